This is an optimization exercise on Yosys and OpenROAD, whose aim is small area, not a production implementation. Function was checked by simulation only, so behaviour that the tests miss may differ from the original. The runs stand in the order in which they began. Some may have run side by side, so a run need not build on the results above it, and the first need not be the original design. The series may have gaps, and a smaller design here may also do less where the tests do not look. Power and IR drop assume default switching activity. The flow treats the clock pin as an ideal source, which a real chip does not have.

--- flow/config.mk ---
export PLATFORM = sky130hd
export DESIGN_NAME = freq_div_multi
export DESIGN_NICKNAME = freq_div_multi
export VERILOG_FILES = /design/flow/design.v
export SDC_FILE = /design/flow/constraint.sdc
export NUM_CORES = 4
export LEC_CHECK = 0
export CAP_MARGIN = 20
export CORE_MARGIN = 2
export CORE_UTILIZATION = 40
export SLEW_MARGIN = 20
--- flow/constraint.sdc ---
create_clock -name core_clock -period 7.0 [get_ports {i_clk}]
set_input_delay 1.4000 -clock core_clock [delete_from_list [all_inputs] [get_ports {i_clk}]]
set_output_delay 1.4000 -clock core_clock [all_outputs]
set_load 0.01 [all_outputs]
--- flow/design.v ---
package freq_div_pkg;
    localparam int unsigned CNT_W_DEF  = 32;
    localparam int unsigned MAX_CNT_W  = 64;
    localparam int unsigned MIN_PERIOD = 2;
    typedef logic [MAX_CNT_W-1:0] cnt_max_t;
    typedef enum logic [1:0] {
        CH_OFF  = 2'd0,
        CH_RUN  = 2'd1,
        CH_PEND = 2'd2
    } ch_state_e;
    function automatic logic [MAX_CNT_W-1:0] clamp_period(input logic [MAX_CNT_W-1:0] period);
        if (period < MAX_CNT_W'(MIN_PERIOD)) begin
            clamp_period = MAX_CNT_W'(MIN_PERIOD);
        end else begin
            clamp_period = period;
        end
    endfunction
endpackage
module freq_div_channel
#(
    parameter int unsigned CNT_W      = freq_div_pkg::CNT_W_DEF,
    parameter int unsigned DEF_PERIOD = 2,
    parameter int unsigned DEF_HIGH   = 1
) (
    input  logic             i_clk,
    input  logic             i_rst_n,
    input  logic             i_enable,
    input  logic             i_load,
    input  logic             i_sync,
    input  logic [CNT_W-1:0] i_period,
    input  logic [CNT_W-1:0] i_high,
    output logic             o_clk,
    output logic             o_tick,
    output logic             o_pending
);
    freq_div_pkg::ch_state_e        state_q, state_d;
    logic [CNT_W-1:0] cnt_q, cnt_d;
    logic [CNT_W-1:0] per_q, per_d;
    logic [CNT_W-1:0] high_q, high_d;
    logic [CNT_W-1:0] pper_q, pper_d;
    logic [CNT_W-1:0] phigh_q, phigh_d;
    logic             clk_q, clk_d;
    logic             tick_q, tick_d;
    logic [CNT_W-1:0] per_eff;
    logic             running;
    logic             wrap;
    always_comb begin
        per_eff = CNT_W'(freq_div_pkg::clamp_period(freq_div_pkg::MAX_CNT_W'(per_q)));
        running = (state_q != freq_div_pkg::CH_OFF);
        wrap    = running && (cnt_q == (per_eff - CNT_W'(1)));
    end
    always_ff @(posedge i_clk or negedge i_rst_n) begin
        if (!i_rst_n) begin
            state_q <= freq_div_pkg::CH_OFF;
            cnt_q   <= '0;
            per_q   <= CNT_W'(DEF_PERIOD);
            high_q  <= CNT_W'(DEF_HIGH);
            pper_q  <= '0;
            phigh_q <= '0;
            clk_q   <= 1'b0;
            tick_q  <= 1'b0;
        end else begin
            state_q <= state_d;
            cnt_q   <= cnt_d;
            per_q   <= per_d;
            high_q  <= high_d;
            pper_q  <= pper_d;
            phigh_q <= phigh_d;
            clk_q   <= clk_d;
            tick_q  <= tick_d;
        end
    end
    always_comb begin
        state_d = state_q;
        cnt_d   = cnt_q;
        per_d   = per_q;
        high_d  = high_q;
        pper_d  = pper_q;
        phigh_d = phigh_q;
        if (!i_enable) begin
            state_d = freq_div_pkg::CH_OFF;
            cnt_d   = '0;
            if (i_load) begin
                per_d  = i_period;
                high_d = i_high;
            end else if (state_q == freq_div_pkg::CH_PEND) begin
                per_d  = pper_q;
                high_d = phigh_q;
            end
        end else if (!running || wrap || i_sync) begin
            state_d = freq_div_pkg::CH_RUN;
            cnt_d   = '0;
            if (i_load) begin
                per_d  = i_period;
                high_d = i_high;
            end else if (state_q == freq_div_pkg::CH_PEND) begin
                per_d  = pper_q;
                high_d = phigh_q;
            end
        end else begin
            cnt_d = cnt_q + CNT_W'(1);
            if (i_load) begin
                pper_d  = i_period;
                phigh_d = i_high;
                state_d = freq_div_pkg::CH_PEND;
            end
        end
        clk_d  = i_enable && (cnt_d < high_d);
        tick_d = i_enable && (cnt_d == '0);
    end
    assign o_clk     = clk_q;
    assign o_tick    = tick_q;
    assign o_pending = (state_q == freq_div_pkg::CH_PEND);
endmodule
module freq_div_multi
#(
    parameter int unsigned CHANNELS   = 4,
    parameter int unsigned CNT_W      = freq_div_pkg::CNT_W_DEF,
    parameter int unsigned DEF_PERIOD = 2,
    parameter int unsigned DEF_HIGH   = 1
) (
    input  logic                      i_clk,
    input  logic                      i_rst_n,
    input  logic [CHANNELS-1:0]       i_enable,
    input  logic [CHANNELS-1:0]       i_load,
    input  logic [CHANNELS*CNT_W-1:0] i_period,
    input  logic [CHANNELS*CNT_W-1:0] i_high,
    input  logic                      i_sync,
    output logic [CHANNELS-1:0]       o_clk,
    output logic [CHANNELS-1:0]       o_tick,
    output logic [CHANNELS-1:0]       o_pending
);
    logic sync_w;
    assign sync_w = i_sync;
    for (genvar c = 0; c < CHANNELS; c++) begin : g_ch
        freq_div_channel #(
            .CNT_W      (CNT_W),
            .DEF_PERIOD (DEF_PERIOD),
            .DEF_HIGH   (DEF_HIGH)
        ) u_ch (
            .i_clk     (i_clk),
            .i_rst_n   (i_rst_n),
            .i_enable  (i_enable[c]),
            .i_load    (i_load[c]),
            .i_sync    (sync_w),
            .i_period  (i_period[c*CNT_W +: CNT_W]),
            .i_high    (i_high[c*CNT_W +: CNT_W]),
            .o_clk     (o_clk[c]),
            .o_tick    (o_tick[c]),
            .o_pending (o_pending[c])
        );
    end
endmodule
--- flow/run.sh ---
#!/bin/bash
# synth_recipe.tcl (not shown) runs the flow's synth.tcl, then flattens the netlist and writes it again
# the make line also repeats each setting of config.mk as NAME=value (left out here)
make -C /OpenROAD-flow-scripts/flow DESIGN_CONFIG=/design/flow/config.mk WORK_HOME=/design/flow/orfs CLKGATE_MAP_FILE= SYNTH_SCRIPT=/design/flow/synth_recipe.tcl finish
==> flow_summary.yaml, run 1 <==
outcome:
  outcome: "finished clean"
yosys:
  synth-seq-area-share_pct: 40.5
  synth_flop_cell: "dfrtp_1"
  synthCells: 4183
  ys_types: 85
  postSynth.asyncResetShare_pct: 100
  ys_warn_count: 1
  synth_fp_nets: 4582
  syn_area_sq_um: 40600
  synth_edf_count: 0
  synth_area_leader_cell: "dfrtp_1"
  ys_ff_latch: 656
  synth.most_common_cell: "dfrtp_1"
  synthTopCellsByCount: "648 x dfrtp_1, 294 x mux2_2, 267 x clkbuf_1, 267 x nor2_1, 244 x nand2_1"
  netlist_top_cells_area: "dfrtp_1 40%, mux2_2 8.2%, ha_1 4.1%, xnor2_1 3.8%, a211o_1 2.7%"
  avgSynthCellArea_sq_um: 9.71
  netlist.area_leader.share_pct: 39.9
worst_hold_path:
  min_path_type: "reg -> reg"
  holdPathStages: 1
  min-delay-start: "g_ch[3].u_ch.pper_q[1]"
  min_to: "g_ch[3].u_ch.pper_q[1]"
setup_path:
  crit_chain: "or3_1 > or4_1 > or3_4 > nand2_1 > ha_2 > or4b_2 > nor3_1 > mux2_2 > mux2i_1 > o32ai_1 > nor4bb_2 > a41oi_4 > and2_4 > buf_4 > buf_4 > o22ai_1 > ha_1 > nor2b_1 > o21ai_0 > o2111ai_1 > a211oi_1 > a311oi_1 > a31oi_1"
  path_class: "reg -> reg"
  slowest_stage: "or4b_2"
  cp.required_ns: 7.56
  r2r_cells: 23
  crit_fanout: 24
  crit_path_end_kind: "flip-flop"
  cp_common_cell: "buf_4"
  crit_family: "simple AND/OR/NAND/NOR gates"
  rrSetupSlack_ns: 0.34
  max_stage_delay_ns: 0.61
  startpoint_type: "flip-flop"
  cp.buffers_inverters: 2
  timing.rr.start: "g_ch[1].u_ch.per_q[17]"
  reg2reg_to: "g_ch[1].u_ch.clk_q"
  arrival_ns: 7.21
cts:
  clock_latency_ns: 0.65
  clockRootBuffer: "clkbuf_16"
  ctsHoldBuffers: 0
  clkTransAtPathRegs_ns: 0.06
  clock_sinks: 656
  tritoncts: "done"
  h-tree-depth: 3
  cts_buffer_depth: 3
  cts_buffers: 79
grt:
  grt_max_degree: 128
  grtUsageTotal_pct: 21.1
  grt_pass1_vias: 31500
  grt_first_pass_wirelength_microns: 178000
  antenna_found_initial: 14
  grt_remaining_overflow: 0
sta:
  whs_ns: 0.488
  slew_viol_final: 0
  hold_violations: 0
  worstMarginPinSlew_ns: 1.03
  layout_min_cycle_time_ns: 6.66
  max_freq_mhz: 150
  final.setup_skew_ns: 0.0167
  relSlewSlack_pct: 31.1
  setup-tns-final_ns: 0
  rsz0062_at_grt: "true"
  finalSetupViolCount: 0
  min_period_over_period_pct: 95.1
power:
  power_density_nw_per_um2: 236
  clkPwrFrac_pct: 38.5
  p_int_mw: 8.08
  switchingPower_mw: 3.16
  power.leakage_nw: 20.1
  power_frac_seq_pct: 43.3
  combPwrFrac_pct: 18.2
  peakVddDrop_v: 0.000211
  switching_share_pct: 28.1
detailed_routing:
  drt_iter0_drc: 2190
  drc: 0
  wl_per_cell_microns: 19.4
  via_per_inst: 5.72
  drt_wl_total_microns: 112000
  dr.pass1.iters: 5
  ant_nets: 0
  vias: 32800
die:
  die_w_microns: 323
  io_pins: 279
  fp.dieH_microns: 323
  start_util_pct: 40.5
  rows: 116
  fp.dieArea_sq_um: 104000
  core_sq_um: 100000
placement:
  portBuffers: 278
  routabilityCongestion: 0.920
  postPlaceCellArea_sq_um: 44700
  dpl.hpwl_microns: 79100
flow_run:
  cap_violations: 0
finish:
  fin_nets: 4720
  fin_area_sq_um: 47700
  drive_gt1_share_pct: 14.5
  syn_to_final_growth_pct: 17.4
-- placed cells by master, fill, tap and decap left out, types with 48 or more instances in the layout --
cell             count
ha_1               131
o22a_1              67
buf_4              110
nand2_1            241
nor3b_1             96
and3_1              81
a211oi_1           134
a22oi_1             95
nand3b_1           103
a21oi_1            167
nor2_1             266
a211o_1            127
a21o_1              48
nand3_1            108
mux2_2             294
clkbuf_16           83
o21ai_0            110
xnor2_1            176
inv_1               91
nand4_1             76
xor2_1             106
dfrtp_1            648
clkdlybuf4s50_1    273
nor4_1              54
mux2i_1             62
nor3_1             144
-- logic make-up after synthesis --
logic type      Yosys count  synth area share (%)
simple gates           1384                  18.5
compound gates          911                  16.0
flops                   656                  40.5
buf+inv                 435                  4.43
mux                     382                  10.4
xor+xnor                283                  6.14
fa+ha+maj               132                  4.07
-- registers in the layout (all words and copies together) (netlist names) --
signal	count
g_ch.u_ch.clk_q	4
g_ch.u_ch.cnt_q	128
g_ch.u_ch.high_q	128
g_ch.u_ch.per_q	128
g_ch.u_ch.phigh_q	128
g_ch.u_ch.pper_q	128
g_ch.u_ch.state_q	8
g_ch.u_ch.tick_q	4
-- stage by stage --
step / power [mW] / std cells / setup WS [ns] / util (%)
2_1_floorplan: 6.20 / 4183 / 0.330 / -
3_3_place_gp: 6.90 / 5593 / 0.199 / 44.6
3_5_place_dp: 6.96 / 5593 / 0.0410 / 44.6
4_1_cts: 11.3 / 5734 / 0.0199 / 47.3
5_1_grt: 11.8 / 5740 / -0.00328 / 47.5
6_report: 11.2 / 5743 / 0.343 / 47.5
-- metal layers --
| layer | track usage, % | wire, microns |
|---|---|---|
| met1 | 30.1 | 52800 |
| met2 | 33.1 | 50200 |
| met3 | 3.74 | 6100 |
| met4 | 5.37 | 2330 |
| met5 | 0 | 114 |
-- worst max-delay path by stage --
stage / start / endpoint / slack, ns / cells after the start
3_3_place_gp: g_ch[1].u_ch.per_q[17] / g_ch[1].u_ch.clk_q / 0.20 / 24
4_1_cts: g_ch[1].u_ch.per_q[17] / g_ch[1].u_ch.clk_q / 0.02 / 24
3_5_place_dp: g_ch[1].u_ch.per_q[17] / g_ch[1].u_ch.clk_q / 0.04 / 24
5_1_grt: g_ch[0].u_ch.per_q[11] / g_ch[0].u_ch.clk_q / -0.003 / 26
6_report: g_ch[1].u_ch.per_q[17] / g_ch[1].u_ch.clk_q / 0.34 / 23
2_1_floorplan: g_ch[0].u_ch.per_q[11] / g_ch[0].u_ch.clk_q / 0.33 / 26
-- power by group through the flow --
stage	registers [mW]	clock network [mW]	logic, mW
floorplan	4.76	0	1.44
global placement	4.89	0	2.01
detailed placement	4.92	0	2.03
CTS	4.86	4.44	2.04
global route	4.96	4.59	2.27
finish	4.87	4.32	2.04
-- worst reg2reg max path, stage by stage (launching register included) --
cell and delay, ns:
dfrtp_1 0.36, or3_1 0.42, or4_1 0.46, or3_4 0.42
nand2_1 0.09, ha_2 0.22, or4b_2 0.61, nor3_1 0.30
mux2_2 0.38, mux2i_1 0.13, o32ai_1 0.10, nor4bb_2 0.20
a41oi_4 0.35, and2_4 0.32, buf_4 0.23, buf_4 0.29
o22ai_1 0.14, ha_1 0.31, nor2b_1 0.13, o21ai_0 0.22
o2111ai_1 0.26, a211oi_1 0.31, a311oi_1 0.15, a31oi_1 0.17
-- area by class of cell --
class | count | area [sq um]
clock inverter | 30 | 362
sequential | 656 | 16400
inverter | 94 | 353
antenna | 5 | 12.5
clock buffer | 111 | 2360
fill | 9360 | 52600
timing repair buffer | 397 | 3820
multi-input combinational | 3093 | 22600
tap | 1357 | 1700
-- timing repair --
action | in CTS | in global routing
setup buffers | 0 | 2
setup endpoints to repair | 0 | 4
resized for setup | 0 | 40
==> run 2: changes to the inputs <==
==> flow/design.v (replaced) <==
package freq_div_pkg;
    localparam int unsigned CNT_W_DEF  = 32;
    localparam int unsigned MAX_CNT_W  = 64;
    localparam int unsigned MIN_PERIOD = 2;
    typedef logic [MAX_CNT_W-1:0] cnt_max_t;
    typedef enum logic [1:0] {
        CH_OFF  = 2'd0,
        CH_RUN  = 2'd1,
        CH_PEND = 2'd2
    } ch_state_e;
    function automatic logic [MAX_CNT_W-1:0] clamp_period(input logic [MAX_CNT_W-1:0] period);
        if (period < MAX_CNT_W'(MIN_PERIOD)) begin
            clamp_period = MAX_CNT_W'(MIN_PERIOD);
        end else begin
            clamp_period = period;
        end
    endfunction
endpackage
module freq_div_channel
#(
    parameter int unsigned CNT_W      = freq_div_pkg::CNT_W_DEF,
    parameter int unsigned DEF_PERIOD = 2,
    parameter int unsigned DEF_HIGH   = 1
) (
    input  logic             i_clk,
    input  logic             i_rst_n,
    input  logic             i_enable,
    input  logic             i_load,
    input  logic             i_sync,
    input  logic [CNT_W-1:0] i_period,
    input  logic [CNT_W-1:0] i_high,
    output logic             o_clk,
    output logic             o_tick,
    output logic             o_pending
);
    logic             run_q;       
    logic             pend_q;      
    logic             use_stg_q;   
    logic             clk_q, clk_d;
    logic             tick_q;
    logic [CNT_W-1:0] cnt_q;
    logic [CNT_W-1:0] act_per_q;
    logic [CNT_W-1:0] act_high_q;
    logic             act_hz_q;    
    logic [CNT_W-1:0] stg_per_q;
    logic [CNT_W-1:0] stg_high_q;
    logic             stg_hz_q;    
    logic             stg_h1_q;    
    logic [CNT_W-1:0] cnt_inc;
    logic [CNT_W-1:0] per_eff;
    logic             in_hz, in_h1;
    logic             wrap;
    logic             bnd;
    logic             apply;
    logic             new_hz;
    always_comb begin
        cnt_inc = cnt_q + CNT_W'(1);
        per_eff = CNT_W'(freq_div_pkg::clamp_period(freq_div_pkg::MAX_CNT_W'(act_per_q)));
        wrap    = (cnt_inc == per_eff);
        bnd     = !run_q || wrap || i_sync;
        apply   = !i_enable || bnd;
        in_hz   = (i_high == CNT_W'(0));
        in_h1   = (i_high == CNT_W'(1));
        if (i_load && apply)
            new_hz = in_hz;
        else if (pend_q || use_stg_q)
            new_hz = stg_hz_q;
        else
            new_hz = act_hz_q;
        if (!i_enable)
            clk_d = 1'b0;
        else if (bnd)
            clk_d = !new_hz;
        else if (use_stg_q)
            clk_d = clk_q && !stg_h1_q;           
        else
            clk_d = clk_q && (cnt_inc != act_high_q);
    end
    always_ff @(posedge i_clk or negedge i_rst_n) begin
        if (!i_rst_n) begin
            run_q      <= 1'b0;
            pend_q     <= 1'b0;
            use_stg_q  <= 1'b0;
            clk_q      <= 1'b0;
            tick_q     <= 1'b0;
            act_per_q  <= CNT_W'(DEF_PERIOD);
            act_high_q <= CNT_W'(DEF_HIGH);
            act_hz_q   <= (DEF_HIGH == 0);
        end else begin
            run_q     <= i_enable;
            pend_q    <= i_enable && !bnd && (i_load || pend_q);
            use_stg_q <= apply && (i_load || pend_q);
            clk_q     <= clk_d;
            tick_q    <= i_enable && bnd;
            if (use_stg_q) begin
                act_per_q  <= stg_per_q;
                act_high_q <= stg_high_q;
                act_hz_q   <= stg_hz_q;
            end
        end
    end
    always_ff @(posedge i_clk) begin
        cnt_q <= bnd ? '0 : cnt_inc;
        if (i_load) begin
            stg_per_q  <= i_period;
            stg_high_q <= i_high;
            stg_hz_q   <= in_hz;
            stg_h1_q   <= in_h1;
        end
    end
    assign o_clk     = clk_q;
    assign o_tick    = tick_q;
    assign o_pending = pend_q;
endmodule
module freq_div_multi
#(
    parameter int unsigned CHANNELS   = 4,
    parameter int unsigned CNT_W      = freq_div_pkg::CNT_W_DEF,
    parameter int unsigned DEF_PERIOD = 2,
    parameter int unsigned DEF_HIGH   = 1
) (
    input  logic                      i_clk,
    input  logic                      i_rst_n,
    input  logic [CHANNELS-1:0]       i_enable,
    input  logic [CHANNELS-1:0]       i_load,
    input  logic [CHANNELS*CNT_W-1:0] i_period,
    input  logic [CHANNELS*CNT_W-1:0] i_high,
    input  logic                      i_sync,
    output logic [CHANNELS-1:0]       o_clk,
    output logic [CHANNELS-1:0]       o_tick,
    output logic [CHANNELS-1:0]       o_pending
);
    logic sync_w;
    assign sync_w = i_sync;
    for (genvar c = 0; c < CHANNELS; c++) begin : g_ch
        freq_div_channel #(
            .CNT_W      (CNT_W),
            .DEF_PERIOD (DEF_PERIOD),
            .DEF_HIGH   (DEF_HIGH)
        ) u_ch (
            .i_clk     (i_clk),
            .i_rst_n   (i_rst_n),
            .i_enable  (i_enable[c]),
            .i_load    (i_load[c]),
            .i_sync    (sync_w),
            .i_period  (i_period[c*CNT_W +: CNT_W]),
            .i_high    (i_high[c*CNT_W +: CNT_W]),
            .o_clk     (o_clk[c]),
            .o_tick    (o_tick[c]),
            .o_pending (o_pending[c])
        );
    end
endmodule
==> run 2 against run 1 <==
Register-to-register slack gained 1.9 ns. Maximum frequency grew 40%. Utilization grew 0.87 points. Worst setup slack gained 1.9 ns. Still clean on timing, DRC and antenna. Final cell count shrank 31%. Critical path depth shrank 14. Sequential share of layout area grew 12 points. Sequential power is essentially flat. Clock power shrank 2%. Flip-flop and latch count grew 16. Highest routed layer unchanged. Synthesized area shrank 23%. Largest cell class is now flip-flops and latches. Via count shrank 33%.
==> flow_summary.yaml, run 2 <==
placement:
  dp_slack_ns: 2.34
  routabilityCongestion: 0.939
  dpl.cell_count: 3822
  dpl.hpwl_microns: 64400
  portBuffers: 278
yosys:
  ys_warn_count: 1
  synth_edf_count: 264
  synth_xor_area_share_pct: 9.80
  ys_ff_latch: 672
  ys_types: 89
  synthTopCellsByCount: "272 x dfrtp_1, 264 x edfxtp_1, 255 x mux2_2, 202 x nor2_1, 193 x xnor2_1"
  syn_area_sq_um: 31200
  synth_flop_cell: "dfrtp_1"
  netlist_top_cells_area: "edfxtp_1 25%, dfrtp_1 22%, mux2_2 9.2%, dfxtp_1 8.2%, xnor2_1 5.4%"
  synth-seq-area-share_pct: 56.1
  muxShareOfSynthArea_pct: 9.78
  synthCells: 2622
  synth-adder-area-share_pct: 0.160
  avgSynthCellArea_sq_um: 11.9
  synthSimpleGateAreaFrac_pct: 14.7
  synth_comb_area_leader: "simple AND/OR/NAND/NOR gates"
  synth.most_common_cell: "dfrtp_1"
  netlist.area_leader.share_pct: 25.4
  synth_fp_nets: 2893
  postSynth.asyncResetShare_pct: 41.7
  synth-compound-area-share_pct: 6.59
  synth_area_leader_cell: "edfxtp_1"
detailed_routing:
  wl_per_cell_microns: 22.1
  drc: 0
  dr.pass1.iters: 5
  drt_iter0_drc: 1656
  drt_wl_total_microns: 87800
  vias: 21900
  via_per_inst: 5.53
  ant_nets: 0
sta:
  worst_slack_ns: 2.26
  whs_ns: 0.455
  slew_viol_final: 0
  max_freq_mhz: 211
  hold_violations: 0
  rsz0062_at_grt: "false"
  min_period_over_period_pct: 67.8
  finalSetupViolCount: 0
  final.setup_skew_ns: 0.0218
  worstMarginPinSlew_ns: 1.05
  relSlewSlack_pct: 29.5
  layout_min_cycle_time_ns: 4.74
  setup-tns-final_ns: 0
finish:
  layout_common_cells: "273 x clkdlybuf4s50_1, 268 x dfrtp_1, 264 x edfxtp_1"
  syn_to_final_growth_pct: 19.9
  drive_gt1_share_pct: 15.2
  n_fill_cell: 6943
  regArea_sq_um: 17500
  final_common_cell: "clkdlybuf4s50_1"
  multi_input_area_sq_um: 12800
  fin_nets: 3132
  stdcell_count: 3967
  final_util_pct: 48.4
worst_hold_path:
  min_to: "g_ch[1].u_ch.act_high_q[21]"
  min-delay-start: "g_ch[1].u_ch.stg_high_q[21]"
  holdPathStages: 2
  min_path_type: "reg -> reg"
grt:
  antenna_found_initial: 8
  grtUsageTotal_pct: 21.8
  grt_remaining_overflow: 0
  grt_pass1_vias: 22200
  grt_first_pass_wirelength_microns: 136000
  grt_max_degree: 135
setup_path:
  cp.required_ns: 7.53
  arrival_ns: 5.27
  reg2reg_to: "g_ch[3].u_ch.clk_q"
  crit_family: "simple AND/OR/NAND/NOR gates"
  cp.buffers_inverters: 0
  startpoint_type: "flip-flop"
  crit_fanout: 36
  timing.rr.start: "g_ch[3].u_ch.cnt_q[0]"
  max_stage_delay_ns: 0.88
  crit_chain: "nand3_1 > nor4_1 > nand2_1 > nand3b_1 > o21ai_0 > or4_1 > nor4_1 > a31o_2 > mux2i_1"
  path_class: "reg -> reg"
  crit_path_end_kind: "flip-flop"
  r2r_cells: 9
  slowest_stage: "a31o_2"
  cp_common_cell: "nor4_1"
  crit_start: "g_ch[3].u_ch.cnt_q[0]"
  rrSetupSlack_ns: 2.26
cts:
  ctsHoldBuffers: 0
  clock_sinks: 672
  h-tree-depth: 3
  clockRootBuffer: "clkbuf_16"
  cts_buffers: 77
  clkTransAtPathRegs_ns: 0.07
  tritoncts: "done"
  clock_latency_ns: 0.63
  cts_buffer_depth: 3
  cts_setup_buffers: 0
  cts-resized-gates: 0
flow_run:
  cap_violations: 0
die:
  fp.dieH_microns: 283
  core_sq_um: 77300
  io_pins: 279
  fp.dieArea_sq_um: 80300
  die_w_microns: 283
  start_util_pct: 40.4
  rows: 102
power:
  peakVddDrop_v: 0.000144
  power_density_nw_per_um2: 270
  power.leakage_nw: 13.1
outcome:
  outcome: "finished clean"
run 2: cell types whose count changed after synthesis, sizes merged, moves of 65 or more:
cell    previous run  this run
ha               132         4
a211oi           135         7
nand3b           103        18
a22oi             96         3
a21oi            171        45
nor3b             98        11
edfxtp             0       264
a211o            127         6
dfxtp              0       128
nor3             150        78
mux2             320       255
nand2            244       122
clkbuf           267        82
dfrtp            648       272
run 2: worst max-delay path by stage:
stage               slack (ns)                      to  cells past startpoint
floorplan                 3.42  g_ch[0].u_ch.cnt_q[14]                     12
global placement          2.22      g_ch[0].u_ch.clk_q                     11
detailed placement        2.34      g_ch[3].u_ch.clk_q                      9
CTS                       2.30      g_ch[3].u_ch.clk_q                      9
global route              1.92      g_ch[3].u_ch.clk_q                      9
finish                    2.26      g_ch[3].u_ch.clk_q                      9
run 2: worst register-to-register path, stage by stage, from the launching register on:
cell      delay [ns]
dfxtp_1         0.52
nand3_1         0.45
nor4_1          0.84
nand2_1         0.38
nand3b_1        0.18
o21ai_0         0.12
or4_1           0.53
nor4_1          0.45
a31o_2          0.88
mux2i_1         0.30
run 2: cell families after synthesis:
kind of cell,Yosys count
buffers and inverters,193
xor gates and xnor gates,330
adders and majority gates,4
AOI/OAI and AO/OA,294
and+or+nand+nor,856
muxes,273
DFF,672
run 2: layout make-up:
| cell class | instances | share of cell area [%] |
|---|---|---|
| Timing Repair Buffer | 303 | 7.93 |
| Sequential cell | 672 | 46.8 |
| Inverter | 50 | 0.501 |
| Multi-Input combinational cell | 1757 | 34.2 |
| Tap cell | 1040 | 3.48 |
| Clock inverter | 41 | 1.50 |
| Clock buffer | 103 | 5.62 |
| Antenna cell | 1 | 0.00668 |
run 2: through the flow:
step | power, mW | cell area [sq um]
final | 10.1 | 37400
after global placement | 5.93 | 34800
after CTS | 10.2 | 37400
after detailed placement | 5.95 | 34800
after floorplan | 5.39 | 31200
after global routing | 10.5 | 37400
run 2: layer usage:
metal	vias up	routed length, microns	track usage (%)
li1	10200	-	-
met1	10900	40600	31.1
met2	671	40100	34.2
met3	130	4700	3.47
met4	6	2260	6.26
met5	-	38	0
run 2: report_power, final:
part	internal, mW	switching [mW]
Sequential	4.47	0.374
Combinational	0.581	0.442
Clock	2.55	1.69
Total	7.60	2.51
==> run 3: changes to the inputs <==
==> flow/flow/run.sh (new file) <==
#!/bin/bash
# Layout flow: the standard ORFS flow, with two changes to how the
# layout is built:
#  - port buffers use the smallest buffer cell (every port is still buffered);
#  - clock tree synthesis does not add dummy loads.
# Each tool's full output goes to a log file in the work folder.
set -euo pipefail
export BUFFER_PORTS_ARGS="-buffer_cell sky130_fd_sc_hd__buf_1"
export CTS_ARGS="-sink_clustering_enable -repair_clock_nets -dont_use_dummy_load"
bash standard.sh synth > synth.log 2>&1
bash standard.sh finish > layout.log 2>&1
==> flow/standard.sh (new file) <==
#!/bin/bash
# synth_recipe.tcl (not shown) runs the flow's synth.tcl, then flattens the netlist and writes it again
# the make line also repeats each setting of config.mk as NAME=value (left out here)
make -C /OpenROAD-flow-scripts/flow DESIGN_CONFIG=/design/flow/config.mk WORK_HOME=/design/flow/orfs CLKGATE_MAP_FILE= SYNTH_SCRIPT=/design/flow/synth_recipe.tcl "${@:-finish}"
removed: flow/run.sh
==> run 3 against run 2 <==
Still clean on timing, DRC and antenna. Clock power down 22%. Clock-buffer cell count down 29. Die area unchanged. Via count down 0.72%. Combinational power down about 10%. Maximum frequency down 1.7%. Cell area down 6.8%. Worst setup slack worse by 0.082 ns. Global-route usage down 0.99 points. Flip-flop and latch count unchanged. Synthesized area unchanged. Hold slack worse by 0.020 ns. Largest power group unchanged.
==> flow_summary.yaml, run 3 <==
sta:
  min_period_over_period_pct: 68.9
  max_freq_mhz: 207
  layout_min_cycle_time_ns: 4.82
  worstMarginPinSlew_ns: 1.10
  whs_ns: 0.434
  setup-tns-final_ns: 0
  rsz0062_at_grt: "false"
  final.setup_skew_ns: 0.0405
  relSlewSlack_pct: 26.7
  slew_viol_final: 0
  hold_violations: 0
  finalSetupViolCount: 0
finish:
  regArea_sq_um: 17500
  multi_input_area_sq_um: 12800
  syn_to_final_growth_pct: 11.8
  n_fill_cell: 7268
  layout_common_cells: "273 x buf_1, 268 x dfrtp_1, 264 x edfxtp_1"
  drive_gt1_share_pct: 13.9
  fin_nets: 3126
  fin_area_sq_um: 34900
  final_common_cell: "buf_1"
power:
  switchingPower_mw: 2.25
  power_density_nw_per_um2: 259
  power.leakage_nw: 12.0
  power_frac_seq_pct: 53.5
  p_total_mw: 9.05
  peakVddDrop_v: 0.000169
  combPwrFrac_pct: 10.1
  switching_share_pct: 24.8
  clkPwrFrac_pct: 36.4
  p_int_mw: 6.80
detailed_routing:
  drc: 0
  ant_nets: 0
  via_per_inst: 5.59
  drt_iter0_drc: 1686
  wl_per_cell_microns: 21.6
  vias: 21800
  dr.pass1.iters: 8
  drt_wl_total_microns: 84100
yosys:
  synth_area_leader_cell: "edfxtp_1"
  synth-seq-area-share_pct: 56.1
  postSynth.asyncResetShare_pct: 41.7
  ys_ff_latch: 672
  ys_warn_count: 1
  netlist_top_cells_area: "edfxtp_1 25%, dfrtp_1 22%, mux2_2 9.2%, dfxtp_1 8.2%, xnor2_1 5.4%"
  avgSynthCellArea_sq_um: 11.9
  netlist.area_leader.share_pct: 25.4
  synthCells: 2622
  synthTopCellsByCount: "272 x dfrtp_1, 264 x edfxtp_1, 255 x mux2_2, 202 x nor2_1, 193 x xnor2_1"
  synth_edf_count: 264
  synth_fp_nets: 2893
  ys_types: 89
  synth.most_common_cell: "dfrtp_1"
  syn_area_sq_um: 31200
  synth_flop_cell: "dfrtp_1"
die:
  io_pins: 279
  rows: 102
  fp.dieH_microns: 283
  start_util_pct: 40.4
  core_sq_um: 77300
  fp.dieArea_sq_um: 80300
  die_w_microns: 283
grt:
  grt_first_pass_wirelength_microns: 132000
  grt_max_degree: 146
  grt_remaining_overflow: 0
  grt_pass1_vias: 22100
  antenna_found_initial: 6
  grtUsageTotal_pct: 20.8
cts:
  cts_buffers: 74
  cts_setup_buffers: 0
  ctsHoldBuffers: 0
  cts-resized-gates: 0
  cts_buffer_depth: 3
  h-tree-depth: 3
  clock_latency_ns: 0.62
  tritoncts: "done"
  clock_sinks: 672
  clkTransAtPathRegs_ns: 0.06
  clockRootBuffer: "clkbuf_16"
placement:
  postPlaceCellArea_sq_um: 33000
  dpl.hpwl_microns: 61600
  portBuffers: 278
  routabilityCongestion: 0.977
flow_run:
  cap_violations: 0
setup_path:
  arrival_ns: 5.34
  startpoint_type: "flip-flop"
  crit_fanout: 20
  path_class: "reg -> reg"
  crit_path_end_kind: "flip-flop"
  cp.required_ns: 7.51
outcome:
  outcome: "finished clean"
worst_hold_path:
  min_path_type: "reg -> reg"
-- run 3: cell counts after synthesis --
No cell type changed its count.
-- run 3: metal layers --
metal	vias to the layer above	wire length, microns	GRT usage [%]
met5	-	71	0
met4	10	2220	6.27
met3	156	5470	3.82
met2	755	39000	33.3
met1	10800	37400	28.8
li1	10100	-	-
-- run 3: layout make-up --
class                   count  area share (%)
flip-flops and latches    672            50.2
multi-input cells        1757            36.7
clock buffers              74            5.31
well taps                1040            3.73
repair buffers            300            3.56
inverters                  50           0.538
diodes                      1         0.00717
-- run 3: kinds of logic (layout without fill, tap and decap cells) --
group           after synthesis  count (layout)  synth area share, %
simple gates                856             856                 14.7
flops                       672             672                 56.1
mux                         273             273                 9.78
other cells                   0               1                    0
buf+inv                     193             424                 2.92
compound gates              294             294                 6.59
xor+xnor                    330             330                 9.80
fa+ha+maj                     4               4                0.160
-- run 3: final timing paths --
| kind | depth (start not counted) | to | slack, ns | startpoint |
|---|---|---|---|---|
| min in group asynchronous | 2 | g_ch[0].u_ch.act_high_q[14] | 0.81 | i_rst_n |
| worst max-delay path | 11 | g_ch[1].u_ch.clk_q | 2.18 | g_ch[1].u_ch.cnt_q[0] |
| worst min register to register | 2 | g_ch[1].u_ch.act_per_q[6] | 0.43 | g_ch[1].u_ch.stg_per_q[6] |
| worst min-delay path | 2 | g_ch[1].u_ch.act_per_q[6] | 0.43 | g_ch[1].u_ch.stg_per_q[6] |
| worst max register to register | 11 | g_ch[1].u_ch.clk_q | 2.18 | g_ch[1].u_ch.cnt_q[0] |
| max in group asynchronous | 2 | g_ch[2].u_ch.use_stg_q | 5.14 | i_rst_n |
-- run 3: power by group through the flow --
stage	Clock, mW	Sequential, mW	Combinational [mW]
after CTS	3.40	4.84	0.928
after detailed placement	0	4.92	0.920
after global routing	3.54	4.89	1.01
after global placement	0	4.91	0.905
after floorplan	0	4.74	0.645
final	3.30	4.84	0.917
-- run 3: worst max-delay path, stage by stage, from the launching register on --
cell       delay (ns)
dfxtp_1          0.49
ha_1             0.34
nand3_1          0.29
nor4_4           0.71
nand3_2          0.33
a221oi_1         0.34
o2111ai_1        0.15
or4_1            0.56
nor4_1           0.31
a211o_1          0.63
buf_4            0.38
mux2i_1          0.21
-- run 3: through the flow --
| step | setup slack [ns] | utilization (%) | std cells |
|---|---|---|---|
| after floorplan | 3.42 | - | 2622 |
| after global placement | 2.29 | 42.7 | 3819 |
| after detailed placement | 2.18 | 42.7 | 3819 |
| after CTS | 2.17 | 45.1 | 3893 |
| after global routing | 1.88 | 45.1 | 3893 |
| final | 2.18 | 45.1 | 3894 |
==> run 4: changes to the inputs <==
--- a/flow/design.v
+++ b/flow/design.v
@@ -36,6 +36,7 @@
     logic             run_q;       
     logic             pend_q;      
     logic             use_stg_q;   
+    logic             dflt_q;      
     logic             clk_q, clk_d;
     logic             tick_q;
     logic [CNT_W-1:0] cnt_q;
@@ -52,51 +53,49 @@
     logic             wrap;
     logic             bnd;
     logic             apply;
+    logic             take_new;
     logic             new_hz;
     always_comb begin
-        cnt_inc = cnt_q + CNT_W'(1);
-        per_eff = CNT_W'(freq_div_pkg::clamp_period(freq_div_pkg::MAX_CNT_W'(act_per_q)));
-        wrap    = (cnt_inc == per_eff);
-        bnd     = !run_q || wrap || i_sync;
-        apply   = !i_enable || bnd;
-        in_hz   = (i_high == CNT_W'(0));
-        in_h1   = (i_high == CNT_W'(1));
+        cnt_inc  = cnt_q + CNT_W'(1);
+        per_eff  = CNT_W'(freq_div_pkg::clamp_period(freq_div_pkg::MAX_CNT_W'(act_per_q)));
+        wrap     = dflt_q ? cnt_q[0] : (cnt_inc == per_eff);
+        bnd      = !run_q || wrap || i_sync;
+        apply    = !i_enable || bnd;
+        take_new = apply && (i_load || pend_q);
+        in_hz    = (i_high == CNT_W'(0));
+        in_h1    = (i_high == CNT_W'(1));
         if (i_load && apply)
             new_hz = in_hz;
         else if (pend_q || use_stg_q)
             new_hz = stg_hz_q;
         else
-            new_hz = act_hz_q;
+            new_hz = act_hz_q && !dflt_q;
         if (!i_enable)
             clk_d = 1'b0;
         else if (bnd)
             clk_d = !new_hz;
         else if (use_stg_q)
             clk_d = clk_q && !stg_h1_q;           
+        else if (dflt_q)
+            clk_d = 1'b0;                         
         else
             clk_d = clk_q && (cnt_inc != act_high_q);
     end
     always_ff @(posedge i_clk or negedge i_rst_n) begin
         if (!i_rst_n) begin
-            run_q      <= 1'b0;
-            pend_q     <= 1'b0;
-            use_stg_q  <= 1'b0;
-            clk_q      <= 1'b0;
-            tick_q     <= 1'b0;
-            act_per_q  <= CNT_W'(DEF_PERIOD);
-            act_high_q <= CNT_W'(DEF_HIGH);
-            act_hz_q   <= (DEF_HIGH == 0);
+            run_q     <= 1'b0;
+            pend_q    <= 1'b0;
+            use_stg_q <= 1'b0;
+            dflt_q    <= 1'b1;
+            clk_q     <= 1'b0;
+            tick_q    <= 1'b0;
         end else begin
             run_q     <= i_enable;
             pend_q    <= i_enable && !bnd && (i_load || pend_q);
-            use_stg_q <= apply && (i_load || pend_q);
+            use_stg_q <= take_new;
+            dflt_q    <= dflt_q && !take_new;
             clk_q     <= clk_d;
             tick_q    <= i_enable && bnd;
-            if (use_stg_q) begin
-                act_per_q  <= stg_per_q;
-                act_high_q <= stg_high_q;
-                act_hz_q   <= stg_hz_q;
-            end
         end
     end
     always_ff @(posedge i_clk) begin
@@ -106,6 +105,11 @@
             stg_high_q <= i_high;
             stg_hz_q   <= in_hz;
             stg_h1_q   <= in_h1;
+        end
+        if (use_stg_q) begin
+            act_per_q  <= stg_per_q;
+            act_high_q <= stg_high_q;
+            act_hz_q   <= stg_hz_q;
         end
     end
     assign o_clk     = clk_q;
==> flow/flow/run.sh (replaced) <==
#!/bin/bash
# Layout flow: the standard ORFS flow, with two changes to how the
# layout is built:
#  - port buffers use the smallest buffer cell (every port is still buffered);
#  - clock tree synthesis uses clkbuf_8 leaf clusters of at most 16 sinks
#    and adds no dummy loads.
# Each tool's full output goes to a log file in the work folder.
set -euo pipefail
export BUFFER_PORTS_ARGS="-buffer_cell sky130_fd_sc_hd__buf_1"
export CTS_ARGS="-sink_clustering_enable -repair_clock_nets -dont_use_dummy_load -buf_list sky130_fd_sc_hd__clkbuf_8 -sink_clustering_size 16 -sink_clustering_max_diameter 60"
bash standard.sh synth > synth.log 2>&1
bash standard.sh finish > layout.log 2>&1
==> run 4 against run 3 <==
Still clean on timing, DRC and antenna. Via count is 8.5% lower. First-iteration DRC count is 14% higher. Flip-flop and latch count is 4 higher. Combinational power is 54% lower. Clock skew is 0.067 ns higher. Clock-buffer cell count is 14 lower. Routed wire length is 3.9% lower. Sequential power is 1% lower. Cell area is 6.8% lower. Sequential share of layout area is 8.0 points higher. Hold slack worse by 0.046 ns. Clock power is about 40% lower. Highest routed layer unchanged.
==> flow_summary.yaml, run 4 <==
outcome:
  outcome: "finished clean"
flow_run:
  cap_violations: 0
detailed_routing:
  drt_iter0_drc: 1924
  drt_wl_total_microns: 80900
  drc: 0
  wl_per_cell_microns: 22.8
  ant_nets: 0
  dr.pass1.iters: 6
  via_per_inst: 5.62
  vias: 19900
setup_path:
  path_class: "reg -> reg"
  rrSetupSlack_ns: 2.28
  cp_common_cell: "nand4_1"
  cp.required_ns: 7.48
  timing.rr.start: "g_ch[0].u_ch.cnt_q[5]"
  crit_path_end_kind: "flip-flop"
  crit_chain: "nand4_1 > or4_4 > or3_1 > xor2_1 > a2111o_1 > nor4_2 > nand4_1 > nand2_2 > a21oi_1"
  crit_start: "g_ch[0].u_ch.cnt_q[5]"
  arrival_ns: 5.20
  cp.buffers_inverters: 0
  startpoint_type: "flip-flop"
  crit_family: "simple AND/OR/NAND/NOR gates"
  crit_fanout: 32
  slowest_stage: "or4_4"
  reg2reg_to: "g_ch[0].u_ch.cnt_q[9]"
  r2r_cells: 9
  max_stage_delay_ns: 0.86
yosys:
  synth-seq-area-share_pct: 63.3
  ys_warn_count: 1
  netlist_top_cells_area: "edfxtp_1 53%, dfxtp_1 8.6%, xnor2_1 5.6%, xor2_1 3.2%, nor2_1 2.4%"
  ys_ff_latch: 676
  netlist.area_leader.share_pct: 52.7
  synth_edf_count: 524
  synth.most_common_cell: "edfxtp_1"
  synthTopCellsByCount: "524 x edfxtp_1, 194 x nor2_1, 192 x xnor2_1, 128 x dfxtp_1, 112 x nor4_1"
  synth_fp_nets: 2607
  synth_flop_cell: "edfxtp_1"
  synthCells: 2336
  ys_types: 88
  postSynth.asyncResetShare_pct: 3.55
  avgSynthCellArea_sq_um: 12.8
  syn_area_sq_um: 29900
  synth_area_leader_cell: "edfxtp_1"
worst_hold_path:
  min_to: "g_ch[1].u_ch.act_hz_q"
  min_path_type: "reg -> reg"
  min-delay-start: "g_ch[1].u_ch.stg_hz_q"
  holdPathStages: 0
sta:
  final.setup_skew_ns: 0.108
  layout_min_cycle_time_ns: 4.72
  max_freq_mhz: 212
  min_period_over_period_pct: 67.4
  slew_viol_final: 0
  hold_violations: 0
  relSlewSlack_pct: 26.7
  rsz0062_at_grt: "false"
  finalSetupViolCount: 0
  setup-tns-final_ns: 0
  worstMarginPinSlew_ns: 1.08
finish:
  syn_to_final_growth_pct: 8.88
  fin_area_sq_um: 32500
  final_common_cell: "edfxtp_1"
  layout_common_cells: "524 x edfxtp_1, 273 x buf_1, 194 x nor2_1"
  drive_gt1_share_pct: 4.98
  fin_nets: 2845
die:
  start_util_pct: 40.3
  die_w_microns: 277
  fp.dieH_microns: 277
  io_pins: 279
  core_sq_um: 74200
  fp.dieArea_sq_um: 76900
  rows: 100
power:
  power.leakage_nw: 10.2
  peakVddDrop_v: 0.000166
  power_density_nw_per_um2: 222
cts:
  cts_buffers: 60
  tritoncts: "done"
  h-tree-depth: 2
  cts_buffer_depth: 3
  clock_sinks: 676
  clockRootBuffer: "clkbuf_8"
  clock_latency_ns: 0.73
  cts_setup_buffers: 0
  clkTransAtPathRegs_ns: 0.10
  ctsHoldBuffers: 0
  cts-resized-gates: 0
placement:
  portBuffers: 278
  dpl.hpwl_microns: 60300
  routabilityCongestion: 0.916
  postPlaceCellArea_sq_um: 31700
grt:
  antenna_found_initial: 6
  grt_max_degree: 70
  grtUsageTotal_pct: 20.5
  grt_remaining_overflow: 0
  grt_pass1_vias: 19300
  grt_first_pass_wirelength_microns: 121000
## run 4: routing by layer
layer | wire [microns] | vias to the layer above | GRT usage, %
li1 | - | 9243 | -
met1 | 37200 | 9785 | 30.3
met2 | 36200 | 772 | 31.6
met3 | 5720 | 115 | 3.04
met4 | 1770 | 8 | 5.00
met5 | 50 | - | 0
## run 4: worst register-to-register path, cell delays in order (launching register included)
cell      delay, ns
dfxtp_1        0.60
nand4_1        0.62
or4_4          0.87
or3_1          0.47
xor2_1         0.18
a2111o_1       0.44
nor4_2         0.34
nand4_1        0.26
nand2_2        0.64
a21oi_1        0.11
## run 4: worst max path at each step
stage | end | slack [ns] | cells past startpoint
after detailed placement | g_ch[0].u_ch.cnt_q[25] | 2.39 | 9
final | g_ch[0].u_ch.cnt_q[9] | 2.28 | 9
after CTS | g_ch[0].u_ch.pend_q | 2.31 | 9
after global routing | g_ch[0].u_ch.cnt_q[9] | 2.09 | 9
after floorplan | g_ch[0].u_ch.cnt_q[12] | 3.76 | 12
after global placement | g_ch[0].u_ch.cnt_q[29] | 2.51 | 9
## run 4: layout make-up
| type | count | area (sq um) |
|---|---|---|
| tap | 969 | 1210 |
| antenna | 2 | 5.00 |
| fill | 6865 | 41700 |
| sequential | 676 | 18900 |
| multi-input combinational | 1487 | 10200 |
| inverter | 56 | 210 |
| clock buffer | 60 | 826 |
| timing repair buffer | 293 | 1160 |
## run 4: through the flow
step	hold WS (ns)	cells	utilization (%)	worst slack, ns	power, mW
floorplan	0.400	2336	-	3.76	5.04
global placement	0.401	3481	42.7	2.51	5.30
detailed placement	0.405	3481	42.7	2.39	5.31
CTS	0.393	3541	43.8	2.31	7.32
global route	0.398	3543	43.8	2.09	7.50
finish	0.388	3543	43.8	2.28	7.21
## run 4: logic make-up (layout without fill, tap and decap cells)
kind of cell / after synthesis / in the layout / share of synthesized area [%]
mux: 23 / 23 / 0.796
compound gates: 255 / 255 / 6.24
flops: 676 / 676 / 63.3
simple gates: 878 / 878 / 16.1
xor+xnor: 327 / 327 / 10.8
other cells: 0 / 2 / 0
fa+ha+maj: 4 / 4 / 0.168
buf+inv: 173 / 409 / 2.58
## run 4: report_power, final
| group | switching, mW | internal, mW | leakage [nW] |
|---|---|---|---|
| clock | 1.23 | 0.756 | 0.431 |
| sequential | 0.167 | 4.62 | 6.43 |
| combinational | 0.253 | 0.171 | 3.31 |
==> run 5: changes to the inputs <==
==> flow/flow/run.sh (replaced) <==
#!/bin/bash
# Layout flow: the standard ORFS flow, with two changes to how the
# layout is built:
#  - port buffers use the smallest buffer cell (every port is still buffered);
#  - clock tree synthesis uses clkbuf_16 leaf clusters of at most 25 sinks
#    and adds no dummy loads.
# Each tool's full output goes to a log file in the work folder.
set -euo pipefail
export BUFFER_PORTS_ARGS="-buffer_cell sky130_fd_sc_hd__buf_1"
export CTS_ARGS="-sink_clustering_enable -repair_clock_nets -dont_use_dummy_load -buf_list sky130_fd_sc_hd__clkbuf_16 -sink_clustering_size 25 -sink_clustering_max_diameter 100"
bash standard.sh synth > synth.log 2>&1
bash standard.sh finish > layout.log 2>&1
--- a/flow/config.mk
+++ b/flow/config.mk
@@ -7,5 +7,5 @@
 export LEC_CHECK = 0
 export CAP_MARGIN = 20
 export CORE_MARGIN = 2
-export CORE_UTILIZATION = 40
+export CORE_UTILIZATION = 60
 export SLEW_MARGIN = 20
==> run 5 against run 4 <==
Sequential power about the same. Critical path type unchanged. Non-clock buffer count shrank 1. Synthesized area stayed put. Critical endpoint is now g_ch[0].u_ch.pend_q. Still clean. Combinational power down 2%. Largest cell class unchanged. Die area decreased by 33%. Clock power decreased by 4%.
==> flow_summary.yaml, run 5 <==
worst_hold_path:
  min_path_type: "reg -> reg"
die:
  die_w_microns: 227
  rows: 81
  core_sq_um: 49100
  fp.dieH_microns: 227
  io_pins: 279
  fp.dieArea_sq_um: 51600
  start_util_pct: 60.9
sta:
  worst_slack_ns: 2.45
  relSlewSlack_pct: 37.1
  layout_min_cycle_time_ns: 4.55
  final.setup_skew_ns: 0.0690
  max_freq_mhz: 220
  slew_viol_final: 0
  whs_ns: 0.409
  rsz0062_at_grt: "false"
  setup-tns-final_ns: 0
  worstMarginPinSlew_ns: 0.934
  min_period_over_period_pct: 65.1
  finalSetupViolCount: 0
  hold_violations: 0
detailed_routing:
  drt_wl_total_microns: 73600
  via_per_inst: 6.18
  dr.pass1.iters: 5
  ant_nets: 0
  vias: 19800
  wl_per_cell_microns: 22.9
  drc: 0
  drt_iter0_drc: 1890
grt:
  grt_max_degree: 70
  grt_remaining_overflow: 0
  grtUsageTotal_pct: 28.4
  grt_pass1_vias: 19000
  grt_first_pass_wirelength_microns: 111000
  antenna_found_initial: 7
finish:
  final_common_cell: "edfxtp_1"
  layout_common_cells: "524 x edfxtp_1, 273 x buf_1, 194 x nor2_1"
  n_fill_cell: 3759
  drive_gt1_share_pct: 3.86
  fin_area_sq_um: 32100
  syn_to_final_growth_pct: 7.42
  fin_nets: 2815
setup_path:
  startpoint_type: "flip-flop"
  slowest_stage: "or4_4"
  cp.required_ns: 7.45
  crit_fanout: 32
  arrival_ns: 5.00
  crit_chain: "nand4_1 > or4_4 > or3_1 > xor2_1 > a2111o_1 > nor4_2 > nand4_1 > nand2_2 > nor3_1"
  crit_path_end_kind: "flip-flop"
  path_class: "reg -> reg"
  cp_common_cell: "nand4_1"
  max_stage_delay_ns: 0.84
yosys:
  synthTopCellsByCount: "524 x edfxtp_1, 194 x nor2_1, 192 x xnor2_1, 128 x dfxtp_1, 112 x nor4_1"
  synthCells: 2336
  ys_ff_latch: 676
  postSynth.asyncResetShare_pct: 3.55
  synth_area_leader_cell: "edfxtp_1"
  synth_fp_nets: 2607
  syn_area_sq_um: 29900
  netlist.area_leader.share_pct: 52.7
  synth.most_common_cell: "edfxtp_1"
  ys_types: 88
  synth-seq-area-share_pct: 63.3
  avgSynthCellArea_sq_um: 12.8
  synth_edf_count: 524
  ys_warn_count: 1
  synth_flop_cell: "edfxtp_1"
  netlist_top_cells_area: "edfxtp_1 53%, dfxtp_1 8.6%, xnor2_1 5.6%, xor2_1 3.2%, nor2_1 2.4%"
placement:
  routabilityCongestion: 0.974
  portBuffers: 278
  dp_slack_ns: 2.49
  postPlaceCellArea_sq_um: 31300
  dpl.hpwl_microns: 55200
cts:
  clkTransAtPathRegs_ns: 0.10
  cts-resized-gates: 0
  clock_sinks: 676
  cts_setup_buffers: 0
  h-tree-depth: 1
  cts_buffers: 31
  ctsHoldBuffers: 0
  cts_buffer_depth: 3
  tritoncts: "done"
  clockRootBuffer: "clkbuf_16"
  clock_latency_ns: 0.64
power:
  power.leakage_nw: 10.1
  power_density_nw_per_um2: 222
  p_total_mw: 7.12
  peakVddDrop_v: 0.000316
flow_run:
  cap_violations: 0
outcome:
  outcome: "finished clean"
[run 5: cells by family (layout without fill, tap and decap cells)]
family                   count (synthesis)  after routing  synth area share, %
multiplexers                            23             23                0.796
AND/OR/NAND/NOR                        878            878                 16.1
other                                    0              4                    0
adder cells (fa/ha/maj)                  4              4                0.168
buffers and inverters                  173            379                 2.58
flip-flops                             676            676                 63.3
AO/OA/AOI/OAI                          255            255                 6.24
XOR/XNOR                               327            327                 10.8
[run 5: through the flow]
| stage | std cells | utilization [%] |
|---|---|---|
| detailed placement | 3175 | 63.8 |
| global placement | 3175 | 63.8 |
| global route | 3210 | 65.4 |
| floorplan | 2336 | - |
| CTS | 3206 | 65.4 |
| finish | 3210 | 65.4 |
[run 5: final cells by class]
type / count / area [sq um] / share of cell area (%)
diodes: 4 / 10.0 / 0.0312
clock buffers: 31 / 776 / 2.42
inverters: 56 / 210 / 0.655
multi-input cells: 1487 / 10200 / 31.8
flip-flops and latches: 676 / 18900 / 58.9
well taps: 664 / 831 / 2.59
repair buffers: 292 / 1150 / 3.60
[run 5: critical path: cells and delay by family (launching register included)]
| family | cells | cell delay, ns |
|---|---|---|
| compound gates | 1 | 0.44 |
| flops | 1 | 0.61 |
| xor+xnor | 1 | 0.18 |
| simple gates | 7 | 3.19 |
[run 5: routing by layer]
layer / share of wire [%] / GRT usage (%) / routed length, microns
met1: 43 / 41.4 / 31800
met5: 0.031 / 0 / 23
met3: 8.1 / 4.81 / 5980
met2: 46 / 44.1 / 33500
met4: 3.1 / 8.58 / 2300
[run 5: path summary, 6_finish.rpt]
path | startpoint | endpoint | slack [ns] | cells after the start
max in group asynchronous | i_rst_n | g_ch[1].u_ch.use_stg_q | 5.67 | 1
max reg2reg | g_ch[0].u_ch.cnt_q[5] | g_ch[0].u_ch.pend_q | 2.45 | 9
max | g_ch[0].u_ch.cnt_q[5] | g_ch[0].u_ch.pend_q | 2.45 | 9
min reg2reg | g_ch[2].u_ch.stg_high_q[28] | g_ch[2].u_ch.act_high_q[28] | 0.41 | 0
min in group asynchronous | i_rst_n | g_ch[2].u_ch.clk_q | 0.76 | 1
min | g_ch[2].u_ch.stg_high_q[28] | g_ch[2].u_ch.act_high_q[28] | 0.41 | 0
[run 5: power breakdown]
part           leakage, nW  internal [mW]  switching [mW]
sequential            6.43           4.62           0.163
combinational         3.31          0.171           0.245
clock                0.382          0.787            1.14
==> run 6: changes to the inputs <==
--- a/flow/design.v
+++ b/flow/design.v
@@ -48,6 +48,7 @@
     logic             stg_hz_q;    
     logic             stg_h1_q;    
     logic [CNT_W-1:0] cnt_inc;
+    logic [CNT_W:0]   cnt_cy;      
     logic [CNT_W-1:0] per_eff;
     logic             in_hz, in_h1;
     logic             wrap;
@@ -56,9 +57,13 @@
     logic             take_new;
     logic             new_hz;
     always_comb begin
-        cnt_inc  = cnt_q + CNT_W'(1);
+        cnt_cy[0] = 1'b1;
+        for (int i = 0; i < CNT_W; i++) begin
+            cnt_inc[i]  = cnt_q[i] ^ cnt_cy[i];
+            cnt_cy[i+1] = cnt_q[i] & cnt_cy[i];
+        end
         per_eff  = CNT_W'(freq_div_pkg::clamp_period(freq_div_pkg::MAX_CNT_W'(act_per_q)));
-        wrap     = dflt_q ? cnt_q[0] : (cnt_inc == per_eff);
+        wrap     = dflt_q ? cnt_q[0] : ((per_eff & ~cnt_inc) == '0);
         bnd      = !run_q || wrap || i_sync;
         apply    = !i_enable || bnd;
         take_new = apply && (i_load || pend_q);
@@ -79,7 +84,7 @@
         else if (dflt_q)
             clk_d = 1'b0;                         
         else
-            clk_d = clk_q && (cnt_inc != act_high_q);
+            clk_d = clk_q && ((act_high_q & ~cnt_inc) != '0);
     end
     always_ff @(posedge i_clk or negedge i_rst_n) begin
         if (!i_rst_n) begin
==> run 6 against run 5 <==
Still clean on timing, DRC and antenna. Worst setup slack worse by 2.3 ns. Utilization is 5.8 points higher. Total power fell by 1.2%. Cell area fell by 11%. Die area decreased by 18%. Non-clock buffer count grew 41. Routed wire length decreased by 30%. First-iteration DRC count decreased by 52%. Largest cell class unchanged. Largest power group unchanged. Highest routed layer unchanged.
==> flow_summary.yaml, run 6 <==
finish:
  n_fill_cell: 2663
  syn_to_final_growth_pct: 16.6
  fin_nets: 2226
  final_common_cell: "edfxtp_1"
  layout_common_cells: "524 x edfxtp_1, 273 x buf_1, 177 x inv_1"
  fin_area_sq_um: 28500
  drive_gt1_share_pct: 13.0
  stdcell_count: 2365
detailed_routing:
  highest_layer: "met5"
  drc: 0
  dr.pass1.iters: 5
  wl_per_cell_microns: 21.8
  dr_wl_met3_microns: 3300
  drt-met1-wl_microns: 21900
  drt_wl_total_microns: 51600
  ant_nets: 0
  drt_iter0_drc: 908
  vias: 13300
  via_per_inst: 5.64
  wl_met2_microns: 24600
sta:
  slew_viol_final: 0
  whs_ns: 0.362
  layout_min_cycle_time_ns: 6.85
  worstMarginPinSlew_ns: 1.04
  relSlewSlack_pct: 30.6
  setup-tns-final_ns: 0
  max_freq_mhz: 146
  finalSetupViolCount: 0
  final.setup_skew_ns: 0.0475
  min_period_over_period_pct: 97.9
  hold_violations: 0
cts:
  h-tree-depth: 1
  clock_sinks: 676
  clockRootBuffer: "clkbuf_16"
  clock_latency_ns: 0.60
  clkTransAtPathRegs_ns: 0.10
  tritoncts: "done"
  ctsHoldBuffers: 0
  cts_buffers: 31
  cts_buffer_depth: 3
yosys:
  ys_warn_count: 1
  synth_area_leader_cell: "edfxtp_1"
  synth_fp_nets: 1881
  ys_types: 42
  avgSynthCellArea_sq_um: 16.4
  synth_flop_cell: "edfxtp_1"
  netlist_top_cells_area: "edfxtp_1 64%, dfxtp_1 10%, ha_1 6.1%, inv_1 2.7%, and2_1 2.5%"
  synthTopCellsByCount: "524 x edfxtp_1, 178 x inv_1, 128 x dfxtp_1, 120 x ha_1, 98 x and2_1"
  postSynth.asyncResetShare_pct: 3.55
  synth.most_common_cell: "edfxtp_1"
  synth_edf_count: 524
  netlist.area_leader.share_pct: 64.4
  ys_ff_latch: 676
  synth-seq-area-share_pct: 77.4
  syn_area_sq_um: 24400
  synthCells: 1494
power:
  switchingPower_mw: 1.47
  clkPwrFrac_pct: 27.0
  p_total_mw: 7.04
  power_density_nw_per_um2: 247
  p_int_mw: 5.56
  peakVddDrop_v: 0.000237
  switching_share_pct: 20.9
  power.leakage_nw: 10.2
  combPwrFrac_pct: 5.4
  power_frac_seq_pct: 67.6
setup_path:
  arrival_ns: 7.35
  crit_start: "g_ch[3].u_ch.cnt_q[0]"
  slowest_stage: "and4_4"
  crit_fanout: 8
  timing.rr.start: "g_ch[3].u_ch.cnt_q[0]"
  startpoint_type: "flip-flop"
  cp.required_ns: 7.50
  reg2reg_to: "g_ch[3].u_ch.cnt_q[22]"
  rrSetupSlack_ns: 0.15
  cp_common_cell: "ha_4"
  crit_path_end_kind: "flip-flop"
  path_class: "reg -> reg"
  max_stage_delay_ns: 0.36
  r2r_cells: 37
die:
  fp.dieArea_sq_um: 42400
  start_util_pct: 61.1
  io_pins: 279
  die_w_microns: 206
  rows: 73
  fp.dieH_microns: 206
  core_sq_um: 40000
grt:
  antenna_found_initial: 5
  grtUsageTotal_pct: 24.3
  grt_first_pass_wirelength_microns: 76500
  grt_pass1_vias: 13300
  grt_remaining_overflow: 0
  grt_max_degree: 70
worst_hold_path:
  min_path_type: "reg -> reg"
  holdPathStages: 0
  min-delay-start: "g_ch[1].u_ch.stg_per_q[31]"
  min_to: "g_ch[1].u_ch.act_per_q[31]"
outcome:
  outcome: "finished clean"
placement:
  dpl.hpwl_microns: 37400
  portBuffers: 278
  dpl.cell_count: 2315
  postPlaceCellArea_sq_um: 26500
  routabilityCongestion: 0.895
flow_run:
  cap_violations: 0
[run 6: cell count changes in the layout (fill, tap and decap cells not counted), sizes merged, moves of 39 or more]
cell	change
nor3	-56
nor4	-54
nand3	-88
nor2	-148
inv	+122
nand2	-82
xor2	-109
o22ai	+46
xnor2	-188
nand4	-71
o21ai	-43
ha	+116
and2	+86
buf	+39
[run 6: worst max path at each step]
stage | endpoint | slack, ns | depth (start not counted)
floorplan | g_ch[2].u_ch.cnt_q[11] | 0.01 | 38
global placement | g_ch[1].u_ch.cnt_q[28] | -0.37 | 37
detailed placement | g_ch[3].u_ch.clk_q | -0.57 | 35
CTS | g_ch[3].u_ch.cnt_q[22] | 0.004 | 37
global route | g_ch[3].u_ch.cnt_q[22] | -0.07 | 37
finish | g_ch[3].u_ch.cnt_q[22] | 0.15 | 37
[run 6: kinds of logic after synthesis]
family	Yosys count	share of synthesized area (%)
and+or+nand+nor	330	7.84
DFF	676	77.4
buffers and inverters	202	3.39
muxes	12	0.492
AOI/OAI and AO/OA	150	4.63
xor gates and xnor gates	4	0.143
adders and majority gates	120	6.14
[run 6: per-stage QoR]
step	setup slack, ns	utilization (%)
global route	-0.0684	71.2
global placement	-0.374	66.3
floorplan	0.0119	-
finish	0.148	71.2
CTS	0.00394	70.2
detailed placement	-0.572	66.3
[run 6: cell type report]
| cell class | instances | area [sq um] | share of cell area (%) |
|---|---|---|---|
| Multi-Input combinational cell | 619 | 5870 | 20.6 |
| Tap cell | 525 | 657 | 2.31 |
| Timing Repair Buffer | 333 | 1590 | 5.59 |
| Antenna cell | 3 | 7.51 | 0.0264 |
| Sequential cell | 676 | 18900 | 66.4 |
| Inverter | 178 | 671 | 2.35 |
| Clock buffer | 31 | 776 | 2.72 |
[run 6: worst max-delay path, delay by kind of cell, from the launching register on]
| kind | cells | cell delay [ns] |
|---|---|---|
| fa+ha+maj | 30 | 5.09 |
| compound gates | 3 | 0.65 |
| simple gates | 3 | 0.53 |
| flops | 1 | 0.34 |
| buf+inv | 1 | 0.14 |
[run 6: power groups by stage]
stage / logic [mW] / clock network [mW] / registers [mW]
after floorplan: 0.129 / 0 / 4.82
after global placement: 0.336 / 0 / 4.84
after detailed placement: 0.343 / 0 / 4.85
after CTS: 0.376 / 1.95 / 4.76
after global routing: 0.417 / 2.07 / 4.78
final: 0.378 / 1.90 / 4.76
[run 6: repair_timing]
| item | 4_1_cts | 5_1_grt |
|---|---|---|
| endpoints found under the setup margin | 144 | 137 |
| gates resized for setup | 113 | 49 |
| cloned | 8 | 1 |
| setup buffers | 4 | 4 |
| pin swaps | 53 | 14 |
[run 6: per-layer routing]
layer  vias up  GRT usage [%]
met5         -              0
met4         4           8.27
met3       104           4.36
met2       493           39.1
met1      6473           34.0
li1       6256              -
==> run 7: changes to the inputs <==
==> flow/flow/run.sh (replaced) <==
#!/bin/bash
# Layout flow: the standard ORFS flow, with two changes to how the
# layout is built:
#  - port buffers use the smallest buffer cell (every port is still buffered);
#  - clock tree synthesis uses clkbuf_16 leaf clusters of at most 30 sinks
#    and adds no dummy loads.
# Each tool's full output goes to a log file in the work folder.
set -euo pipefail
export BUFFER_PORTS_ARGS="-buffer_cell sky130_fd_sc_hd__buf_1"
export CTS_ARGS="-sink_clustering_enable -repair_clock_nets -dont_use_dummy_load -buf_list sky130_fd_sc_hd__clkbuf_16 -sink_clustering_size 30 -sink_clustering_max_diameter 100"
bash standard.sh synth > synth.log 2>&1
bash standard.sh finish > layout.log 2>&1
--- a/flow/config.mk
+++ b/flow/config.mk
@@ -7,5 +7,6 @@
 export LEC_CHECK = 0
 export CAP_MARGIN = 20
 export CORE_MARGIN = 2
-export CORE_UTILIZATION = 60
+export CORE_UTILIZATION = 75
+export PLACE_DENSITY = 0.8
 export SLEW_MARGIN = 20
==> run 7 against run 6 <==
Still clean on timing, DRC and antenna. Critical path depth up 1. Routed wire length rose by 7.1%. First-iteration DRC count increased by 86%. Maximum frequency fell by 1.5%. Sequential power barely moved. Hold slack improved by 0.031 ns. Synthesized cell count stayed put. Final cell count decreased by 3.5%. Total power is 1.7% lower. Largest cell class unchanged.
==> flow_summary.yaml, run 7 <==
power:
  power_density_nw_per_um2: 243
  power.leakage_nw: 10.2
  peakVddDrop_v: 0.000224
  p_total_mw: 6.91
yosys:
  synthTopCellsByCount: "524 x edfxtp_1, 178 x inv_1, 128 x dfxtp_1, 120 x ha_1, 98 x and2_1"
  synth_fp_nets: 1881
  avgSynthCellArea_sq_um: 16.4
  ys_types: 42
  netlist_top_cells_area: "edfxtp_1 64%, dfxtp_1 10%, ha_1 6.1%, inv_1 2.7%, and2_1 2.5%"
  ys_warn_count: 1
  synth_edf_count: 524
  synth_area_leader_cell: "edfxtp_1"
  ys_ff_latch: 676
  synth-seq-area-share_pct: 77.4
  syn_area_sq_um: 24400
  synthCells: 1494
  synth.most_common_cell: "edfxtp_1"
  synth_flop_cell: "edfxtp_1"
  netlist.area_leader.share_pct: 64.4
  postSynth.asyncResetShare_pct: 3.55
sta:
  finalSetupViolCount: 0
  min_period_over_period_pct: 99.4
  slew_viol_final: 0
  hold_violations: 0
  max_freq_mhz: 144
  final.setup_skew_ns: 0.0404
  layout_min_cycle_time_ns: 6.95
  relSlewSlack_pct: 27.6
  worstMarginPinSlew_ns: 1.09
cts:
  tritoncts: "done"
  clockRootBuffer: "clkbuf_16"
  cts_buffers: 26
  h-tree-depth: 1
  cts_buffer_depth: 3
  clock_sinks: 676
  ctsHoldBuffers: 0
  clkTransAtPathRegs_ns: 0.11
  clock_latency_ns: 0.59
worst_hold_path:
  min_to: "g_ch[1].u_ch.act_per_q[18]"
  min_path_type: "reg -> reg"
  holdPathStages: 0
  min-delay-start: "g_ch[1].u_ch.stg_per_q[18]"
die:
  fp.dieH_microns: 185
  die_w_microns: 185
  rows: 66
  start_util_pct: 75.7
  core_sq_um: 32300
  io_pins: 279
  fp.dieArea_sq_um: 34000
placement:
  portBuffers: 278
  routabilityCongestion: 0.940
  postPlaceCellArea_sq_um: 26400
  dpl.hpwl_microns: 37200
grt:
  grt_first_pass_wirelength_microns: 79500
  grtUsageTotal_pct: 31.7
  antenna_found_initial: 3
  grt_pass1_vias: 14300
  grt_max_degree: 70
  grt_remaining_overflow: 0
detailed_routing:
  dr.pass1.iters: 9
  drt-met1-wl_microns: 20700
  via_per_inst: 6.23
  ant_nets: 0
  highest_layer: "met5"
  dr_wl_met3_microns: 4060
  drt_wl_total_microns: 55300
  wl_per_cell_microns: 24.2
  drt_iter0_drc: 1686
  drc: 0
  wl_met2_microns: 27900
  vias: 14200
setup_path:
  crit_family: "adder cells"
  timing.rr.start: "g_ch[2].u_ch.cnt_q[0]"
  crit_path_end_kind: "flip-flop"
  cp.buffers_inverters: 3
  rrSetupSlack_ns: 0.05
  path_class: "reg -> reg"
  reg2reg_to: "g_ch[2].u_ch.cnt_q[8]"
  startpoint_type: "flip-flop"
  slowest_stage: "dfxtp_2"
  cp_common_cell: "ha_4"
  max_stage_delay_ns: 0.36
  r2r_cells: 38
  arrival_ns: 7.42
  crit_fanout: 11
  cp.required_ns: 7.46
finish:
  fin_area_sq_um: 28500
  layout_common_cells: "524 x edfxtp_1, 273 x buf_1, 177 x inv_1"
  final_common_cell: "edfxtp_1"
  n_fill_cell: 1273
  drive_gt1_share_pct: 13.6
  fin_nets: 2228
  syn_to_final_growth_pct: 16.5
outcome:
  outcome: "finished clean"
flow_run:
  cap_violations: 0
-- run 7: cell counts after synthesis --
Identical to the previous run, type by type.
-- run 7: worst max path at each step --
| stage | start | endpoint | slack, ns | cells past startpoint |
|---|---|---|---|---|
| after floorplan | g_ch[2].u_ch.cnt_q[0] | g_ch[2].u_ch.cnt_q[11] | 0.01 | 38 |
| after global placement | g_ch[1].u_ch.cnt_q[0] | g_ch[1].u_ch.cnt_q[1] | -0.42 | 37 |
| after detailed placement | g_ch[3].u_ch.cnt_q[0] | g_ch[3].u_ch.clk_q | -0.51 | 35 |
| after CTS | g_ch[1].u_ch.cnt_q[0] | g_ch[1].u_ch.cnt_q[30] | 0.001 | 37 |
| after global routing | g_ch[3].u_ch.cnt_q[0] | g_ch[3].u_ch.cnt_q[18] | -0.05 | 38 |
| final | g_ch[2].u_ch.cnt_q[0] | g_ch[2].u_ch.cnt_q[8] | 0.05 | 38 |
-- run 7: power breakdown --
part / internal, mW / leakage [nW] / switching, mW
clock network: 0.670 / 0.320 / 1.08
registers: 4.64 / 6.43 / 0.119
logic: 0.146 / 3.42 / 0.257
total: 5.46 / 10.2 / 1.46
-- run 7: per-stage QoR --
step,setup WS (ns),std cells,setup TNS [ns],hold WS (ns),utilization [%]
after floorplan,0.0119,1494,0,0.400,-
after global placement,-0.416,2229,-35.24,0.401,81.8
after detailed placement,-0.514,2229,-53.85,0.405,81.8
after CTS,0.00105,2272,0,0.394,86.5
after global routing,-0.0488,2283,-0.664,0.397,88.2
final,0.0454,2283,0,0.393,88.2
-- run 7: final cells by class --
type / count / area (sq um) / area share [%]
inverter: 178 / 668 / 2.35
antenna: 2 / 5.00 / 0.0176
sequential: 676 / 18900 / 66.4
tap: 442 / 553 / 1.94
multi-input combinational: 619 / 6010 / 21.1
clock buffer: 26 / 651 / 2.28
timing repair buffer: 340 / 1680 / 5.89
-- run 7: kinds of logic (layout without fill, tap and decap cells) --
| kind of cell | count (synthesis) | count (layout) | share of synthesized area (%) |
|---|---|---|---|
| muxes | 12 | 12 | 0.492 |
| adders and majority gates | 120 | 120 | 6.14 |
| DFF | 676 | 676 | 77.4 |
| other | 0 | 2 | 0 |
| buffers and inverters | 202 | 544 | 3.39 |
| and+or+nand+nor | 330 | 330 | 7.84 |
| xor gates and xnor gates | 4 | 4 | 0.143 |
| AOI/OAI and AO/OA | 150 | 153 | 4.63 |
-- run 7: worst reg2reg max path: cells and delay by family (launching register included) --
kind / cells / cell delay [ns]
flops: 1 / 0.36
buf+inv: 3 / 0.34
fa+ha+maj: 30 / 5.11
simple gates: 2 / 0.48
compound gates: 3 / 0.58
-- run 7: routing by layer --
| layer | vias to the layer above | global-route usage, % |
|---|---|---|
| li1 | 6247 | - |
| met1 | 6956 | 41.2 |
| met2 | 859 | 54.7 |
| met3 | 156 | 4.37 |
| met4 | 2 | 13.0 |
| met5 | - | 0 |
-- run 7: timing repair --
| item | in CTS | in global routing |
|---|---|---|
| resized for setup | 123 | 66 |
| cloned | 10 | 0 |
| setup endpoints to repair | 144 | 144 |
| pin swaps | 55 | 22 |
| setup buffers | 7 | 9 |
==> run 8: changes to the inputs <==
--- a/flow/design.v
+++ b/flow/design.v
@@ -39,7 +39,7 @@
     logic             dflt_q;      
     logic             clk_q, clk_d;
     logic             tick_q;
-    logic [CNT_W-1:0] cnt_q;
+    logic [CNT_W-1:0] ncnt1_q;     
     logic [CNT_W-1:0] act_per_q;
     logic [CNT_W-1:0] act_high_q;
     logic             act_hz_q;    
@@ -47,8 +47,8 @@
     logic [CNT_W-1:0] stg_high_q;
     logic             stg_hz_q;    
     logic             stg_h1_q;    
-    logic [CNT_W-1:0] cnt_inc;
-    logic [CNT_W:0]   cnt_cy;      
+    logic [CNT_W-1:0] ncnt1_dec;
+    logic [CNT_W:0]   cnt_bw;      
     logic [CNT_W-1:0] per_eff;
     logic             in_hz, in_h1;
     logic             wrap;
@@ -57,13 +57,13 @@
     logic             take_new;
     logic             new_hz;
     always_comb begin
-        cnt_cy[0] = 1'b1;
+        cnt_bw[0] = 1'b1;
         for (int i = 0; i < CNT_W; i++) begin
-            cnt_inc[i]  = cnt_q[i] ^ cnt_cy[i];
-            cnt_cy[i+1] = cnt_q[i] & cnt_cy[i];
+            ncnt1_dec[i] = ncnt1_q[i] ^ cnt_bw[i];
+            cnt_bw[i+1]  = !ncnt1_q[i] && cnt_bw[i];
         end
         per_eff  = CNT_W'(freq_div_pkg::clamp_period(freq_div_pkg::MAX_CNT_W'(act_per_q)));
-        wrap     = dflt_q ? cnt_q[0] : ((per_eff & ~cnt_inc) == '0);
+        wrap     = dflt_q ? !ncnt1_q[1] : ((per_eff & ncnt1_q) == '0);
         bnd      = !run_q || wrap || i_sync;
         apply    = !i_enable || bnd;
         take_new = apply && (i_load || pend_q);
@@ -84,7 +84,7 @@
         else if (dflt_q)
             clk_d = 1'b0;                         
         else
-            clk_d = clk_q && ((act_high_q & ~cnt_inc) != '0);
+            clk_d = clk_q && ((act_high_q & ncnt1_q) != '0);
     end
     always_ff @(posedge i_clk or negedge i_rst_n) begin
         if (!i_rst_n) begin
@@ -104,7 +104,7 @@
         end
     end
     always_ff @(posedge i_clk) begin
-        cnt_q <= bnd ? '0 : cnt_inc;
+        ncnt1_q <= bnd ? {{(CNT_W-1){1'b1}}, 1'b0} : ncnt1_dec;
         if (i_load) begin
             stg_per_q  <= i_period;
             stg_high_q <= i_high;
==> flow/flow/run.sh (replaced) <==
#!/bin/bash
# Layout flow: the standard ORFS flow, with two changes to how the
# layout is built:
#  - port buffers use the smallest buffer cell (every port is still buffered);
#  - clock tree synthesis uses clkbuf_16 leaf clusters of at most 25 sinks
#    and adds no dummy loads.
# Each tool's full output goes to a log file in the work folder.
set -euo pipefail
export BUFFER_PORTS_ARGS="-buffer_cell sky130_fd_sc_hd__buf_1"
export CTS_ARGS="-sink_clustering_enable -repair_clock_nets -dont_use_dummy_load -buf_list sky130_fd_sc_hd__clkbuf_16 -sink_clustering_size 25 -sink_clustering_max_diameter 100"
bash standard.sh synth > synth.log 2>&1
bash standard.sh finish > layout.log 2>&1
--- a/flow/config.mk
+++ b/flow/config.mk
@@ -7,6 +7,5 @@
 export LEC_CHECK = 0
 export CAP_MARGIN = 20
 export CORE_MARGIN = 2
-export CORE_UTILIZATION = 75
-export PLACE_DENSITY = 0.8
+export CORE_UTILIZATION = 60
 export SLEW_MARGIN = 20
==> run 8 against run 7 <==
First-iteration DRC count is 37% lower. Non-clock buffer count is 53 lower. Critical path depth is 5 lower. Total power is 0.62% higher. Clock power is 7% higher. Highest routed layer unchanged. Maximum frequency is 11% higher. Sequential share of layout area is 4.6 points higher. Worst setup slack better by 0.70 ns.
==> flow_summary.yaml, run 8 <==
outcome:
  outcome: "finished clean"
setup_path:
  cp.buffers_inverters: 1
  crit_fanout: 3
  max_stage_delay_ns: 0.37
  crit_path_end_kind: "flip-flop"
  crit_family: "adder cells"
  cp_common_cell: "ha_1"
  path_class: "reg -> reg"
  arrival_ns: 6.72
  slowest_stage: "dfxtp_1"
  startpoint_type: "flip-flop"
  cp.required_ns: 7.47
detailed_routing:
  drt_wl_total_microns: 48200
  dr.pass1.iters: 7
  wl_per_cell_microns: 21.5
  drc: 0
  ant_nets: 0
  drt_iter0_drc: 1065
  vias: 12700
  via_per_inst: 5.66
yosys:
  synthCells: 1431
  ys_warn_count: 1
  synth_edf_count: 524
  synth-seq-area-share_pct: 77.4
  synthTopCellsByCount: "524 x edfxtp_1, 132 x inv_1, 128 x dfxtp_1, 120 x ha_1, 120 x nand2_2"
  synth_flop_cell: "edfxtp_1"
  netlist.area_leader.share_pct: 64.4
  syn_area_sq_um: 24400
  netlist_top_cells_area: "edfxtp_1 64%, dfxtp_1 10%, ha_1 6.1%, nand2_2 3.1%, a22oi_1 2.7%"
  avgSynthCellArea_sq_um: 17.1
  postSynth.asyncResetShare_pct: 3.55
  synth_fp_nets: 1818
  synth_area_leader_cell: "edfxtp_1"
  ys_ff_latch: 676
  synth.most_common_cell: "edfxtp_1"
  ys_types: 40
die:
  rows: 73
  io_pins: 279
  fp.dieArea_sq_um: 42400
  core_sq_um: 40000
  start_util_pct: 61.1
  fp.dieH_microns: 206
  die_w_microns: 206
cts:
  cts_setup_buffers: 0
  clock_sinks: 676
  tritoncts: "done"
  clkTransAtPathRegs_ns: 0.10
  ctsHoldBuffers: 0
  cts_buffer_depth: 3
  cts_buffers: 31
  cts-resized-gates: 0
  h-tree-depth: 1
  clock_latency_ns: 0.61
  clockRootBuffer: "clkbuf_16"
worst_hold_path:
  min_path_type: "reg -> reg"
power:
  power.leakage_nw: 10.6
  power_density_nw_per_um2: 261
  peakVddDrop_v: 0.000244
sta:
  min_period_over_period_pct: 89.3
  finalSetupViolCount: 0
  hold_violations: 0
  slew_viol_final: 0
  max_freq_mhz: 160
  worstMarginPinSlew_ns: 0.997
  whs_ns: 0.417
  final.setup_skew_ns: 0.0608
  layout_min_cycle_time_ns: 6.25
  relSlewSlack_pct: 33.5
  worst_slack_ns: 0.750
  rsz0062_at_grt: "false"
  setup-tns-final_ns: 0
finish:
  layout_common_cells: "524 x edfxtp_1, 273 x buf_1, 132 x inv_1"
  fin_nets: 2110
  fin_area_sq_um: 26600
  drive_gt1_share_pct: 11.3
  diodes: 0
  final_common_cell: "edfxtp_1"
  stdcell_count: 2246
  syn_to_final_growth_pct: 8.98
placement:
  dpl.cell_count: 2215
  postPlaceCellArea_sq_um: 25900
  dpl.hpwl_microns: 35900
  routabilityCongestion: 0.875
  dp_slack_ns: 0.740
  portBuffers: 278
grt:
  grt_remaining_overflow: 0
  grt_pass1_vias: 12500
  grt_first_pass_wirelength_microns: 72300
  antenna_found_initial: 1
  grt_max_degree: 70
  grtUsageTotal_pct: 23.1
flow_run:
  cap_violations: 0
[run 8: cell types whose count changed after synthesis, sizes merged, moves of 15 or more]
| cell | previous run | this run |
|---|---|---|
| nand2 | 14 | 132 |
| nor2 | 46 | 24 |
| inv | 178 | 132 |
| and2 | 98 | 4 |
| nand4 | 21 | 36 |
| nor2b | 26 | 9 |
| a22oi | 6 | 88 |
| o22ai | 58 | 0 |
| nand2b | 23 | 4 |
[run 8: cell type report]
class | count | area [sq um]
Multi-Input combinational cell | 595 | 4670
Sequential cell | 676 | 18900
Clock buffer | 31 | 776
Timing Repair Buffer | 287 | 1120
Inverter | 132 | 495
Tap cell | 525 | 657
Fill cell | 2820 | 13400
[run 8: worst paths after layout]
check                      cells after the start  slack, ns                         from                           to
max                                           33       0.75      g_ch[0].u_ch.ncnt1_q[0]     g_ch[0].u_ch.ncnt1_q[31]
max in group asynchronous                      1       5.67                      i_rst_n       g_ch[0].u_ch.use_stg_q
min reg2reg                                    0       0.42  g_ch[1].u_ch.stg_high_q[25]  g_ch[1].u_ch.act_high_q[25]
min                                            0       0.42  g_ch[1].u_ch.stg_high_q[25]  g_ch[1].u_ch.act_high_q[25]
min in group asynchronous                      1       0.83                      i_rst_n       g_ch[2].u_ch.use_stg_q
max reg2reg                                   33       0.75      g_ch[0].u_ch.ncnt1_q[0]     g_ch[0].u_ch.ncnt1_q[31]
[run 8: cells by family (layout without fill, tap and decap cells)]
family                   Yosys count  in the layout  synth area share [%]
AO/OA/AOI/OAI                    167            167                  5.27
flip-flops                       676            676                  77.4
adder cells (fa/ha/maj)          120            120                  6.15
buffers and inverters            160            450                  3.50
XOR/XNOR                           4              4                 0.143
AND/OR/NAND/NOR                  300            300                  7.40
multiplexers                       4              4                 0.164
[run 8: per-layer routing]
layer  share of wire [%]  wire length, microns  global-route usage (%)
met5               0.031                    15                       0
met1                  44                 21000                    33.5
met2                  46                 22400                    36.5
met4                 3.4                  1650                    7.35
met3                 6.6                  3160                    3.63
[run 8: through the flow]
step	util, %	power [mW]
6_report	66.6	6.96
5_1_grt	66.6	7.21
4_1_cts	66.6	7.02
3_5_place_dp	64.6	5.17
3_3_place_gp	64.6	5.16
2_1_floorplan	-	4.97
[run 8: where the power goes]
group	switching, mW	leakage [nW]	internal, mW	total (mW)
Clock	1.10	0.382	0.787	1.88
Combinational	0.210	3.82	0.0979	0.307
Sequential	0.123	6.43	4.64	4.76
Total	1.43	10.6	5.53	6.96
==> run 9: changes to the inputs <==
--- a/flow/design.v
+++ b/flow/design.v
@@ -48,7 +48,7 @@
     logic             stg_hz_q;    
     logic             stg_h1_q;    
     logic [CNT_W-1:0] ncnt1_dec;
-    logic [CNT_W:0]   cnt_bw;      
+    logic [CNT_W:0]   cnt_nbw;     
     logic [CNT_W-1:0] per_eff;
     logic             in_hz, in_h1;
     logic             wrap;
@@ -57,10 +57,10 @@
     logic             take_new;
     logic             new_hz;
     always_comb begin
-        cnt_bw[0] = 1'b1;
+        cnt_nbw[0] = 1'b0;
         for (int i = 0; i < CNT_W; i++) begin
-            ncnt1_dec[i] = ncnt1_q[i] ^ cnt_bw[i];
-            cnt_bw[i+1]  = !ncnt1_q[i] && cnt_bw[i];
+            ncnt1_dec[i] = !(ncnt1_q[i] ^ cnt_nbw[i]);
+            cnt_nbw[i+1] = ncnt1_q[i] || cnt_nbw[i];
         end
         per_eff  = CNT_W'(freq_div_pkg::clamp_period(freq_div_pkg::MAX_CNT_W'(act_per_q)));
         wrap     = dflt_q ? !ncnt1_q[1] : ((per_eff & ncnt1_q) == '0);
==> flow/flow/run.sh (replaced) <==
#!/bin/bash
# Layout flow: the standard ORFS flow, with two changes to how the
# layout is built:
#  - port buffers use the smallest buffer cell (every port is still buffered);
#  - clock tree synthesis uses clkbuf_16 leaf clusters of at most 30 sinks
#    and adds no dummy loads.
# Each tool's full output goes to a log file in the work folder.
set -euo pipefail
export BUFFER_PORTS_ARGS="-buffer_cell sky130_fd_sc_hd__buf_1"
export CTS_ARGS="-sink_clustering_enable -repair_clock_nets -dont_use_dummy_load -buf_list sky130_fd_sc_hd__clkbuf_16 -sink_clustering_size 30 -sink_clustering_max_diameter 100"
bash standard.sh synth > synth.log 2>&1
bash standard.sh finish > layout.log 2>&1
==> run 9 against run 8 <==
Global-route usage is 0.18 points higher. Routed wire length shrank 1.5%. Clock power shrank 7%. Critical path depth is the same. Cell area is 1.8% lower.
==> flow_summary.yaml, run 9 <==
finish:
  final_common_cell: "edfxtp_1"
  n_fill_cell: 2830
  fin_nets: 2102
  stdcell_count: 2239
  layout_common_cells: "524 x edfxtp_1, 273 x buf_1, 132 x inv_1, 132 x nand2_1, 128 x dfxtp_1"
  syn_to_final_growth_pct: 9.11
  drive_gt1_share_pct: 3.15
yosys:
  netlist.area_leader.share_pct: 65.7
  synth_area_leader_cell: "edfxtp_1"
  netlist_top_cells_area: "edfxtp_1 66%, dfxtp_1 11%, ha_1 6.3%, a22oi_1 2.6%, dfrtp_1 2.1%"
  ys_warn_count: 1
  ys_types: 37
  syn_area_sq_um: 24000
  synthTopCellsByCount: "524 x edfxtp_1, 132 x inv_1, 132 x nand2_1, 128 x dfxtp_1, 120 x ha_1"
  postSynth.asyncResetShare_pct: 3.55
  synth-seq-area-share_pct: 78.9
  avgSynthCellArea_sq_um: 16.8
  synth_flop_cell: "edfxtp_1"
  synth.most_common_cell: "edfxtp_1"
  ys_ff_latch: 676
  synth_fp_nets: 1815
  synth_edf_count: 524
  synthCells: 1428
setup_path:
  arrival_ns: 6.71
  crit_fanout: 3
  crit_path_end_kind: "flip-flop"
  max_stage_delay_ns: 0.40
  crit_family: "adder cells"
  crit_start: "g_ch[0].u_ch.ncnt1_q[0]"
  slowest_stage: "dfxtp_1"
  cp.depth: 33
  r2r_cells: 33
  reg2reg_to: "g_ch[0].u_ch.ncnt1_q[31]"
  crit_end: "g_ch[0].u_ch.ncnt1_q[31]"
  timing.rr.start: "g_ch[0].u_ch.ncnt1_q[0]"
  cp_common_cell: "ha_1"
  cp.buffers_inverters: 1
  startpoint_type: "flip-flop"
  rrSetupSlack_ns: 0.76
  cp.required_ns: 7.47
  path_class: "reg -> reg"
grt:
  grt_pass1_vias: 12400
  grt_max_degree: 70
  grt_first_pass_wirelength_microns: 72100
  grtUsageTotal_pct: 23.3
  grt_remaining_overflow: 0
  antenna_found_initial: 1
detailed_routing:
  drc: 0
  wl_per_cell_microns: 21.2
  drt_wl_total_microns: 47500
  via_per_inst: 5.60
  vias: 12500
  ant_nets: 0
  drt_iter0_drc: 889
  dr.pass1.iters: 5
sta:
  hold_violations: 0
  setup-tns-final_ns: 0
  finalSetupViolCount: 0
  whs_ns: 0.395
  worstMarginPinSlew_ns: 0.968
  slew_viol_final: 0
  final.setup_skew_ns: 0.0313
  min_period_over_period_pct: 89.2
  max_freq_mhz: 160
  rsz0062_at_grt: "false"
  relSlewSlack_pct: 35.5
  layout_min_cycle_time_ns: 6.24
cts:
  clkTransAtPathRegs_ns: 0.11
  cts_buffers: 26
  tritoncts: "done"
  cts_setup_buffers: 0
  ctsHoldBuffers: 0
  cts_buffer_depth: 3
  cts-resized-gates: 0
  clock_sinks: 676
  h-tree-depth: 1
  clockRootBuffer: "clkbuf_16"
  clock_latency_ns: 0.59
flow_run:
  cap_violations: 0
outcome:
  outcome: "finished clean"
die:
  rows: 73
  fp.dieH_microns: 204
  core_sq_um: 39500
  die_w_microns: 204
  fp.dieArea_sq_um: 41600
  start_util_pct: 60.6
  io_pins: 279
placement:
  portBuffers: 278
  routabilityCongestion: 0.883
  dpl.hpwl_microns: 35500
  dpl.cell_count: 2212
worst_hold_path:
  min_path_type: "reg -> reg"
power:
  power_density_nw_per_um2: 260
  peakVddDrop_v: 0.000264
  power.leakage_nw: 10.5
-- run 9: changes by cell type after synthesis, sizes merged, moves of 2 or more --
cell,before,now
a22oi,88,82
a221oi,16,19
a22o,16,19
o21a,2,4
-- run 9: per-layer routing --
| metal | up-vias | wire, microns | GRT usage (%) |
|---|---|---|---|
| li1 | 5937 | - | - |
| met1 | 6105 | 20500 | 33.2 |
| met2 | 413 | 22800 | 38.0 |
| met3 | 75 | 2830 | 3.44 |
| met4 | 0 | 1370 | 6.54 |
| met5 | - | 0 | 0 |
-- run 9: how the worst min path moves through the flow --
stage                                startpoint                           to  cells past startpoint
finish              g_ch[0].u_ch.stg_high_q[14]  g_ch[0].u_ch.act_high_q[14]                      0
global placement    g_ch[1].u_ch.stg_high_q[21]  g_ch[1].u_ch.act_high_q[21]                      0
detailed placement  g_ch[0].u_ch.stg_high_q[24]  g_ch[0].u_ch.act_high_q[24]                      0
global route        g_ch[0].u_ch.stg_high_q[21]  g_ch[0].u_ch.act_high_q[21]                      0
CTS                 g_ch[0].u_ch.stg_high_q[12]  g_ch[0].u_ch.act_high_q[12]                      0
floorplan            g_ch[0].u_ch.stg_high_q[0]   g_ch[0].u_ch.act_high_q[0]                      0
-- run 9: power breakdown --
part           leakage (nW)  switching, mW  internal, mW  total [mW]
clock network         0.320           1.07         0.669        1.74
registers              6.43          0.126          4.64        4.77
logic                  3.71          0.198        0.0964       0.295
total                  10.5           1.40          5.41        6.80
-- run 9: cell type report --
cell class	count	area, sq um	share of cell area [%]
Multi-Input combinational cell	592	4310	16.5
Inverter	132	495	1.89
Antenna cell	1	2.50	0.00957
Sequential cell	676	18900	72.3
Clock buffer	26	651	2.49
Timing Repair Buffer	287	1120	4.30
Tap cell	525	657	2.51
-- run 9: logic make-up after synthesis --
family	share of synthesized area, %
AOI/OAI and AO/OA	5.33
xor gates and xnor gates	0.146
adders and majority gates	6.27
buffers and inverters	3.15
DFF	78.9
muxes	0.167
and+or+nand+nor	6.07
-- run 9: metrics by stage --
step	power, mW	instance area, sq um	worst slack [ns]	util, %
6_report	6.80	26100	0.756	66.1
5_1_grt	7.04	26100	0.381	66.1
4_1_cts	6.86	26100	0.713	66.1
3_5_place_dp	5.16	25500	0.711	64.5
3_3_place_gp	5.15	25500	0.866	64.4
2_1_floorplan	4.95	24000	1.17	-
==> run 10: changes to the inputs <==
==> flow/flow/run.sh (replaced) <==
#!/bin/bash
# Layout flow: the standard ORFS flow, with two changes to how the
# layout is built:
#  - port buffers use the smallest buffer cell (every port is still buffered);
#  - clock tree synthesis uses clkbuf_8 leaf clusters of at most 20 sinks
#    and adds no dummy loads.
# Each tool's full output goes to a log file in the work folder.
set -euo pipefail
export BUFFER_PORTS_ARGS="-buffer_cell sky130_fd_sc_hd__buf_1"
export CTS_ARGS="-sink_clustering_enable -repair_clock_nets -dont_use_dummy_load -buf_list sky130_fd_sc_hd__clkbuf_8 -sink_clustering_size 20 -sink_clustering_max_diameter 60"
bash standard.sh synth > synth.log 2>&1
bash standard.sh finish > layout.log 2>&1
==> run 10 against run 9 <==
Still clean on timing, DRC and antenna. Clock power is 4% lower. Final cell count is 0.80% higher. Cell area is 0.17% lower. First-iteration DRC count is 5.7% lower. Die area stayed put.
==> flow_summary.yaml, run 10 <==
setup_path:
  r2r_cells: 33
  slowest_stage: "dfxtp_1"
  path_class: "reg -> reg"
  arrival_ns: 6.74
  timing.rr.start: "g_ch[0].u_ch.ncnt1_q[0]"
  rrSetupSlack_ns: 0.76
  crit_path_end_kind: "flip-flop"
  cp.required_ns: 7.50
  crit_fanout: 3
  cp_common_cell: "ha_1"
  reg2reg_to: "g_ch[0].u_ch.ncnt1_q[31]"
  max_stage_delay_ns: 0.39
  startpoint_type: "flip-flop"
sta:
  hold_violations: 0
  worstMarginPinSlew_ns: 0.950
  max_freq_mhz: 160
  slew_viol_final: 0
  layout_min_cycle_time_ns: 6.24
  final.setup_skew_ns: 0.0932
  finalSetupViolCount: 0
  relSlewSlack_pct: 36.7
  setup-tns-final_ns: 0
  rsz0062_at_grt: "false"
  min_period_over_period_pct: 89.1
yosys:
  synth_fp_nets: 1815
  synthTopCellsByCount: "524 x edfxtp_1, 132 x inv_1, 132 x nand2_1, 128 x dfxtp_1, 120 x ha_1"
  netlist_top_cells_area: "edfxtp_1 66%, dfxtp_1 11%, ha_1 6.3%, a22oi_1 2.6%, dfrtp_1 2.1%"
  synth_area_leader_cell: "edfxtp_1"
  synth_edf_count: 524
  synth_flop_cell: "edfxtp_1"
  ys_ff_latch: 676
  avgSynthCellArea_sq_um: 16.8
  ys_warn_count: 1
  netlist.area_leader.share_pct: 65.7
  synthCells: 1428
  synth.most_common_cell: "edfxtp_1"
  syn_area_sq_um: 24000
  postSynth.asyncResetShare_pct: 3.55
  synth-seq-area-share_pct: 78.9
  ys_types: 37
detailed_routing:
  drt_wl_total_microns: 48100
  dr.pass1.iters: 5
  via_per_inst: 5.59
  vias: 12600
  drt_iter0_drc: 838
  wl_per_cell_microns: 21.3
  drc: 0
  ant_nets: 0
finish:
  layout_common_cells: "524 x edfxtp_1, 273 x buf_1, 132 x inv_1, 132 x nand2_1, 128 x dfxtp_1"
  drive_gt1_share_pct: 4.16
  final_util_pct: 66.0
  fin_area_sq_um: 26100
  syn_to_final_growth_pct: 8.92
  n_fill_cell: 2843
  fin_nets: 2120
  final_common_cell: "edfxtp_1"
  stdcell_count: 2257
placement:
  dpl.hpwl_microns: 35500
  dpl.cell_count: 2212
  portBuffers: 278
  routabilityCongestion: 0.883
  postPlaceCellArea_sq_um: 25500
cts:
  clock_sinks: 676
  cts_buffers: 44
  cts-resized-gates: 0
  clkTransAtPathRegs_ns: 0.11
  cts_setup_buffers: 0
  clockRootBuffer: "clkbuf_8"
  tritoncts: "done"
  h-tree-depth: 2
  cts_buffer_depth: 3
  clock_latency_ns: 0.66
  ctsHoldBuffers: 0
power:
  power_density_nw_per_um2: 258
  switchingPower_mw: 1.42
  peakVddDrop_v: 0.000201
  power_frac_seq_pct: 70.8
  power.leakage_nw: 10.5
  p_int_mw: 5.31
  combPwrFrac_pct: 4.4
  clkPwrFrac_pct: 24.8
  switching_share_pct: 21.2
  p_total_mw: 6.73
worst_hold_path:
  min_path_type: "reg -> reg"
  min_to: "g_ch[0].u_ch.act_high_q[27]"
  min-delay-start: "g_ch[0].u_ch.stg_high_q[27]"
  holdPathStages: 0
die:
  fp.dieArea_sq_um: 41600
  start_util_pct: 60.6
  core_sq_um: 39500
  io_pins: 279
  fp.dieH_microns: 204
  die_w_microns: 204
  rows: 73
outcome:
  outcome: "finished clean"
grt:
  grt_first_pass_wirelength_microns: 72900
  grt_remaining_overflow: 0
  grtUsageTotal_pct: 23.8
  grt_max_degree: 70
  antenna_found_initial: 1
  grt_pass1_vias: 12600
flow_run:
  cap_violations: 0
-- run 10: logic make-up after synthesis --
group                      count (synthesis)  share of synthesized area (%)
AOI/OAI and AO/OA                        166                           5.33
xor gates and xnor gates                   4                          0.146
adders and majority gates                120                           6.27
buffers and inverters                    160                           3.15
DFF                                      676                           78.9
muxes                                      4                          0.167
and+or+nand+nor                          298                           6.07
-- run 10: metrics by stage --
| step | setup WS, ns | hold WS (ns) |
|---|---|---|
| after floorplan | 1.17 | 0.400 |
| after global placement | 0.866 | 0.402 |
| after detailed placement | 0.711 | 0.405 |
| after CTS | 0.706 | 0.339 |
| after global routing | 0.388 | 0.344 |
| final | 0.761 | 0.340 |
-- run 10: power by group through the flow --
stage | combinational, mW | clock [mW] | sequential (mW)
after global routing | 0.331 | 1.86 | 4.79
after floorplan | 0.121 | 0 | 4.82
after global placement | 0.292 | 0 | 4.86
final | 0.295 | 1.67 | 4.77
after CTS | 0.300 | 1.73 | 4.77
after detailed placement | 0.298 | 0 | 4.86
-- run 10: area by class of cell --
cell class                 instances  area [sq um]  share of cell area (%)
antenna                            1          2.50                 0.00959
clock buffer                      44           606                    2.32
inverter                         132           495                    1.90
multi-input combinational        592          4310                    16.5
sequential                       676         18900                    72.4
tap                              525           657                    2.52
timing repair buffer             287          1120                    4.31
-- run 10: worst max-delay path: cells and delay by family, from the launching register on --
kind / cells / cell delay (ns)
adders and majority gates: 30 / 5.45
DFF: 1 / 0.39
xor gates and xnor gates: 1 / 0.14
buffers and inverters: 1 / 0.07
and+or+nand+nor: 1 / 0.06
-- run 10: worst max-delay path by stage --
stage	startpoint	endpoint	slack [ns]	cells past startpoint
2_1_floorplan	g_ch[3].u_ch.ncnt1_q[0]	g_ch[3].u_ch.ncnt1_q[31]	1.17	33
3_3_place_gp	g_ch[1].u_ch.ncnt1_q[0]	g_ch[1].u_ch.ncnt1_q[31]	0.87	33
3_5_place_dp	g_ch[0].u_ch.ncnt1_q[0]	g_ch[0].u_ch.ncnt1_q[31]	0.71	33
4_1_cts	g_ch[0].u_ch.ncnt1_q[0]	g_ch[0].u_ch.ncnt1_q[31]	0.71	33
5_1_grt	g_ch[0].u_ch.ncnt1_q[0]	g_ch[0].u_ch.ncnt1_q[31]	0.39	33
6_report	g_ch[0].u_ch.ncnt1_q[0]	g_ch[0].u_ch.ncnt1_q[31]	0.76	33
-- run 10: per-layer routing --
| metal | up-vias | part of all wire, % | global-route usage [%] |
|---|---|---|---|
| met3 | 90 | 6.0 | 3.71 |
| met5 | - | 0 | 0 |
| met1 | 6144 | 43 | 33.6 |
| li1 | 5976 | - | - |
| met2 | 409 | 48 | 38.1 |
| met4 | 0 | 3.1 | 8.76 |
==> run 11: changes to the inputs <==
--- a/flow/design.v
+++ b/flow/design.v
@@ -63,7 +63,7 @@
             cnt_nbw[i+1] = ncnt1_q[i] || cnt_nbw[i];
         end
         per_eff  = CNT_W'(freq_div_pkg::clamp_period(freq_div_pkg::MAX_CNT_W'(act_per_q)));
-        wrap     = dflt_q ? !ncnt1_q[1] : ((per_eff & ncnt1_q) == '0);
+        wrap     = dflt_q ? !ncnt1_q[1] : (!use_stg_q && ((per_eff & ncnt1_q) == '0));
         bnd      = !run_q || wrap || i_sync;
         apply    = !i_enable || bnd;
         take_new = apply && (i_load || pend_q);
==> flow/flow/run.sh (replaced) <==
#!/bin/bash
# Layout flow: the standard ORFS flow, with two changes to how the
# layout is built:
#  - port buffers use the smallest buffer cell (every port is still buffered);
#  - clock tree synthesis uses clkbuf_8 leaf clusters of at most 16 sinks
#    and adds no dummy loads.
# Each tool's full output goes to a log file in the work folder.
set -euo pipefail
export BUFFER_PORTS_ARGS="-buffer_cell sky130_fd_sc_hd__buf_1"
export CTS_ARGS="-sink_clustering_enable -repair_clock_nets -dont_use_dummy_load -buf_list sky130_fd_sc_hd__clkbuf_8 -sink_clustering_size 16 -sink_clustering_max_diameter 60"
bash standard.sh synth > synth.log 2>&1
bash standard.sh finish > layout.log 2>&1
==> run 11 against run 10 <==
Still clean on timing, DRC and antenna. Highest routed layer unchanged. Largest cell class unchanged. Hold slack better by 0.068 ns. Non-clock buffer count is 1 lower. Flip-flop and latch count is the same.
==> flow_summary.yaml, run 11 <==
sta:
  slew_viol_final: 0
  final.setup_skew_ns: 0.0326
  setup-tns-final_ns: 0
  max_freq_mhz: 160
  rsz0062_at_grt: "false"
  worstMarginPinSlew_ns: 0.901
  finalSetupViolCount: 0
  min_period_over_period_pct: 89.3
  relSlewSlack_pct: 39.9
  layout_min_cycle_time_ns: 6.25
  hold_violations: 0
yosys:
  syn_area_sq_um: 24200
  netlist.area_leader.share_pct: 65.0
  synthSimpleGateAreaFrac_pct: 6.78
  synth-seq-area-share_pct: 78.1
  ys_warn_count: 1
  muxShareOfSynthArea_pct: 0.331
  synthTopCellsByCount: "524 x edfxtp_1, 140 x inv_1, 128 x dfxtp_1, 120 x ha_1, 112 x a22oi_1"
  synth_comb_area_leader: "simple AND/OR/NAND/NOR gates"
  synth.most_common_cell: "edfxtp_1"
  ys_ff_latch: 676
  synth_xor_area_share_pct: 0.145
  ys_types: 35
  synth-compound-area-share_pct: 5.23
  synthCells: 1432
  synth_area_leader_cell: "edfxtp_1"
  synth_fp_nets: 1819
  synth-adder-area-share_pct: 6.20
  synth_edf_count: 524
  postSynth.asyncResetShare_pct: 3.55
  avgSynthCellArea_sq_um: 16.9
  synth_flop_cell: "edfxtp_1"
  netlist_top_cells_area: "edfxtp_1 65%, dfxtp_1 11%, ha_1 6.2%, a22oi_1 3.5%, inv_1 2.2%"
detailed_routing:
  drt_wl_total_microns: 48700
  wl_per_cell_microns: 21.4
  ant_nets: 0
  drc: 0
  vias: 12700
  via_per_inst: 5.60
  dr.pass1.iters: 5
  drt_iter0_drc: 1053
finish:
  final_common_cell: "edfxtp_1"
  fin_nets: 2132
  layout_common_cells: "524 x edfxtp_1, 273 x buf_1, 140 x inv_1"
  syn_to_final_growth_pct: 9.09
  drive_gt1_share_pct: 7.00
  final_util_pct: 66.5
placement:
  portBuffers: 278
  routabilityCongestion: 0.873
  dpl.hpwl_microns: 35500
power:
  peakVddDrop_v: 0.000218
  power_density_nw_per_um2: 260
  power.leakage_nw: 10.6
cts:
  clock_latency_ns: 0.66
  h-tree-depth: 2
  ctsHoldBuffers: 0
  clkTransAtPathRegs_ns: 0.10
  clock_sinks: 676
  tritoncts: "done"
  clockRootBuffer: "clkbuf_8"
  cts_buffers: 49
  cts_buffer_depth: 3
  cts_setup_buffers: 0
  cts-resized-gates: 0
setup_path:
  crit_fanout: 4
  path_class: "reg -> reg"
  arrival_ns: 6.78
  crit_path_end_kind: "flip-flop"
  startpoint_type: "flip-flop"
  rrSetupSlack_ns: 0.75
  cp_common_cell: "ha_1"
  timing.rr.start: "g_ch[0].u_ch.ncnt1_q[0]"
  max_stage_delay_ns: 0.39
  r2r_cells: 33
  cp.required_ns: 7.53
  reg2reg_to: "g_ch[0].u_ch.ncnt1_q[31]"
  slowest_stage: "dfxtp_1"
grt:
  grt_remaining_overflow: 0
  grt_first_pass_wirelength_microns: 73000
  grtUsageTotal_pct: 23.7
  grt_max_degree: 72
  grt_pass1_vias: 12600
  antenna_found_initial: 1
worst_hold_path:
  min_to: "g_ch[2].u_ch.act_high_q[24]"
  min-delay-start: "g_ch[2].u_ch.stg_high_q[24]"
  min_path_type: "reg -> reg"
  holdPathStages: 0
die:
  die_w_microns: 205
  core_sq_um: 39700
  start_util_pct: 60.9
  rows: 73
  fp.dieArea_sq_um: 42000
  io_pins: 279
  fp.dieH_microns: 205
outcome:
  outcome: "finished clean"
flow_run:
  cap_violations: 0
[run 11: changes by cell type in the layout (fill, tap and decap cells not counted), sizes merged, moves of 6 or more]
| cell | before | now |
|---|---|---|
| clkbuf | 48 | 54 |
| inv | 132 | 140 |
| o21ai | 14 | 4 |
| or2 | 6 | 0 |
| nor2b | 10 | 0 |
| nand3 | 3 | 16 |
| a22oi | 82 | 112 |
| or4 | 0 | 8 |
| a22o | 19 | 4 |
| a21oi | 6 | 12 |
| a221oi | 19 | 4 |
[run 11: worst max-delay path by stage]
| stage | to | cells past startpoint | slack [ns] | from |
|---|---|---|---|---|
| after floorplan | g_ch[0].u_ch.ncnt1_q[31] | 33 | 1.12 | g_ch[0].u_ch.ncnt1_q[0] |
| after global placement | g_ch[2].u_ch.ncnt1_q[31] | 33 | 0.82 | g_ch[2].u_ch.ncnt1_q[0] |
| after detailed placement | g_ch[0].u_ch.ncnt1_q[31] | 33 | 0.75 | g_ch[0].u_ch.ncnt1_q[0] |
| after CTS | g_ch[0].u_ch.ncnt1_q[31] | 33 | 0.72 | g_ch[0].u_ch.ncnt1_q[0] |
| after global routing | g_ch[1].u_ch.ncnt1_q[31] | 33 | 0.41 | g_ch[1].u_ch.ncnt1_q[0] |
| final | g_ch[0].u_ch.ncnt1_q[31] | 33 | 0.75 | g_ch[0].u_ch.ncnt1_q[0] |
[run 11: area by class of cell]
class / instances / area [sq um]
diodes: 2 / 5.00
clock buffers: 49 / 674
fillers: 2806 / 13300
inverters: 140 / 526
multi-input cells: 592 / 4520
flip-flops and latches: 676 / 18900
well taps: 525 / 657
repair buffers: 286 / 1110
[run 11: cell families after synthesis]
logic type      count (synthesis)
flops                         676
simple gates                  304
buf+inv                       164
compound gates                156
fa+ha+maj                     120
mux                             8
xor+xnor                        4
[run 11: critical path: cells and delay by family (launching register included)]
family | cells | cell delay [ns]
xor+xnor | 1 | 0.17
fa+ha+maj | 30 | 5.43
buf+inv | 1 | 0.06
flops | 1 | 0.39
simple gates | 1 | 0.06
[run 11: report_power, final]
| part | total [mW] | switching [mW] | leakage [nW] | internal, mW |
|---|---|---|---|---|
| clock | 1.75 | 1.12 | 0.352 | 0.627 |
| combinational | 0.330 | 0.225 | 3.86 | 0.106 |
| sequential | 4.79 | 0.131 | 6.43 | 4.66 |
[run 11: metal layers]
layer | vias to the layer above | part of all wire (%) | global-route usage (%)
li1 | 6012 | - | -
met1 | 6142 | 44 | 34.1
met2 | 470 | 46 | 36.8
met3 | 98 | 6.6 | 4.06
met4 | 0 | 3.2 | 8.76
met5 | - | 0 | 0
[run 11: stage by stage]
step | instance area [sq um] | cells | total power, mW | hold slack (ns) | setup WS [ns]
final | 26400 | 2270 | 6.87 | 0.407 | 0.750
after global routing | 26400 | 2269 | 7.14 | 0.416 | 0.406
after CTS | 26400 | 2268 | 6.94 | 0.406 | 0.723
after detailed placement | 25700 | 2219 | 5.21 | 0.405 | 0.753
after global placement | 25700 | 2219 | 5.21 | 0.400 | 0.821
after floorplan | 24200 | 1432 | 5.00 | 0.400 | 1.12

static timing again, ports no longer ideal:
The flow's constraints put no driver on any port. The routed layouts listed below were extracted and timed again, unchanged, in two steps. Step 1 sets driving cells, clkbuf_16 on the clock port and buf_2 on the other inputs (assumed; they add their load-dependent delay and slew). Step 2, shift: input delay + t, output delay - t, t = (earliest + latest rising clock arrival at the registers) / 2. This alone moves slack from input paths to output paths. Three values: no drivers, after step 1, after step 2; two values: the first two.
run | shift t [ns] | setup slack, ns | hold WS [ns] | worst setup path at the end
run 1 | 0.709 | 0.343 / 0.343 / 0.343 | 0.488 / 0.488 / 0.488 | register to register
run 2 | 0.683 | 2.257 / 2.257 / 2.257 | 0.455 / 0.455 / 0.455 | register to register
run 3 | 0.658 | 2.175 / 2.175 / 2.175 | 0.434 / 0.434 / 0.434 | register to register
run 4 | 0.735 | 2.285 / 2.285 / 2.285 | 0.388 / 0.388 / 0.388 | register to register
run 5 | 0.668 | 2.445 / 2.445 / 2.445 | 0.409 / 0.409 / 0.409 | register to register
run 6 | 0.641 | 0.148 / 0.148 / 0.148 | 0.362 / 0.362 / 0.362 | register to register
run 7 | 0.625 | 0.045 / 0.045 / 0.045 | 0.393 / 0.393 / 0.393 | register to register
run 8 | 0.637 | 0.750 / 0.750 / 0.750 | 0.417 / 0.417 / 0.417 | register to register
run 9 | 0.629 | 0.756 / 0.756 / 0.756 | 0.395 / 0.395 / 0.395 | register to register
run 10 | 0.669 | 0.761 / 0.761 / 0.761 | 0.340 / 0.340 / 0.340 | register to register
run 11 | 0.696 | 0.750 / 0.750 / 0.750 | 0.407 / 0.407 / 0.407 | register to register
After both steps setup and hold are still met in every run listed.
